From an optimization exercise on the open Yosys and OpenROAD flow, aimed at small area and a short achievable clock period; shortcuts taken in it are not production practice. Function was checked by simulation only, so behaviour that the tests miss may differ from the original. The runs stand in the order in which they began. Some may have run side by side, so a run need not build on the results above it, and the first need not be the original design. Not every run is shown, and edits may drop behaviour that the tests do not exercise.

--- flow/config.mk ---
export PLATFORM = sky130hd
export DESIGN_NAME = spiral_matrix_order
export DESIGN_NICKNAME = spiral_matrix_order
export VERILOG_FILES = /design/flow/design.v
export SDC_FILE = /design/flow/constraint.sdc
export NUM_CORES = 4
export LEC_CHECK = 0
export CAP_MARGIN = 20
export CORE_MARGIN = 2
export CORE_UTILIZATION = 35
export SLEW_MARGIN = 20
export SYNTH_MEMORY_MAX_BITS = 16384
--- flow/constraint.sdc ---
create_clock -name core_clock -period 8.0 [get_ports {clk}]
set_input_delay 1.6000 -clock core_clock [delete_from_list [all_inputs] [get_ports {clk}]]
set_output_delay 1.6000 -clock core_clock [all_outputs]
set_load 0.01 [all_outputs]
--- flow/design.v ---
package spm_pkg;
  localparam int unsigned COUNT_BITS = 5;
  localparam int unsigned CFG_INDEX_BITS = 2;
  localparam int unsigned FIELD_BITS = 32;
  localparam int unsigned INDEX_BITS = 4;
  localparam logic [COUNT_BITS-1:0] ROW_COUNT_RESET = 5'd4;
  localparam logic [COUNT_BITS-1:0] COL_COUNT_RESET = 5'd4;
  localparam logic [CFG_INDEX_BITS-1:0] REG_ROW_COUNT = 2'd0;
  localparam logic [CFG_INDEX_BITS-1:0] REG_COL_COUNT = 2'd1;
  localparam logic CMD_LOAD = 1'b0;
  localparam logic CMD_EMIT = 1'b1;
  typedef enum logic [3:0] {
    HEAD_RIGHT = 4'b0001,
    HEAD_DOWN  = 4'b0010,
    HEAD_LEFT  = 4'b0100,
    HEAD_UP    = 4'b1000
  } heading_t;
  typedef struct packed {
    logic                         cmd;
    logic signed [FIELD_BITS-1:0] load_value;
  } req_item_t;
  typedef struct packed {
    logic signed [FIELD_BITS-1:0] element;
    logic [INDEX_BITS-1:0]        row_index;
    logic [INDEX_BITS-1:0]        col_index;
    logic                         last_of_spiral;
  } rsp_item_t;
  typedef struct packed {
    logic restart;
    logic step;
  } walk_ctrl_t;
endpackage
module spm_ram #(
  parameter int unsigned WIDTH = 32,
  parameter int unsigned DEPTH = 256
) (
  input  logic                                         clk,
  input  logic                                         we,
  input  logic [(DEPTH > 1 ? $clog2(DEPTH) : 1)-1:0]   waddr,
  input  logic [WIDTH-1:0]                             wdata,
  input  logic                                         re,
  input  logic [(DEPTH > 1 ? $clog2(DEPTH) : 1)-1:0]   raddr,
  output logic [WIDTH-1:0]                             rdata
);
  logic [WIDTH-1:0] mem [DEPTH];
  always_ff @(posedge clk) begin
    if (we) begin
      mem[waddr] <= wdata;
    end
    if (re) begin
      rdata <= mem[raddr];
    end
  end
endmodule
module spm_walker #(
  parameter int unsigned MAX_ROWS = 16,
  parameter int unsigned MAX_COLS = 16
) (
  input  logic                                          clk,
  input  logic                                          rst,
  input  spm_pkg::walk_ctrl_t                           ctrl,
  input  logic [$clog2(MAX_ROWS+1)-1:0]                 rows_used,
  input  logic [$clog2(MAX_COLS+1)-1:0]                 cols_used,
  output logic [(MAX_ROWS > 1 ? $clog2(MAX_ROWS) : 1)-1:0] row,
  output logic [(MAX_COLS > 1 ? $clog2(MAX_COLS) : 1)-1:0] col,
  output logic                                          last
);
  localparam int unsigned RCW = $clog2(MAX_ROWS + 1);
  localparam int unsigned CCW = $clog2(MAX_COLS + 1);
  localparam int unsigned SRW = RCW + 1;
  localparam int unsigned SCW = CCW + 1;
  localparam int unsigned RIW = MAX_ROWS > 1 ? $clog2(MAX_ROWS) : 1;
  localparam int unsigned CIW = MAX_COLS > 1 ? $clog2(MAX_COLS) : 1;
  localparam logic signed [SRW-1:0] R_ONE = SRW'(1);
  localparam logic signed [SCW-1:0] C_ONE = SCW'(1);
  logic signed [SRW-1:0] top_bound, bottom_bound, walk_row;
  logic signed [SCW-1:0] left_bound, right_bound, walk_col;
  spm_pkg::heading_t     heading;
  logic signed [SRW-1:0] top_next, bottom_next, row_next;
  logic signed [SCW-1:0] left_next, right_next, col_next;
  spm_pkg::heading_t     heading_next;
  logic                  more;
  always_comb begin
    logic go_left;
    logic go_up;
    logic go_ring;
    top_next     = top_bound;
    bottom_next  = bottom_bound;
    left_next    = left_bound;
    right_next   = right_bound;
    row_next     = walk_row;
    col_next     = walk_col;
    heading_next = heading;
    more         = 1'b1;
    go_left      = 1'b0;
    go_up        = 1'b0;
    go_ring      = 1'b0;
    unique case (heading)
      spm_pkg::HEAD_RIGHT: begin
        if (walk_col < right_bound) begin
          col_next = walk_col + C_ONE;
        end else begin
          top_next = top_bound + R_ONE;
          if (top_next <= bottom_next) begin
            heading_next = spm_pkg::HEAD_DOWN;
            row_next     = top_next;
            col_next     = right_next;
          end else begin
            more = 1'b0;
          end
        end
      end
      spm_pkg::HEAD_DOWN: begin
        if (walk_row < bottom_bound) begin
          row_next = walk_row + R_ONE;
        end else begin
          right_next = right_bound - C_ONE;
          go_left    = 1'b1;
        end
      end
      spm_pkg::HEAD_LEFT: begin
        if (walk_col > left_bound) begin
          col_next = walk_col - C_ONE;
        end else begin
          bottom_next = bottom_bound - R_ONE;
          go_up       = 1'b1;
        end
      end
      spm_pkg::HEAD_UP: begin
        if (walk_row > top_bound) begin
          row_next = walk_row - R_ONE;
        end else begin
          left_next = left_bound + C_ONE;
          go_ring   = 1'b1;
        end
      end
      default: begin
        more = 1'b0;
      end
    endcase
    if (go_left) begin
      if (top_next <= bottom_next && left_next <= right_next) begin
        heading_next = spm_pkg::HEAD_LEFT;
        row_next     = bottom_next;
        col_next     = right_next;
      end else begin
        if (top_next <= bottom_next) begin
          bottom_next = bottom_next - R_ONE;
        end
        go_up = 1'b1;
      end
    end
    if (go_up) begin
      if (left_next <= right_next && bottom_next >= top_next) begin
        heading_next = spm_pkg::HEAD_UP;
        row_next     = bottom_next;
        col_next     = left_next;
      end else begin
        if (left_next <= right_next) begin
          left_next = left_next + C_ONE;
        end
        go_ring = 1'b1;
      end
    end
    if (go_ring) begin
      if (top_next <= bottom_next && left_next <= right_next) begin
        heading_next = spm_pkg::HEAD_RIGHT;
        row_next     = top_next;
        col_next     = left_next;
      end else begin
        more = 1'b0;
      end
    end
  end
  always_ff @(posedge clk) begin
    if (rst || ctrl.restart || (ctrl.step && !more)) begin
      top_bound    <= '0;
      bottom_bound <= $signed({1'b0, rows_used}) - R_ONE;
      left_bound   <= '0;
      right_bound  <= $signed({1'b0, cols_used}) - C_ONE;
      heading      <= spm_pkg::HEAD_RIGHT;
      walk_row     <= '0;
      walk_col     <= '0;
    end else if (ctrl.step) begin
      top_bound    <= top_next;
      bottom_bound <= bottom_next;
      left_bound   <= left_next;
      right_bound  <= right_next;
      heading      <= heading_next;
      walk_row     <= row_next;
      walk_col     <= col_next;
    end
  end
  assign row  = RIW'($unsigned(walk_row));
  assign col  = CIW'($unsigned(walk_col));
  assign last = !more;
endmodule
module spiral_matrix_order #(
  parameter int unsigned MAX_ROWS  = 16,
  parameter int unsigned MAX_COLS  = 16,
  parameter int unsigned DATA_BITS = 32
) (
  input  logic                                clk,
  input  logic                                rst,
  input  logic                                req_valid,
  output logic                                req_stall,
  input  spm_pkg::req_item_t                  req,
  output logic                                rsp_valid,
  input  logic                                rsp_stall,
  output spm_pkg::rsp_item_t                  rsp,
  input  logic                                cfg_valid,
  output logic                                cfg_ready,
  input  logic [spm_pkg::CFG_INDEX_BITS-1:0]  cfg_index,
  input  logic [spm_pkg::COUNT_BITS-1:0]      cfg_data
);
  localparam int unsigned DEPTH = MAX_ROWS * MAX_COLS;
  localparam int unsigned AW    = DEPTH > 1 ? $clog2(DEPTH) : 1;
  localparam int unsigned TW    = $clog2(DEPTH + 1);
  localparam int unsigned RCW   = $clog2(MAX_ROWS + 1);
  localparam int unsigned CCW   = $clog2(MAX_COLS + 1);
  localparam int unsigned RIW   = MAX_ROWS > 1 ? $clog2(MAX_ROWS) : 1;
  localparam int unsigned CIW   = MAX_COLS > 1 ? $clog2(MAX_COLS) : 1;
  function automatic logic [6:0] clamp_count(input logic [spm_pkg::COUNT_BITS-1:0] v,
                                             input int unsigned max_count);
    logic [6:0] res;
    if (v == '0) begin
      res = 7'd1;
    end else if (32'(v) > max_count) begin
      res = 7'(max_count);
    end else begin
      res = 7'(v);
    end
    clamp_count = res;
  endfunction
  logic [spm_pkg::COUNT_BITS-1:0] row_count, col_count;
  logic [spm_pkg::COUNT_BITS-1:0] row_count_next, col_count_next;
  logic [RCW-1:0]                 rows_cur, rows_new;
  logic [CCW-1:0]                 cols_cur, cols_new;
  logic [TW-1:0]                  total;
  logic                           cfg_hit;
  logic [AW-1:0]                  load_counter;
  logic [AW:0]                    load_counter_inc;
  logic                           req_fire, emit_fire, load_fire;
  spm_pkg::walk_ctrl_t            walk_ctrl;
  logic [RIW-1:0]                 walk_row;
  logic [CIW-1:0]                 walk_col;
  logic                           walk_last;
  logic [AW:0]                    rd_addr_full;
  logic [DATA_BITS-1:0]           rd_data;
  logic                           p_valid, p_advance;
  logic [RIW-1:0]                 p_row;
  logic [CIW-1:0]                 p_col;
  logic                           p_last;
  assign cfg_ready = 1'b1;
  assign cfg_hit   = cfg_valid && cfg_ready &&
                     (cfg_index == spm_pkg::REG_ROW_COUNT ||
                      cfg_index == spm_pkg::REG_COL_COUNT);
  always_comb begin
    row_count_next = row_count;
    col_count_next = col_count;
    if (rst) begin
      row_count_next = spm_pkg::ROW_COUNT_RESET;
      col_count_next = spm_pkg::COL_COUNT_RESET;
    end else if (cfg_valid && cfg_ready && cfg_index == spm_pkg::REG_ROW_COUNT) begin
      row_count_next = cfg_data;
    end else if (cfg_valid && cfg_ready && cfg_index == spm_pkg::REG_COL_COUNT) begin
      col_count_next = cfg_data;
    end
  end
  always_ff @(posedge clk) begin
    row_count <= row_count_next;
    col_count <= col_count_next;
  end
  assign rows_cur = RCW'(clamp_count(row_count, MAX_ROWS));
  assign cols_cur = CCW'(clamp_count(col_count, MAX_COLS));
  assign rows_new = RCW'(clamp_count(row_count_next, MAX_ROWS));
  assign cols_new = CCW'(clamp_count(col_count_next, MAX_COLS));
  assign total    = TW'(rows_cur) * TW'(cols_cur);
  assign p_advance = p_valid && (!rsp_valid || !rsp_stall);
  assign req_stall = p_valid && rsp_valid && rsp_stall;
  assign req_fire  = req_valid && !req_stall;
  assign emit_fire = req_fire && req.cmd == spm_pkg::CMD_EMIT;
  assign load_fire = req_fire && req.cmd == spm_pkg::CMD_LOAD;
  assign load_counter_inc = {1'b0, load_counter} + (AW+1)'(1);
  always_ff @(posedge clk) begin
    if (rst || cfg_hit) begin
      load_counter <= '0;
    end else if (load_fire) begin
      if ((TW+AW+1)'(load_counter_inc) >= (TW+AW+1)'(total)) begin
        load_counter <= '0;
      end else begin
        load_counter <= load_counter_inc[AW-1:0];
      end
    end
  end
  assign walk_ctrl.restart = load_fire || cfg_hit;
  assign walk_ctrl.step    = emit_fire;
  spm_walker #(
    .MAX_ROWS(MAX_ROWS),
    .MAX_COLS(MAX_COLS)
  ) u_walker (
    .clk      (clk),
    .rst      (rst),
    .ctrl     (walk_ctrl),
    .rows_used(rows_new),
    .cols_used(cols_new),
    .row      (walk_row),
    .col      (walk_col),
    .last     (walk_last)
  );
  assign rd_addr_full = (AW+1)'(walk_row) * (AW+1)'(cols_cur) + (AW+1)'(walk_col);
  spm_ram #(
    .WIDTH(DATA_BITS),
    .DEPTH(DEPTH)
  ) u_store (
    .clk  (clk),
    .we   (load_fire),
    .waddr(load_counter),
    .wdata(DATA_BITS'($unsigned(req.load_value))),
    .re   (emit_fire),
    .raddr(rd_addr_full[AW-1:0]),
    .rdata(rd_data)
  );
  always_ff @(posedge clk) begin
    if (rst) begin
      p_valid <= 1'b0;
    end else if (emit_fire) begin
      p_valid <= 1'b1;
    end else if (p_advance) begin
      p_valid <= 1'b0;
    end
  end
  always_ff @(posedge clk) begin
    if (emit_fire) begin
      p_row  <= walk_row;
      p_col  <= walk_col;
      p_last <= walk_last;
    end
  end
  always_ff @(posedge clk) begin
    if (rst) begin
      rsp_valid <= 1'b0;
    end else if (p_advance) begin
      rsp_valid <= 1'b1;
    end else if (!rsp_stall) begin
      rsp_valid <= 1'b0;
    end
  end
  always_ff @(posedge clk) begin
    if (p_advance) begin
      rsp.element        <= spm_pkg::FIELD_BITS'(rd_data);
      rsp.row_index      <= spm_pkg::INDEX_BITS'(p_row);
      rsp.col_index      <= spm_pkg::INDEX_BITS'(p_col);
      rsp.last_of_spiral <= p_last;
    end
  end
endmodule
--- flow/run.sh ---
#!/bin/bash
# synth_recipe.tcl (not shown) runs the flow's synth.tcl, then flattens the netlist and writes it again
# the make line also repeats each setting of config.mk as NAME=value (left out here)
make -C /OpenROAD-flow-scripts/flow DESIGN_CONFIG=/design/flow/config.mk WORK_HOME=/design/flow/orfs CLKGATE_MAP_FILE= SYNTH_SCRIPT=/design/flow/synth_recipe.tcl finish
==> run notes, run 1 <==
- Post-Syn Nets: 13,500
- Ys async rst share: 0%
- Nature of the critical path endpoint: flop
- Clock buffer depth: 5
- Number of port buffers: 87
- Worst reg-to-reg setup slack: 400 ps
- Layout cell share with drive strength beyond 1: 32.9%
- Gr usage total: 18.7%
- Final layout net count: 14,600
- Clock sink count: 8,334
- Warnings, synthesis: 3
- Grt ovf: 0
- Family with the most delay on the worst path: compound AO/OA/AOI/OAI gates
- WL/cell: 32.3 um
- Yosys top cell area share: 77.2%
- R2R Path End: u_walker.walk_col[5]
- Die H: 963 um
- Vias in the first global route: 152,000
- # rows: 352
- Worst Setup SP: u_walker.walk_row[5]
- Min Tclk post-route: 7600 ps
- Final setup violation count: 0
- Hold endpoint: rsp[3]
- Cell type with the largest total area after synthesis: edfxtp_1
- Hold Crit Start: p_col[2]
- Status: no timing/DRC/antenna violations
- Final Instance Area: 373,000 um^2
- Kind of start point of the critical path: flop
- Non-Filler Instances: 27,400
- Vias: 153,000
- GPL Wtd Cong: 0.850
- #FFs+latches synth: 8,334
- Final clock skew: 105 ps
- DR DRC count: 0
- Initial Util: 35.1%
- Setup TNS: 0 ps
- Worst path max stage delay: 460 ps
- Synth Area per Inst: 24.1 um^2
- Final HPWL DP: 527,000 um
- Routed Antenna Nets: 0
- Cell mode on critical path: ha_1
- Critical path class: flop to flop
- Worst slew margin: 10.7%
- Cells on worst reg2reg path: 37
- Crit Path Max Fanout: 11
- Synth cell types: 77
- Root Buffer: clkbuf_16
- Pre-CTS setup slack: 434 ps
- Num CTS Buffers: 851
- Hold Path Stages: 0
- Placed cell area: 346,000 um^2
- Die Footprint: 928,000 um^2
- Max Cap Viol: 0
- Largest net degree at the start of global routing: 163
- Synth Instances: 13,400
- Area Overhead vs Synth: 15.7%
- DRT Pass-1 Iters: 6
- Fin. Hold Viols: 0
- Slowest cell on crit path: dfxtp_1
- # IOs: 89
- Antenna violations before repair: 74
- Inst Count DP: 25,800
- Prevailing post-synth register cell: edfxtp_1
- CTS tree: done
- Mapped cell area: 322,000 um^2
- Drt via density: 5.57
- Routed wire length: 886,000 um
- Reg2reg start: u_walker.walk_row[5]
- Tcrit/Tclk final: 95.0%
- 1st-iter DRT viols: 22,800
- Arrival @ worst endpoint: 8670 ps
- CTS H-Tree Depth: 6
- Register area share after synthesis: 77.5%
- Number of synthesized flops with an enable pin: 8,286
- Reg clk slew, reported paths: 70 ps
- DIE WIDTH: 963 um
- Min-Delay Path Class: flop to flop
- Core Footprint: 918,000 um^2
- First-pass GRT wire length: 1,230,000 um
- Critical Path RT: 9070 ps
- Clk Latency, worst-skew pair: 1150 ps
- Top cells by area, synth: edfxtp_1 (77%), mux4_2 (18%), clkbuf_1 (0.62%)
- Buf/Inv on CP: 5
- F_max: 0.132 GHz
- Worst-margin pin slew: 1340 ps
- Setup WS post-layout: 400 ps
- Max-slew violations: 0
[registers in the layout (all words and copies together) (netlist names), 5 cells and up]
signal	cells
rsp	41
u_walker.walk_row	6
col_count	5
u_walker.right_bound	6
u_store.rdata	32
u_walker.bottom_bound	6
u_walker.left_bound	6
u_store.mem	8192
row_count	5
load_counter	8
u_walker.walk_col	6
u_walker.top_bound	6
[cells in the mapped netlist, types with 5 or more instances]
master / instances
edfxtp_1: 8286
mux4_2: 2592
clkbuf_1: 529
nor2_1: 347
a21oi_1: 184
buf_1: 174
mux2i_1: 149
nor2b_1: 148
a211oi_1: 140
ha_1: 108
inv_1: 98
nand2_1: 90
nand3_1: 57
dfxtp_1: 48
xnor2_1: 48
o21ai_0: 32
nor3_1: 31
and2_1: 28
a21o_1: 22
nand2b_1: 19
fa_1: 16
a31oi_1: 14
nand4_1: 14
buf_2: 13
o211ai_1: 13
xor2_1: 13
nor4_1: 9
nand3b_1: 7
o21bai_1: 7
o31ai_1: 7
o22ai_1: 6
a41oi_1: 5
buf_4: 5
mux2_2: 5
o211a_1: 5
o21a_1: 5
o21ai_1: 5
or3_1: 5
[cell families after synthesis]
group / Yosys count / synth area share [%]
compound gates: 490 / 1.01
xor+xnor: 61 / 0.166
fa+ha+maj: 124 / 0.519
buf+inv: 822 / 0.976
flops: 8334 / 77.5
mux: 2746 / 18.6
other cells: 1 / 0.00116
simple gates: 780 / 1.18
[how the worst max path moves through the flow]
stage | endpoint | slack, ps | depth (start not counted)
2_1_floorplan | u_walker.right_bound[0] | 310 | 41
3_3_place_gp | u_walker.walk_col[5] | 370 | 37
3_5_place_dp | u_walker.walk_col[0] | 430 | 37
4_1_cts | u_walker.walk_col[1] | 360 | 40
5_1_grt | u_walker.walk_col[1] | -6 | 38
6_report | u_walker.walk_col[5] | 400 | 37
[stage by stage]
| step | utilization, % | hold slack, ps |
|---|---|---|
| 6_report | 40.6 | 427 |
| 5_1_grt | 40.6 | 440 |
| 2_1_floorplan | - | 400 |
| 4_1_cts | 40.5 | 429 |
| 3_3_place_gp | 37.7 | 406 |
| 3_5_place_dp | 37.7 | 414 |
[layer usage]
metal	track usage (%)	wire length (um)
met3	3.73	75500
met2	30.0	429000
met1	25.8	353000
met4	6.28	28300
met5	0	204
[layout make-up]
cell class	instances	area (um^2)
diodes	121	303
multi-input cells	4202	71600
flip-flops and latches	8334	250000
fillers	79400	545000
well taps	12200	15300
repair buffers	950	9180
clock inverters	459	3960
inverters	98	369
clock buffers	1045	22200
[worst register-to-register path, delay by kind of cell (launching register included)]
family	cells	cell delay [ps]
compound gates	16	3000
mux	1	220
buf+inv	5	780
xor+xnor	1	280
fa+ha+maj	4	1200
flops	1	460
simple gates	10	1590
[what timing repair did]
item	in CTS	in global routing
setup endpoints to repair	0	40
gates resized for setup	0	19
setup buffers	0	6
hold buffers	0	0
[cells in the final DEF (no fill, tap or decap), drive strengths merged, types with 29 or more instances in the layout]
cell and count:
xnor2 48, nor2b 148, edfxtp 8286, clkinv 355, nor2 347, buf 895, nand3 57, mux4 2592
o21ai 37, dfxtp 48, nand2 90, ha 108, clkbuf 1045, inv 124, a21oi 186, clkdlybuf4s50 55
bufinv 63, nor3 31, diode 121, and2 29, a211oi 142, mux2i 149
Power of run 1 is not shown: the default activity estimate is doubtful for this run.
==> run 2: changes to the inputs <==
==> flow/design.v (replaced) <==
package spm_pkg;
  localparam int unsigned COUNT_BITS = 5;
  localparam int unsigned CFG_INDEX_BITS = 2;
  localparam int unsigned FIELD_BITS = 32;
  localparam int unsigned INDEX_BITS = 4;
  localparam logic [COUNT_BITS-1:0] ROW_COUNT_RESET = 5'd4;
  localparam logic [COUNT_BITS-1:0] COL_COUNT_RESET = 5'd4;
  localparam logic [CFG_INDEX_BITS-1:0] REG_ROW_COUNT = 2'd0;
  localparam logic [CFG_INDEX_BITS-1:0] REG_COL_COUNT = 2'd1;
  localparam logic CMD_LOAD = 1'b0;
  localparam logic CMD_EMIT = 1'b1;
  typedef enum logic [3:0] {
    HEAD_RIGHT = 4'b0001,
    HEAD_DOWN  = 4'b0010,
    HEAD_LEFT  = 4'b0100,
    HEAD_UP    = 4'b1000
  } heading_t;
  typedef struct packed {
    logic                         cmd;
    logic signed [FIELD_BITS-1:0] load_value;
  } req_item_t;
  typedef struct packed {
    logic signed [FIELD_BITS-1:0] element;
    logic [INDEX_BITS-1:0]        row_index;
    logic [INDEX_BITS-1:0]        col_index;
    logic                         last_of_spiral;
  } rsp_item_t;
  typedef struct packed {
    logic restart;
    logic step;
  } walk_ctrl_t;
endpackage
module spm_ram #(
  parameter int unsigned WIDTH = 32,
  parameter int unsigned DEPTH = 256
) (
  input  logic                     clk,
  input  logic                     we,
  input  logic [7:0]               waddr,
  input  logic [WIDTH-1:0]         wdata,
  input  logic [7:0]               raddr,
  output logic [WIDTH-1:0]         rdata
);
  localparam int unsigned NB = 16;   
  localparam int unsigned NS = 16;   
  logic [3:0] ph;
  logic [NS-1:0]             dl_v;
  logic [NS-1:0][7:0]        dl_a;
  logic [NS-1:0][WIDTH-1:0]  dl_d;
  logic [NB-1:0][NS-1:0][WIDTH-1:0] ring;
  always_ff @(posedge clk) begin
    ph <= ph + 4'd1;
  end
  always_ff @(posedge clk) begin
    dl_v <= {dl_v[NS-2:0], we};
    dl_a <= {dl_a[NS-2:0], waddr};
    dl_d <= {dl_d[NS-2:0], wdata};
  end
  logic [NS-1:0]    cz, cn, sz, sn;
  logic             any_z, any_n;
  logic [WIDTH-1:0] bus_z, bus_n;
  logic [3:0]       bank_n;
  always_comb begin
    logic seen_z, seen_n;
    for (int j = 0; j < NS; j++) begin
      cz[j] = dl_v[j] && dl_a[j][3:0] == ph && dl_a[j][7:4] == 4'd0;
      cn[j] = dl_v[j] && dl_a[j][3:0] == ph && dl_a[j][7:4] != 4'd0;
    end
    seen_z = 1'b0;
    seen_n = 1'b0;
    for (int j = 0; j < NS; j++) begin
      sz[j]  = cz[j] && !seen_z;
      sn[j]  = cn[j] && !seen_n;
      seen_z = seen_z || cz[j];
      seen_n = seen_n || cn[j];
    end
    any_z  = seen_z;
    any_n  = seen_n;
    bus_z  = '0;
    bus_n  = '0;
    bank_n = '0;
    for (int j = 0; j < NS; j++) begin
      bus_z  = bus_z | (dl_d[j] & {WIDTH{sz[j]}});
      bus_n  = bus_n | (dl_d[j] & {WIDTH{sn[j]}});
      bank_n = bank_n | (dl_a[j][7:4] & {4{sn[j]}});
    end
  end
  for (genvar b = 0; b < NB; b++) begin : g_bank
    logic             ins;
    logic [WIDTH-1:0] ins_d;
    if (b == 0) begin : g_z
      assign ins   = any_z;
      assign ins_d = bus_z;
    end else begin : g_n
      assign ins   = any_n && bank_n == 4'(b);
      assign ins_d = bus_n;
    end
    always_ff @(posedge clk) begin
      for (int p = 0; p < NS - 1; p++) begin
        ring[b][p] <= ring[b][p+1];
      end
      ring[b][NS-1] <= ins ? ins_d : ring[b][0];
    end
  end
  logic [3:0]       rpos;
  logic [15:0]      r_hi, r_lo;
  logic [NB*NS-1:0] rsel;
  logic [WIDTH-1:0] ring_rd, byp_d;
  logic [NS-1:0]    hit, hsel;
  logic             any_hit;
  assign rpos = raddr[3:0] - ph;
  always_comb begin
    logic seen;
    for (int i = 0; i < 16; i++) begin
      r_hi[i] = (raddr[7:4] == 4'(i));
      r_lo[i] = (rpos == 4'(i));
    end
    for (int i = 0; i < NB * NS; i++) begin
      rsel[i] = r_hi[i / NS] && r_lo[i % NS];
    end
    ring_rd = '0;
    for (int b = 0; b < NB; b++) begin
      for (int p = 0; p < NS; p++) begin
        ring_rd = ring_rd | (ring[b][p] & {WIDTH{rsel[b*NS+p]}});
      end
    end
    seen = 1'b0;
    for (int j = 0; j < NS; j++) begin
      hit[j]  = dl_v[j] && dl_a[j] == raddr;
      hsel[j] = hit[j] && !seen;
      seen    = seen || hit[j];
    end
    any_hit = seen;
    byp_d = '0;
    for (int j = 0; j < NS; j++) begin
      byp_d = byp_d | (dl_d[j] & {WIDTH{hsel[j]}});
    end
    rdata = any_hit ? byp_d : ring_rd;
  end
endmodule
module spm_walker (
  input  logic       clk,
  input  logic       rst,
  input  logic       restart,
  input  logic       step,
  input  logic [3:0] rows_m1_new,   
  input  logic [3:0] cols_m1_new,   
  input  logic [4:0] cols_cur,      
  output logic [3:0] row,
  output logic [3:0] col,
  output logic       last,
  output logic [7:0] addr
);
  localparam int unsigned HR = 0, HD = 1, HL = 2, HU = 3;
  logic [3:0] head;
  logic [3:0] seg_rem;           
  logic       seg_end;           
  logic       seg_one;           
  logic [3:0] h_len, v_len;      
  logic       h_zero, v_zero, h_one, v_one;
  logic [3:0] row_q, col_q;
  logic [7:0] addr_q;
  logic       horiz;             
  logic       next_zero, next_one;
  logic [3:0] next_len;
  logic [3:0] nhead;
  logic [7:0] cols8;
  assign horiz     = head[HR] || head[HL];
  assign next_len  = horiz ? v_len : h_len;
  assign next_zero = horiz ? v_zero : h_zero;
  assign next_one  = horiz ? v_one : h_one;
  assign last      = seg_end && next_zero;
  assign nhead     = seg_end ? {head[2:0], head[3]} : head;
  assign cols8     = 8'(cols_cur);
  always_ff @(posedge clk) begin
    if (rst || restart || (step && last)) begin
      head    <= 4'b0001;
      seg_rem <= cols_m1_new;
      seg_end <= cols_m1_new == 4'd0;
      seg_one <= cols_m1_new == 4'd1;
      h_len   <= cols_m1_new;
      h_zero  <= cols_m1_new == 4'd0;
      h_one   <= cols_m1_new == 4'd1;
      v_len   <= rows_m1_new;
      v_zero  <= rows_m1_new == 4'd0;
      v_one   <= rows_m1_new == 4'd1;
      row_q   <= '0;
      col_q   <= '0;
      addr_q  <= '0;
    end else if (step) begin
      head <= nhead;
      if (seg_end) begin
        seg_rem <= next_len - 4'd1;
        seg_end <= next_one;
        seg_one <= next_len == 4'd2;
        if (horiz) begin
          v_len  <= v_len - 4'd1;
          v_zero <= v_one;
          v_one  <= v_len == 4'd2;
        end else begin
          h_len  <= h_len - 4'd1;
          h_zero <= h_one;
          h_one  <= h_len == 4'd2;
        end
      end else begin
        seg_rem <= seg_rem - 4'd1;
        seg_end <= seg_one;
        seg_one <= seg_rem == 4'd2;
      end
      if (nhead[HR]) begin
        col_q  <= col_q + 4'd1;
        addr_q <= addr_q + 8'd1;
      end else if (nhead[HD]) begin
        row_q  <= row_q + 4'd1;
        addr_q <= addr_q + cols8;
      end else if (nhead[HL]) begin
        col_q  <= col_q - 4'd1;
        addr_q <= addr_q - 8'd1;
      end else begin
        row_q  <= row_q - 4'd1;
        addr_q <= addr_q - cols8;
      end
    end
  end
  assign row  = row_q;
  assign col  = col_q;
  assign addr = addr_q;
endmodule
module spiral_matrix_order #(
  parameter int unsigned MAX_ROWS  = 16,
  parameter int unsigned MAX_COLS  = 16,
  parameter int unsigned DATA_BITS = 32
) (
  input  logic                                clk,
  input  logic                                rst,
  input  logic                                req_valid,
  output logic                                req_stall,
  input  spm_pkg::req_item_t                  req,
  output logic                                rsp_valid,
  input  logic                                rsp_stall,
  output spm_pkg::rsp_item_t                  rsp,
  input  logic                                cfg_valid,
  output logic                                cfg_ready,
  input  logic [spm_pkg::CFG_INDEX_BITS-1:0]  cfg_index,
  input  logic [spm_pkg::COUNT_BITS-1:0]      cfg_data
);
  function automatic logic [3:0] clamp_m1(input logic [4:0] v);
    logic [3:0] res;
    if (v == 5'd0) begin
      res = 4'd0;
    end else if (v[4]) begin
      res = 4'd15;
    end else begin
      res = 4'(v - 5'd1);
    end
    clamp_m1 = res;
  endfunction
  logic [3:0] rows_m1, cols_m1, rows_m1_next, cols_m1_next;
  logic       cfg_row, cfg_col, cfg_hit;
  logic [3:0] ld_row, ld_col;
  logic [7:0] ld_addr;
  logic       req_fire, emit_fire, load_fire;
  logic [3:0] walk_row, walk_col;
  logic       walk_last;
  logic [7:0] walk_addr;
  logic [DATA_BITS-1:0] rd_data;
  logic       p_valid, p_advance, stall_pair;
  logic [7:0] p_addr;
  logic [3:0] p_row, p_col;
  logic       p_last;
  logic       p_valid_next, rsp_valid_next;
  assign cfg_ready = 1'b1;
  assign cfg_row   = cfg_valid && cfg_index == spm_pkg::REG_ROW_COUNT;
  assign cfg_col   = cfg_valid && cfg_index == spm_pkg::REG_COL_COUNT;
  assign cfg_hit   = cfg_row || cfg_col;
  always_comb begin
    rows_m1_next = rows_m1;
    cols_m1_next = cols_m1;
    if (rst) begin
      rows_m1_next = 4'(spm_pkg::ROW_COUNT_RESET - 1);
      cols_m1_next = 4'(spm_pkg::COL_COUNT_RESET - 1);
    end else if (cfg_row) begin
      rows_m1_next = clamp_m1(cfg_data);
    end else if (cfg_col) begin
      cols_m1_next = clamp_m1(cfg_data);
    end
  end
  always_ff @(posedge clk) begin
    rows_m1 <= rows_m1_next;
    cols_m1 <= cols_m1_next;
  end
  assign req_stall = stall_pair && rsp_stall;
  assign p_advance = p_valid && (!rsp_valid || !rsp_stall);
  assign req_fire  = req_valid && !req_stall;
  assign emit_fire = req_fire && req.cmd == spm_pkg::CMD_EMIT;
  assign load_fire = req_fire && req.cmd == spm_pkg::CMD_LOAD;
  always_ff @(posedge clk) begin
    if (rst || cfg_hit) begin
      ld_row  <= '0;
      ld_col  <= '0;
      ld_addr <= '0;
    end else if (load_fire) begin
      if (ld_col == cols_m1) begin
        ld_col <= '0;
        if (ld_row == rows_m1) begin
          ld_row  <= '0;
          ld_addr <= '0;
        end else begin
          ld_row  <= ld_row + 4'd1;
          ld_addr <= ld_addr + 8'd1;
        end
      end else begin
        ld_col  <= ld_col + 4'd1;
        ld_addr <= ld_addr + 8'd1;
      end
    end
  end
  spm_walker u_walker (
    .clk        (clk),
    .rst        (rst),
    .restart    (load_fire || cfg_hit),
    .step       (emit_fire),
    .rows_m1_new(rows_m1_next),
    .cols_m1_new(cols_m1_next),
    .cols_cur   (5'(cols_m1) + 5'd1),
    .row        (walk_row),
    .col        (walk_col),
    .last       (walk_last),
    .addr       (walk_addr)
  );
  spm_ram #(
    .WIDTH(DATA_BITS),
    .DEPTH(MAX_ROWS * MAX_COLS)
  ) u_store (
    .clk  (clk),
    .we   (load_fire),
    .waddr(ld_addr),
    .wdata(DATA_BITS'($unsigned(req.load_value))),
    .raddr(p_addr),
    .rdata(rd_data)
  );
  always_comb begin
    p_valid_next = p_valid;
    if (rst) begin
      p_valid_next = 1'b0;
    end else if (emit_fire) begin
      p_valid_next = 1'b1;
    end else if (p_advance) begin
      p_valid_next = 1'b0;
    end
    rsp_valid_next = rsp_valid;
    if (rst) begin
      rsp_valid_next = 1'b0;
    end else if (p_advance) begin
      rsp_valid_next = 1'b1;
    end else if (!rsp_stall) begin
      rsp_valid_next = 1'b0;
    end
  end
  always_ff @(posedge clk) begin
    p_valid    <= p_valid_next;
    rsp_valid  <= rsp_valid_next;
    stall_pair <= p_valid_next && rsp_valid_next;
  end
  always_ff @(posedge clk) begin
    if (emit_fire) begin
      p_addr <= walk_addr;
      p_row  <= walk_row;
      p_col  <= walk_col;
      p_last <= walk_last;
    end
  end
  always_ff @(posedge clk) begin
    if (p_advance) begin
      rsp.element        <= spm_pkg::FIELD_BITS'(rd_data);
      rsp.row_index      <= p_row;
      rsp.col_index      <= p_col;
      rsp.last_of_spiral <= p_last;
    end
  end
endmodule
--- a/flow/config.mk
+++ b/flow/config.mk
@@ -9,3 +9,3 @@
 export CORE_MARGIN = 2
-export CORE_UTILIZATION = 35
+export CORE_UTILIZATION = 60
 export SLEW_MARGIN = 20
==> run 2 against run 1 <==
  * The run now fails in 5_1_grt
  * Area after synthesis down 21%
  * Synthesized cell count up 49%
==> run notes, run 2 <==
- Synth Instances: 19,900
- Placed cell area: 269,000 um^2
- Halt Stage: 5_1_grt
- Buffer count from post-CTS setup fixing: 0
- Hold_buf cts: 0
- Synth cell types: 89
- Number of synthesized flops with an enable pin: 76
- Warnings, synthesis: 3
- Post-Syn Nets: 20,000
- Cell type with the largest total area after synthesis: dfxtp_1
- Clock sink count: 8,975
- Count leader, synth: dfxtp_1
- Initial Util: 60.2%
- DIE WIDTH: 654 um
- Mapped cell area: 253,000 um^2
- Largest net degree at the start of global routing: 77
- Ys async rst share: 0%
- Prevailing post-synth register cell: dfxtp_1
- Die H: 654 um
- CTS H-Tree Depth: 6
- Grt ovf: 2
- Register area share after synthesis: 71.3%
- Synth cell count leaders: dfxtp_1 (8,899), a22oi_1 (2,610), nand2_1 (1,061)
- Post-cts sizing count: 0
- Synth Area per Inst: 12.7 um^2
- Number of port buffers: 87
- First Err: [ERROR GRT-0116] Global routing finished with congestion. Check the congestion regions in the DRC Viewer.
- Num CTS Buffers: 808
- # IOs: 89
- Status: aborted with a tool error
- First-pass GRT wire length: 2,390,000 um
- Yosys top cell area share: 70.4%
- Top cells by area, synth: dfxtp_1 (70%), a22oi_1 (7.7%), mux2_2 (1.9%)
- Clock buffer depth: 4
- #FFs+latches synth: 8,975
- # rows: 238
- Gr usage total: 85.6%
- Root Buffer: clkbuf_16
- Vias in the first global route: 225,000
- GPL Wtd Cong: 1.28
- Final HPWL DP: 1,200,000 um
run 2: cell types whose count changed after synthesis, moves of 415 or more:
cell / previous run / this run
dfxtp_1: 48 / 8899
edfxtp_1: 8286 / 76
a22oi_1: 0 / 2610
mux4_2: 2592 / 0
nand2_1: 90 / 1061
nand4_1: 14 / 679
clkbuf_1: 529 / 1015
mux2_2: 5 / 420
run 2: kinds of logic after synthesis:
| group | count (synthesis) | synth area share, % |
|---|---|---|
| AO/OA/AOI/OAI | 5082 | 15.5 |
| XOR/XNOR | 228 | 0.789 |
| adder cells (fa/ha/maj) | 32 | 0.170 |
| buffers and inverters | 1300 | 2.03 |
| flip-flops | 8975 | 71.3 |
| multiplexers | 522 | 2.40 |
| other | 1 | 0.00148 |
| AND/OR/NAND/NOR | 3742 | 7.80 |
run 2: routing by layer:
metal	track usage, %	GRT overflow
met5	70.7	0
met4	81.6	1
met3	79.5	0
met2	92.8	1
met1	86.4	0
run 2: how the worst max path moves through the flow:
| stage | startpoint | end | slack [ps] | depth (start not counted) |
|---|---|---|---|---|
| 4_1_cts | p_addr[0] | rsp[32] | 2010 | 16 |
| 3_5_place_dp | p_addr[0] | rsp[22] | 2040 | 17 |
| 3_3_place_gp | p_addr[0] | rsp[17] | 1330 | 16 |
| 2_1_floorplan | rsp_stall | rsp[0] | 2900 | 1 |
run 2: stage by stage:
stage	hold WS (ps)	std cells	setup slack (ps)
after floorplan	323	19900	2900
after global placement	326	25400	1330
after detailed placement	330	25400	2040
after CTS	301	26900	2010
==> run 3: changes to the inputs <==
--- a/flow/design.v
+++ b/flow/design.v
@@ -40,3 +40,4 @@
   input  logic [WIDTH-1:0]         wdata,
-  input  logic [7:0]               raddr,
+  input  logic                     rload,
+  input  logic [7:0]               raddr_new,
   output logic [WIDTH-1:0]         rdata
@@ -45,3 +46,3 @@
   localparam int unsigned NS = 16;   
-  logic [3:0] ph;
+  logic [3:0] ph, ph1;
   logic [NS-1:0]             dl_v;
@@ -50,4 +51,5 @@
   logic [NB-1:0][NS-1:0][WIDTH-1:0] ring;
+  assign ph1 = ph + 4'd1;
   always_ff @(posedge clk) begin
-    ph <= ph + 4'd1;
+    ph <= ph1;
   end
@@ -58,11 +60,14 @@
   end
-  logic [NS-1:0]    cz, cn, sz, sn;
-  logic             any_z, any_n;
-  logic [WIDTH-1:0] bus_z, bus_n;
-  logic [3:0]       bank_n;
+  logic [NS-1:0]  nv;
+  logic [NS-1:0][7:0] na;
+  logic [NS-1:0]  cz, cn, sz_d, sn_d, sz, sn;
+  logic [NB-1:0]  ins_d_en, ins_en;
+  logic           any_z;
   always_comb begin
     logic seen_z, seen_n;
+    nv = {dl_v[NS-2:0], we};
+    na = {dl_a[NS-2:0], waddr};
     for (int j = 0; j < NS; j++) begin
-      cz[j] = dl_v[j] && dl_a[j][3:0] == ph && dl_a[j][7:4] == 4'd0;
-      cn[j] = dl_v[j] && dl_a[j][3:0] == ph && dl_a[j][7:4] != 4'd0;
+      cz[j] = nv[j] && na[j][3:0] == ph1 && na[j][7:4] == 4'd0;
+      cn[j] = nv[j] && na[j][3:0] == ph1 && na[j][7:4] != 4'd0;
     end
@@ -71,16 +76,27 @@
     for (int j = 0; j < NS; j++) begin
-      sz[j]  = cz[j] && !seen_z;
-      sn[j]  = cn[j] && !seen_n;
-      seen_z = seen_z || cz[j];
-      seen_n = seen_n || cn[j];
-    end
-    any_z  = seen_z;
-    any_n  = seen_n;
-    bus_z  = '0;
-    bus_n  = '0;
-    bank_n = '0;
+      sz_d[j] = cz[j] && !seen_z;
+      sn_d[j] = cn[j] && !seen_n;
+      seen_z  = seen_z || cz[j];
+      seen_n  = seen_n || cn[j];
+    end
+    ins_d_en[0] = seen_z;
+    for (int b = 1; b < NB; b++) begin
+      ins_d_en[b] = 1'b0;
+      for (int j = 0; j < NS; j++) begin
+        ins_d_en[b] = ins_d_en[b] || (sn_d[j] && na[j][7:4] == 4'(b));
+      end
+    end
+  end
+  always_ff @(posedge clk) begin
+    sz     <= sz_d;
+    sn     <= sn_d;
+    ins_en <= ins_d_en;
+  end
+  logic [WIDTH-1:0] bus_z, bus_n;
+  always_comb begin
+    bus_z = '0;
+    bus_n = '0;
     for (int j = 0; j < NS; j++) begin
-      bus_z  = bus_z | (dl_d[j] & {WIDTH{sz[j]}});
-      bus_n  = bus_n | (dl_d[j] & {WIDTH{sn[j]}});
-      bank_n = bank_n | (dl_a[j][7:4] & {4{sn[j]}});
+      bus_z = bus_z | (dl_d[j] & {WIDTH{sz[j]}});
+      bus_n = bus_n | (dl_d[j] & {WIDTH{sn[j]}});
     end
@@ -88,9 +104,6 @@
   for (genvar b = 0; b < NB; b++) begin : g_bank
-    logic             ins;
     logic [WIDTH-1:0] ins_d;
     if (b == 0) begin : g_z
-      assign ins   = any_z;
       assign ins_d = bus_z;
     end else begin : g_n
-      assign ins   = any_n && bank_n == 4'(b);
       assign ins_d = bus_n;
@@ -101,8 +114,22 @@
       end
-      ring[b][NS-1] <= ins ? ins_d : ring[b][0];
+      ring[b][NS-1] <= ins_en[b] ? ins_d : ring[b][0];
     end
   end
-  logic [3:0]       rpos;
-  logic [15:0]      r_hi, r_lo;
-  logic [NB*NS-1:0] rsel;
+  logic [7:0]       r_addr;
+  logic [NB-1:0]    r_bank;    
+  logic [NS-1:0]    r_pos;     
+  logic [3:0]       pos_new;
+  assign pos_new = raddr_new[3:0] - ph1;
+  always_ff @(posedge clk) begin
+    if (rload) begin
+      r_addr <= raddr_new;
+      for (int i = 0; i < 16; i++) begin
+        r_bank[i] <= raddr_new[7:4] == 4'(i);
+        r_pos[i]  <= pos_new == 4'(i);
+      end
+    end else begin
+      r_pos <= {r_pos[0], r_pos[NS-1:1]};
+    end
+  end
+  logic [NB-1:0][WIDTH-1:0] bank_rd;
   logic [WIDTH-1:0] ring_rd, byp_d;
@@ -110,21 +137,17 @@
   logic             any_hit;
-  assign rpos = raddr[3:0] - ph;
   always_comb begin
     logic seen;
-    for (int i = 0; i < 16; i++) begin
-      r_hi[i] = (raddr[7:4] == 4'(i));
-      r_lo[i] = (rpos == 4'(i));
-    end
-    for (int i = 0; i < NB * NS; i++) begin
-      rsel[i] = r_hi[i / NS] && r_lo[i % NS];
-    end
-    ring_rd = '0;
     for (int b = 0; b < NB; b++) begin
+      bank_rd[b] = '0;
       for (int p = 0; p < NS; p++) begin
-        ring_rd = ring_rd | (ring[b][p] & {WIDTH{rsel[b*NS+p]}});
+        bank_rd[b] = bank_rd[b] | (ring[b][p] & {WIDTH{r_pos[p]}});
       end
     end
+    ring_rd = '0;
+    for (int b = 0; b < NB; b++) begin
+      ring_rd = ring_rd | (bank_rd[b] & {WIDTH{r_bank[b]}});
+    end
     seen = 1'b0;
     for (int j = 0; j < NS; j++) begin
-      hit[j]  = dl_v[j] && dl_a[j] == raddr;
+      hit[j]  = dl_v[j] && dl_a[j] == r_addr;
       hsel[j] = hit[j] && !seen;
@@ -267,3 +290,2 @@
   logic       p_valid, p_advance, stall_pair;
-  logic [7:0] p_addr;
   logic [3:0] p_row, p_col;
@@ -338,3 +360,4 @@
     .wdata(DATA_BITS'($unsigned(req.load_value))),
-    .raddr(p_addr),
+    .rload(emit_fire),
+    .raddr_new(walk_addr),
     .rdata(rd_data)
@@ -366,3 +389,2 @@
     if (emit_fire) begin
-      p_addr <= walk_addr;
       p_row  <= walk_row;
--- a/flow/config.mk
+++ b/flow/config.mk
@@ -7,5 +7,7 @@
 export LEC_CHECK = 0
+export ABC_CLOCK_PERIOD_IN_PS = 3500
 export CAP_MARGIN = 20
 export CORE_MARGIN = 2
-export CORE_UTILIZATION = 60
+export CORE_UTILIZATION = 45
+export SETUP_SLACK_MARGIN = 4.2
 export SLEW_MARGIN = 20
==> run 3 against run 2 <==
  * Now clean on timing, DRC and antenna
  * Synthesized cell count shrank 2.4%
  * Area after synthesis shrank 1.1%
==> run notes, run 3 <==
- Status: no timing/DRC/antenna violations
- Post-Syn Nets: 19,500
- Warnings, synthesis: 3
- Tcrit/Tclk final: 48.5%
- Most frequent cells in the layout: dfxtp_1 (8,896), a22oi_1 (2,146), a221oi_1 (1,348), a22o_1 (1,306), clkbuf_16 (832)
- # rows: 273
- Final HPWL DP: 434,000 um
- Reg clk slew, reported paths: 70 ps
- DR DRC count: 0
- First-pass GRT wire length: 1,160,000 um
- Worst slew margin: 21.2%
- RSZ-0062 raised after global routing: yes
- #FFs+latches synth: 9,055
- Core Footprint: 553,000 um^2
- Number of synthesized flops with an enable pin: 92
- Largest net degree at the start of global routing: 101
- Pre-CTS setup slack: 2300 ps
- Max-slew violations: 0
- Root Buffer: clkbuf_16
- Synth cell types: 92
- GPL Wtd Cong: 0.932
- Clock buffer depth: 4
- Prevailing post-synth register cell: dfxtp_1
- Worst-margin pin slew: 1180 ps
- Setup WS post-layout: 4120 ps
- Final clock skew: 102 ps
- Synth Instances: 19,400
- Crit Path Max Fanout: 40
- Antenna violations before repair: 73
- Non-Filler Instances: 27,400
- Fin. Hold Viols: 0
- CTS tree: done
- Clock sink count: 9,055
- Register area share after synthesis: 72.8%
- Commonest non-fill, non-tap cell in the layout: dfxtp_1
- Drt via density: 6.16
- Largest registers: u_store.ring x8192, u_store.dl_d x512, u_store.dl_a x128
- Critical Path RT: 8870 ps
- Vias in the first global route: 168,000
- Synth Area per Inst: 12.9 um^2
- 1st-iter DRT viols: 19,000
- Ys async rst share: 0%
- Setup TNS: 0 ps
- CTS H-Tree Depth: 6
- Min-Delay Path Class: flop to flop
- Routed wire length: 811,000 um
- Nature of the critical path endpoint: flop
- Kind of start point of the critical path: flop
- Hold slack: 301 ps
- Num CTS Buffers: 816
- DIE WIDTH: 750 um
- Mapped cell area: 250,000 um^2
- Inst Count DP: 25,800
- Number of port buffers: 87
- DRT Pass-1 Iters: 15
- Die Footprint: 562,000 um^2
- Final layout net count: 19,500
- Die H: 750 um
- Clk Latency, worst-skew pair: 1180 ps
- Synth cell count leaders: dfxtp_1 (8,963), a22oi_1 (2,147), a221oi_1 (1,349)
- F_max: 0.258 GHz
- Final setup violation count: 0
- WL/cell: 29.6 um
- Max Cap Viol: 0
- Cell type with the largest total area after synthesis: dfxtp_1
- Critical path class: flop to flop
- Routed Antenna Nets: 0
- Min Tclk post-route: 3880 ps
- Number of flip-flops in the largest register: 8,192
- Arrival @ worst endpoint: 4750 ps
- # IOs: 89
- Gr usage total: 27.4%
- Layout cell share with drive strength beyond 1: 9.95%
- Yosys top cell area share: 71.7%
- Initial Util: 45.2%
- Top cells by area, synth: dfxtp_1 (72%), a22oi_1 (6.4%), a221oi_1 (4.7%)
- Fillcell total: 46,900
- Top reg by flops: u_store.ring
- Count leader, synth: dfxtp_1
- Vias: 169,000
- Area Overhead vs Synth: 15.3%
- Grt ovf: 0
run 3: changes by cell type after synthesis, sizes merged, moves of 253 or more:
| cell | change |
|---|---|
| a221oi | +938 |
| a222oi | -297 |
| a22o | +907 |
| a22oi | -463 |
| mux2 | -489 |
| nand2 | -753 |
| nor2 | +402 |
| nor3 | -253 |
run 3: path summary, 6_finish.rpt:
path,startpoint,to,slack (ps),cells past startpoint
max reg2reg,u_store.r_pos[4],rsp[26],4120,9
min reg2reg,u_store.ring[1113],u_store.ring[1081],300,0
min,u_store.ring[1113],u_store.ring[1081],300,0
max,u_store.r_pos[4],rsp[26],4120,9
run 3: worst max-delay path: stages, from the launching register on:
cell	delay (ps)
dfxtp_4	520
buf_4	430
buf_4	440
a22o_1	280
a221oi_1	240
nand3_1	100
o21ai_0	280
nand4_1	200
nor4_1	840
a22oi_1	220
run 3: cell families after synthesis:
family / Yosys count / synth area share [%]
mux: 12 / 0.0500
buf+inv: 1385 / 2.11
other cells: 1 / 0.00150
simple gates: 2628 / 5.30
fa+ha+maj: 32 / 0.172
xor+xnor: 241 / 0.960
flops: 9055 / 72.8
compound gates: 6046 / 18.6
run 3: per-layer routing:
layer | global-route usage [%] | wire length (um) | vias to the layer above
li1 | - | - | 73300
met1 | 38.3 | 351000 | 84800
met2 | 41.3 | 349000 | 8710
met3 | 6.57 | 79200 | 1809
met4 | 10.2 | 31100 | 24
met5 | 0.0850 | 137 | -
run 3: metrics by stage:
step	instance area (um^2)	utilization, %
2_1_floorplan	250000	-
6_report	289000	52.1
4_1_cts	288000	52.0
3_3_place_gp	259000	46.8
3_5_place_dp	259000	46.8
5_1_grt	288000	52.1
run 3: what timing repair did:
item                                    4_1_cts  5_1_grt
resized for setup                           142       48
setup buffers                                27       34
pin swaps                                    20       14
cloned                                        4        2
hold buffers                                  0        0
endpoints found under the setup margin       88       59
run 3: area by class of cell:
type | instances | area (um^2) | area share (%)
Inverter | 34 | 130 | 0.0451
Sequential cell | 9055 | 182000 | 63.2
Antenna cell | 40 | 100 | 0.0347
Tap cell | 7287 | 9120 | 3.16
Clock buffer | 1203 | 24200 | 8.38
Clock inverter | 305 | 3860 | 1.34
Multi-Input combinational cell | 8961 | 63500 | 22.0
Timing Repair Buffer | 517 | 5280 | 1.83
Power of run 3 is not shown: the default activity estimate is doubtful for this run.
==> run 4: changes to the inputs <==
--- a/flow/design.v
+++ b/flow/design.v
@@ -46,3 +46,3 @@
   localparam int unsigned NS = 16;   
-  logic [3:0] ph, ph1;
+  logic [3:0] ph, ph1;   
   logic [NS-1:0]             dl_v;
@@ -51,5 +51,5 @@
   logic [NB-1:0][NS-1:0][WIDTH-1:0] ring;
-  assign ph1 = ph + 4'd1;
   always_ff @(posedge clk) begin
-    ph <= ph1;
+    ph1 <= ph1 + 4'd1;
+    ph  <= ph1;
   end
@@ -66,3 +66,3 @@
   always_comb begin
-    logic seen_z, seen_n;
+    logic seen_z;
     nv = {dl_v[NS-2:0], we};
@@ -74,9 +74,7 @@
     seen_z = 1'b0;
-    seen_n = 1'b0;
     for (int j = 0; j < NS; j++) begin
       sz_d[j] = cz[j] && !seen_z;
-      sn_d[j] = cn[j] && !seen_n;
       seen_z  = seen_z || cz[j];
-      seen_n  = seen_n || cn[j];
     end
+    sn_d = cn;
     ins_d_en[0] = seen_z;
@@ -85,3 +83,3 @@
       for (int j = 0; j < NS; j++) begin
-        ins_d_en[b] = ins_d_en[b] || (sn_d[j] && na[j][7:4] == 4'(b));
+        ins_d_en[b] = ins_d_en[b] || (cn[j] && na[j][7:4] == 4'(b));
       end
--- a/flow/config.mk
+++ b/flow/config.mk
@@ -11,3 +11,6 @@
 export CORE_UTILIZATION = 45
-export SETUP_SLACK_MARGIN = 4.2
+export CTS_BUF_LIST = sky130_fd_sc_hd__clkbuf_16
+export CTS_CLUSTER_DIAMETER = 70
+export CTS_CLUSTER_SIZE = 30
+export SETUP_SLACK_MARGIN = 4.3
 export SLEW_MARGIN = 20
==> run 4 against run 3 <==
  * Still clean on timing, DRC and antenna
  * Worst setup slack gained 4.2 ps
  * Flip-flop and latch count is the same
  * Sequential share of layout area grew 3.0 points
  * Fmax grew 0.11%
  * Critical path type unchanged
  * Largest cell class unchanged
==> run notes, run 4 <==
- Synth Instances: 19,400
- Worst Setup SP: u_store.r_pos[0]
- Synth cell types: 88
- Root Buffer: clkbuf_16
- Crit Path Max Fanout: 64
- Nature of the critical path endpoint: flop
- Die Footprint: 561,000 um^2
- Final setup violation count: 0
- Prevailing post-synth register cell: dfxtp_1
- First-pass GRT wire length: 1,170,000 um
- Kind of start point of the critical path: flop
- Final clock skew: 78.1 ps
- Routed Antenna Nets: 0
- F_max: 0.258 GHz
- DR DRC count: 0
- # IOs: 89
- Die H: 749 um
- Largest registers: u_store.ring x8192, u_store.dl_d x512, u_store.dl_a x128
- Setup TNS: 0 ps
- Family with the most delay on the worst path: simple AND/OR/NAND/NOR gates
- Vias in the first global route: 163,000
- Initial Util: 45.2%
- Vias: 167,000
- Ys async rst share: 0%
- Routed wire length: 826,000 um
- Yosys top cell area share: 71.8%
- Clock sink count: 9,055
- Count leader, synth: dfxtp_1
- Reg clk slew, reported paths: 100 ps
- GPL Wtd Cong: 0.953
- Number of synthesized flops with an enable pin: 92
- Mapped cell area: 250,000 um^2
- Critical Path RT: 8760 ps
- RSZ-0062 raised after global routing: yes
- Number of flip-flops in the largest register: 8,192
- Commonest non-fill, non-tap cell in the layout: dfxtp_1
- Num CTS Buffers: 417
- Clk Latency, worst-skew pair: 1090 ps
- CTS tree: done
- Cell type with the largest total area after synthesis: dfxtp_1
- Area Overhead vs Synth: 10.4%
- Synth cell count leaders: dfxtp_1 (8,963), a22oi_1 (2,369), a221oi_1 (1,201)
- #FFs+latches synth: 9,055
- Reg2reg start: u_store.r_pos[0]
- Layout cell share with drive strength beyond 1: 7.61%
- Max Cap Viol: 0
- Final HPWL DP: 451,000 um
- Buf/Inv on CP: 1
- Hold Path Stages: 0
- Gr usage total: 28.0%
- Min Tclk post-route: 3880 ps
- Post-Syn Nets: 19,500
- Final layout net count: 19,200
- Worst reg-to-reg setup slack: 4120 ps
- Cells on worst reg2reg path: 9
- Worst path max stage delay: 860 ps
- Most frequent cells in the layout: dfxtp_1 (8,896), a22oi_1 (2,365), a221oi_1 (1,198), a22o_1 (1,187), nor2_1 (740)
- Max-slew violations: 0
- Largest net degree at the start of global routing: 94
- Slowest cell on crit path: nor4_4
- Antenna violations before repair: 64
- Hold Crit Start: u_store.ring[4942]
- Grt ovf: 0
- WL/cell: 30.9 um
- Top reg by flops: u_store.ring
- Worst-margin pin slew: 1130 ps
- Drt via density: 6.25
- Crit path cell chain: buf_12 -> a22o_1 -> a221oi_2 -> nand4_1 -> a22o_1 -> a221oi_1 -> nand4_1 -> nor4_4 -> a41oi_2
- # rows: 273
- Worst slew margin: 23.9%
- Warnings, synthesis: 3
- Critical path class: flop to flop
- DIE WIDTH: 749 um
- R2R Path End: rsp[13]
- Status: no timing/DRC/antenna violations
- Number of port buffers: 87
- Min-Delay Path Class: flop to flop
- Hold endpoint: u_store.ring[4910]
- CTS H-Tree Depth: 5
- Core Footprint: 553,000 um^2
- Fin. Hold Viols: 0
- Clock buffer depth: 4
- Arrival @ worst endpoint: 4640 ps
- Tcrit/Tclk final: 48.5%
- Synth Area per Inst: 12.9 um^2
- 1st-iter DRT viols: 21,400
- DRT Pass-1 Iters: 10
- Top cells by area, synth: dfxtp_1 (72%), a22oi_1 (7.1%), a221oi_1 (4.2%)
- Register area share after synthesis: 73.0%
[run 4: changes by cell type after synthesis, moves of 25 or more]
cell and change:
nand4_1 -42, clkbuf_1 -45, and3_1 -37, a22oi_1 +222, o22ai_1 +53, nand2_1 -90, a22o_1 -119, nand3_1 +126
a221o_1 -42, a221oi_1 -148, nor2b_1 -25
[run 4: cells by family (layout without fill, tap and decap cells)]
logic type	Yosys count	count (layout)	share of synthesized area (%)
simple gates	2602	2604	5.29
fa+ha+maj	32	32	0.172
other cells	1	44	0.00150
mux	11	11	0.0451
xor+xnor	240	240	0.842
compound gates	6070	6070	18.5
flops	9055	9055	73.0
buf+inv	1386	1393	2.17
[run 4: how the worst max path moves through the flow]
| stage | end | slack [ps] | depth (start not counted) |
|---|---|---|---|
| 2_1_floorplan | u_store.ins_en[0] | 4320 | 9 |
| 3_3_place_gp | rsp[15] | 2490 | 11 |
| 3_5_place_dp | rsp[25] | 2690 | 12 |
| 4_1_cts | rsp[13] | 4230 | 1 |
| 5_1_grt | rsp[28] | 4140 | 9 |
| 6_report | rsp[13] | 4120 | 9 |
[run 4: stage by stage]
stage | setup slack, ps | hold slack [ps] | util [%] | std cells | instance area [um^2]
2_1_floorplan | 4320 | 326 | - | 19400 | 250000
4_1_cts | 4230 | 311 | 49.7 | 26700 | 275000
6_report | 4120 | 299 | 49.9 | 26700 | 276000
3_5_place_dp | 2690 | 335 | 46.8 | 25800 | 259000
5_1_grt | 4140 | 311 | 49.9 | 26700 | 276000
3_3_place_gp | 2490 | 332 | 46.8 | 25800 | 259000
[run 4: cell type report]
cell class / count / area [um^2]
diodes: 43 / 108
clock buffers: 420 / 10500
clock inverters: 301 / 3780
fillers: 47900 / 277000
inverters: 45 / 173
multi-input cells: 8958 / 62700
flip-flops and latches: 9055 / 182000
well taps: 7287 / 9120
repair buffers: 627 / 6840
[run 4: per-layer routing]
| metal | GRT usage, % | part of all wire, % |
|---|---|---|
| met5 | 0 | 0.022 |
| met4 | 10.9 | 4.4 |
| met3 | 6.47 | 9.8 |
| met2 | 42.1 | 43 |
| met1 | 39.1 | 43 |
[run 4: what timing repair did]
item,CTS,global route
pin swaps,28,32
hold buffers,0,0
setup endpoints to repair,68,43
gates cloned,15,8
setup buffers,89,33
endpoints found under the hold margin,0,0
resized for setup,220,87
Power of run 4 is not shown: the default activity estimate is doubtful for this run.
==> run 5: changes to the inputs <==
--- a/flow/config.mk
+++ b/flow/config.mk
@@ -14,3 +14,3 @@
 export CTS_CLUSTER_SIZE = 30
-export SETUP_SLACK_MARGIN = 4.3
+export SETUP_SLACK_MARGIN = 4.6
 export SLEW_MARGIN = 20
==> run 5 against run 4 <==
  * Wire length increased by 2.4%
  * Synthesized cell count unchanged
  * First-iteration DRC count increased by 6.0%
  * Now fails the layout checks on antenna rules
  * Fmax increased by 5.8%
  * Clock skew increased by 7.7 ps
==> run notes, run 5 <==
- Arrival @ worst endpoint: 2070 ps
- Critical Path RT: 6400 ps
- Area share of fa/ha/maj cells after synthesis: 0.172%
- Die Footprint: 561,000 um^2
- Final setup violation count: 0
- Routed wire length: 846,000 um
- # rows: 273
- Core Footprint: 553,000 um^2
- Layout check faults: antenna rules
- Drt via density: 6.28
- Global routing usage on met1: 39.6%
- Routed Antenna Nets: 1
- Final clock skew: 85.8 ps
- Max-slew violations: 0
- Synth cell types: 88
- Kind of start point of the critical path: flop
- CTS tree: done
- Layout cell share with drive strength beyond 1: 9.04%
- Root Buffer: clkbuf_16
- Top cells by area, synth: dfxtp_1 (72%), a22oi_1 (7.1%), a221oi_1 (4.2%)
- Worst-margin pin slew: 1150 ps
- Largest family of logic cells by synthesized area: compound AO/OA/AOI/OAI gates
- Yosys top cell area share: 71.8%
- Antenna violations before repair: 68
- Family with the most delay on the worst path: flip-flops
- Gr usage total: 28.3%
- Most frequent cells in the layout: dfxtp_1 (8,898), a22oi_1 (2,340), a22o_1 (1,187), a221oi_1 (1,158), nor2_1 (741)
- Final layout net count: 19,300
- Post-Syn Nets: 19,500
- Prevailing post-synth register cell: dfxtp_1
- Ys async rst share: 0%
- Number of port buffers: 87
- Commonest non-fill, non-tap cell in the layout: dfxtp_1
- Fin. Hold Viols: 0
- Vias: 169,000
- Compound-Gate Fraction of Synth Area: 18.5%
- F_max: 0.273 GHz
- Worst reg-to-reg setup slack: 4350 ps
- Buf/Inv on CP: 1
- Multiplexer area fraction after synthesis: 0.0451%
- Largest registers: u_store.ring x8192, u_store.dl_d x512, u_store.dl_a x128
- Synth Instances: 19,400
- Clk Latency, worst-skew pair: 1090 ps
- Synth cell count leaders: dfxtp_1 (8,963), a22oi_1 (2,369), a221oi_1 (1,201)
- Tcrit/Tclk final: 45.8%
- Vias in the first global route: 164,000
- Die H: 749 um
- Grt ovf: 0
- Register area share after synthesis: 73.0%
- Number of flip-flops in the largest register: 8,192
- Worst slew margin: 23.0%
- DIE WIDTH: 749 um
- GR Util met3: 5.96%
- Warnings, synthesis: 3
- First-pass GRT wire length: 1,180,000 um
- RSZ-0062 raised after global routing: yes
- Clock buffer depth: 4
- #FFs+latches synth: 9,055
- Max Cap Viol: 0
- Simple-gate share of the synthesized area: 5.29%
- Mapped cell area: 250,000 um^2
- Num CTS Buffers: 433
- Number of synthesized flops with an enable pin: 92
- Synth Area per Inst: 12.9 um^2
- CTS H-Tree Depth: 5
- Setup TNS: 0 ps
- Min Tclk post-route: 3670 ps
- GPL Wtd Cong: 0.984
- Area Overhead vs Synth: 12.2%
- Worst path max stage delay: 730 ps
- Cell type with the largest total area after synthesis: dfxtp_1
- Slowest cell on crit path: edfxtp_1
- Largest net degree at the start of global routing: 101
- Met2 usage: 42.6%
- Status: failed layout checks
- Reg clk slew, reported paths: 120 ps
- Top reg by flops: u_store.ring
- XOR/XNOR share of the synthesized area: 0.842%
- Crit path cell chain: buf_2
- # IOs: 89
- 1st-iter DRT viols: 22,700
- Count leader, synth: dfxtp_1
- WL/cell: 31.4 um
- Most Crowded Layer GR: met2
- DRT Pass-1 Iters: 10
- DR DRC count: 0
- Nature of the critical path endpoint: output pin
- Clock sink count: 9,055
- Critical path class: flop to output pin
- Initial Util: 45.2%
- Crit Path Max Fanout: 2
- Min-Delay Path Class: flop to flop
- Final HPWL DP: 451,000 um
[run 5: cell counts after synthesis]
No cell type changed its count.
[run 5: final cells by class]
type	count	area [um^2]
antenna	50	125
clock buffer	440	11000
sequential	9055	182000
inverter	45	175
clock inverter	354	4360
tap	7287	9120
multi-input combinational	8958	63400
fill	47300	273000
timing repair buffer	741	9560
[run 5: per-stage QoR]
step                      utilization (%)  cell area, um^2  hold WS (ps)  setup slack, ps  instances
after global placement               46.8           259000           332             2960      25800
after global routing                 50.7           280000           328             4340      26900
after CTS                            50.2           277000           323             4320      26800
after floorplan                         -           250000           326             4380      19400
final                                50.7           280000           321             4330      26900
after detailed placement             46.8           259000           335             2790      25800
[run 5: timing repair]
item                                   CTS  global route
gates resized for setup                421           251
hold buffers                             0             0
setup buffers                          149            71
setup endpoints to repair               80            71
pin swaps                               59            98
cloned                                  28            37
endpoints found under the hold margin    0             0
[run 5: cell families after synthesis]
family | after synthesis
compound gates | 6070
xor+xnor | 240
buf+inv | 1386
simple gates | 2602
flops | 9055
mux | 11
other cells | 1
fa+ha+maj | 32
[run 5: worst paths after layout]
check,start,to,cells after the start
worst max-delay path,rsp[36],rsp[36],1
worst max register to register,u_store.r_addr[7],rsp[27],12
worst min-delay path,u_store.ring[3109],u_store.ring[3077],0
worst min register to register,u_store.ring[3109],u_store.ring[3077],0
[run 5: metal layers]
layer / vias to the layer above / part of all wire (%)
li1: 72600 / -
met1: 84900 / 42
met2: 9622 / 43
met3: 1924 / 10
met4: 28 / 4.7
met5: - / 0.061
Power of run 5 is not shown: the default activity estimate is doubtful for this run.
==> run 6: changes to the inputs <==
--- a/flow/design.v
+++ b/flow/design.v
@@ -44,5 +44,5 @@
 );
-  localparam int unsigned NB = 16;   
-  localparam int unsigned NS = 16;   
-  logic [3:0] ph, ph1;   
+  localparam int unsigned NB = 32;   
+  localparam int unsigned NS = 8;    
+  logic [2:0] ph, ph1;   
   logic [NS-1:0]             dl_v;
@@ -52,3 +52,3 @@
   always_ff @(posedge clk) begin
-    ph1 <= ph1 + 4'd1;
+    ph1 <= ph1 + 3'd1;
     ph  <= ph1;
@@ -70,4 +70,4 @@
     for (int j = 0; j < NS; j++) begin
-      cz[j] = nv[j] && na[j][3:0] == ph1 && na[j][7:4] == 4'd0;
-      cn[j] = nv[j] && na[j][3:0] == ph1 && na[j][7:4] != 4'd0;
+      cz[j] = nv[j] && na[j][2:0] == ph1 && na[j][7:3] == 5'd0;
+      cn[j] = nv[j] && na[j][2:0] == ph1 && na[j][7:3] != 5'd0;
     end
@@ -83,3 +83,3 @@
       for (int j = 0; j < NS; j++) begin
-        ins_d_en[b] = ins_d_en[b] || (cn[j] && na[j][7:4] == 4'(b));
+        ins_d_en[b] = ins_d_en[b] || (cn[j] && na[j][7:3] == 5'(b));
       end
@@ -118,4 +118,4 @@
   logic [NS-1:0]    r_pos;     
-  logic [3:0]       pos_new;
-  assign pos_new = raddr_new[3:0] - ph1;
+  logic [2:0]       pos_new;
+  assign pos_new = raddr_new[2:0] - ph1;
   always_ff @(posedge clk) begin
@@ -123,5 +123,7 @@
       r_addr <= raddr_new;
-      for (int i = 0; i < 16; i++) begin
-        r_bank[i] <= raddr_new[7:4] == 4'(i);
-        r_pos[i]  <= pos_new == 4'(i);
+      for (int i = 0; i < NB; i++) begin
+        r_bank[i] <= raddr_new[7:3] == 5'(i);
+      end
+      for (int i = 0; i < NS; i++) begin
+        r_pos[i]  <= pos_new == 3'(i);
       end
--- a/flow/config.mk
+++ b/flow/config.mk
@@ -14,3 +14,3 @@
 export CTS_CLUSTER_SIZE = 30
-export SETUP_SLACK_MARGIN = 4.6
+export SETUP_SLACK_MARGIN = 4.5
 export SLEW_MARGIN = 20
==> run 6 against run 5 <==
  * The run now finishes clean
  * Register-to-register slack worse by 240 ps
  * Sequential share of layout area rose by 1.1 points
  * Non-clock buffer count fell by 199
  * Critical path depth is 8 higher
  * First-iteration DRC count down 2.7%
  * Wire length down 6.6%
==> run notes, run 6 <==
- Status: no timing/DRC/antenna violations
- Root Buffer: clkbuf_16
- Mapped cell area: 243,000 um^2
- Number of flip-flops in the largest register: 8,192
- Register area share after synthesis: 72.4%
- Final HPWL DP: 420,000 um
- Area Overhead vs Synth: 9.54%
- Min-Delay Path Class: flop to flop
- Clk Latency, worst-skew pair: 1070 ps
- Critical path class: flop to flop
- Number of synthesized flops with an enable pin: 108
- #FFs+latches synth: 8,734
- Kind of start point of the critical path: flop
- Largest net degree at the start of global routing: 136
- Synth cell types: 79
- Top cells by area, synth: dfxtp_1 (71%), a22oi_1 (15%), nand4_1 (3.0%)
- Commonest non-fill, non-tap cell in the layout: dfxtp_1
- # rows: 269
- Setup TNS: 0 ps
- Final layout net count: 19,100
- Hold endpoint: u_store.ring[3897]
- First-pass GRT wire length: 1,120,000 um
- Antenna violations before repair: 61
- GPL Wtd Cong: 0.940
- Largest registers: u_store.ring x8192, u_store.dl_d x256, u_store.dl_a x64
- Reg2reg start: u_store.r_pos[5]
- Nature of the critical path endpoint: flop
- Final setup violation count: 0
- Vias in the first global route: 156,000
- F_max: 0.257 GHz
- Routed Antenna Nets: 0
- Drt via density: 6.16
- CTS tree: done
- RSZ-0062 raised after global routing: yes
- Ys async rst share: 0%
- 1st-iter DRT viols: 22,100
- Arrival @ worst endpoint: 4720 ps
- Prevailing post-synth register cell: dfxtp_1
- Min Tclk post-route: 3890 ps
- Initial Util: 45.2%
- Hold Path Stages: 0
- DR DRC count: 0
- Core Footprint: 537,000 um^2
- Reg clk slew, reported paths: 110 ps
- Max-slew violations: 0
- Top reg by flops: u_store.ring
- Die Footprint: 546,000 um^2
- CTS H-Tree Depth: 5
- Die H: 739 um
- Gr usage total: 27.4%
- Clock buffer depth: 4
- Most frequent cells in the layout: dfxtp_1 (8,585), a22oi_1 (4,700), nor2_1 (1,199), nand4_1 (1,177), a21oi_1 (1,083)
- Routed wire length: 790,000 um
- Max Cap Viol: 0
- Tcrit/Tclk final: 48.7%
- Worst slew margin: 20.4%
- Layout cell share with drive strength beyond 1: 6.34%
- Clock sink count: 8,734
- Hold_buf cts: 0
- WL/cell: 29.8 um
- Count leader, synth: dfxtp_1
- Num CTS Buffers: 378
- Yosys top cell area share: 71.1%
- Grt ovf: 0
- Placed cell area: 251,000 um^2
- DRT Pass-1 Iters: 14
- Fin. Hold Viols: 0
- R2R Path End: rsp[26]
- Cell type with the largest total area after synthesis: dfxtp_1
- Warnings, synthesis: 3
- Synth Instances: 19,600
- Synth cell count leaders: dfxtp_1 (8,626), a22oi_1 (4,749), clkbuf_1 (1,354)
- Final clock skew: 82.5 ps
- Cells on worst reg2reg path: 9
- Synth Area per Inst: 12.4 um^2
- DIE WIDTH: 739 um
- Crit Path Max Fanout: 99
- # IOs: 89
- Post-Syn Nets: 19,700
- Critical Path RT: 8820 ps
- Number of port buffers: 87
- Worst-margin pin slew: 1190 ps
- Hold Crit Start: u_store.ring[3929]
- Fillcell total: 47,000
- Vias: 163,000
- Final Instance Area: 266,000 um^2
- Worst reg-to-reg setup slack: 4110 ps
run 6: cell count changes in the layout (fill, tap and decap cells not counted), moves of 83 or more:
| cell | delta |
|---|---|
| dfxtp_1 | -313 |
| a221oi_1 | -1076 |
| a22o_1 | -1067 |
| nand4_1 | +580 |
| xnor2_1 | -96 |
| nor2_1 | +458 |
| a21oi_1 | +498 |
| a22oi_1 | +2360 |
| o21ai_0 | -293 |
| nand3_1 | -588 |
| buf_4 | -98 |
| clkbuf_16 | -83 |
run 6: worst max-delay path: stages (launching register included):
cell	delay (ps)
dfxtp_4	470
buf_12	180
buf_12	160
a22oi_2	370
nand4_1	170
a22oi_1	230
nand4_1	480
nor4_4	870
nand2_2	210
o31a_1	170
run 6: through the flow:
step	setup slack, ps	std cells	hold WS, ps	util (%)
6_report	4110	26500	306	49.5
5_1_grt	4280	26500	311	49.5
4_1_cts	4310	26400	308	49.3
3_5_place_dp	3470	25700	336	46.7
3_3_place_gp	2980	25700	332	46.7
2_1_floorplan	4560	19600	326	-
run 6: kinds of logic (layout without fill, tap and decap cells):
kind of cell | Yosys count | in the layout | share of synthesized area, %
flops | 8734 | 8734 | 72.4
mux | 12 | 12 | 0.0505
other cells | 1 | 61 | 0.00154
fa+ha+maj | 30 | 30 | 0.167
compound gates | 6303 | 6303 | 18.4
xor+xnor | 129 | 129 | 0.465
simple gates | 2863 | 2863 | 6.02
buf+inv | 1545 | 1160 | 2.42
run 6: how the worst max path moves through the flow:
| stage | startpoint | to | slack, ps | cells after the start |
|---|---|---|---|---|
| 4_1_cts | u_store.r_pos[0] | rsp[26] | 4310 | 10 |
| 5_1_grt | u_store.r_pos[6] | rsp[26] | 4280 | 9 |
| 3_3_place_gp | u_store.r_pos[0] | rsp[26] | 2980 | 10 |
| 2_1_floorplan | req_valid | p_col[0] | 4560 | 4 |
| 3_5_place_dp | rsp_stall | u_store.ins_en[6] | 3470 | 8 |
| 6_report | u_store.r_pos[5] | rsp[26] | 4110 | 9 |
run 6: layout make-up:
type	count	area, um^2	area share [%]
Sequential cell	8734	176000	66.2
Multi-Input combinational cell	9338	61700	23.2
Clock buffer	381	9530	3.58
Tap cell	7181	8980	3.38
Timing Repair Buffer	542	6860	2.58
Clock inverter	203	2550	0.959
Antenna cell	60	150	0.0564
Inverter	34	128	0.0480
run 6: per-layer routing:
layer,wire length [um],GRT usage [%]
met5,182,0.0524
met2,346000,42.3
met3,69800,4.71
met1,340000,38.3
met4,34100,10.7
run 6: timing repair:
item / in CTS / in global routing
setup endpoints to repair: 77 / 27
cloned: 27 / 13
setup buffers: 57 / 27
gates resized for setup: 227 / 67
pin swaps: 29 / 30
hold endpoints to repair: 0 / 0
Power of run 6 is not shown: the default activity estimate is doubtful for this run.
==> run 7: changes to the inputs <==
--- a/flow/config.mk
+++ b/flow/config.mk
@@ -10,3 +10,3 @@
 export CORE_MARGIN = 2
-export CORE_UTILIZATION = 45
+export CORE_UTILIZATION = 55
 export CTS_BUF_LIST = sky130_fd_sc_hd__clkbuf_16
@@ -14,2 +14,3 @@
 export CTS_CLUSTER_SIZE = 30
+export PLACE_DENSITY = 0.7
 export SETUP_SLACK_MARGIN = 4.5
==> run 7 against run 6 <==
  * Critical path type is now flop to output pin
  * Die area fell by 18%
  * First-iteration DRC count increased by 5.0%
  * Worst setup slack better by 240 ps
  * Final area shrank 1.9%
  * Largest cell class unchanged
==> run notes, run 7 <==
- Status: no timing/DRC/antenna violations
- CTS tree: done
- Count leader, synth: dfxtp_1
- Kind of start point of the critical path: flop
- Initial Util: 55.1%
- Synth cell types: 79
- Ys async rst share: 0%
- Reg clk slew, reported paths: 110 ps
- Crit path cell chain: buf_2
- Prevailing post-synth register cell: dfxtp_1
- First-pass GRT wire length: 1,080,000 um
- Core Footprint: 441,000 um^2
- Final clock skew: 58.3 ps
- Warnings, synthesis: 3
- Clock buffer depth: 4
- Synth Instances: 19,600
- Root Buffer: clkbuf_16
- Antenna violations before repair: 44
- Final HPWL DP: 404,000 um
- 1st-iter DRT viols: 23,200
- Grt ovf: 0
- Number of port buffers: 87
- Drt via density: 6.57
- Critical Path RT: 6400 ps
- Worst slew margin: 17.7%
- Vias: 164,000
- Max Cap Viol: 0
- Slowest cell on crit path: edfxtp_1
- Arrival @ worst endpoint: 2050 ps
- Layout cell share with drive strength beyond 1: 5.15%
- Register area share after synthesis: 72.4%
- Min Tclk post-route: 3650 ps
- Top reg by flops: u_store.ring
- Met3 WL post-DR: 79,600 um
- #FFs+latches synth: 8,734
- CTS H-Tree Depth: 5
- Top layer in use: met5
- F_max: 0.274 GHz
- Fillcell total: 34,900
- Clk Latency, worst-skew pair: 1040 ps
- Most frequent cells in the layout: dfxtp_1 (8,585), a22oi_1 (4,725), nor2_1 (1,199), nand4_1 (1,177), a21oi_1 (1,083)
- Mapped cell area: 243,000 um^2
- Final setup violation count: 0
- Number of synthesized flops with an enable pin: 108
- DR WL met2: 327,000 um
- Area Overhead vs Synth: 7.42%
- Critical path class: flop to output pin
- Cell type with the largest total area after synthesis: dfxtp_1
- Nature of the critical path endpoint: output pin
- WL/cell: 30.2 um
- Synth Area per Inst: 12.4 um^2
- Top cells by area, synth: dfxtp_1 (71%), a22oi_1 (15%), nand4_1 (3.0%)
- Max-slew violations: 0
- # rows: 244
- Yosys top cell area share: 71.1%
- Commonest non-fill, non-tap cell in the layout: dfxtp_1
- Worst-margin pin slew: 1230 ps
- Tcrit/Tclk final: 45.6%
- Worst path max stage delay: 780 ps
- Setup TNS: 0 ps
- DRT Pass-1 Iters: 9
- Fin util: 59.2%
- DIE WIDTH: 668 um
- Largest registers: u_store.ring x8192, u_store.dl_d x256, u_store.dl_a x64
- Die H: 668 um
- Synth cell count leaders: dfxtp_1 (8,626), a22oi_1 (4,749), clkbuf_1 (1,354)
- # IOs: 89
- Number of flip-flops in the largest register: 8,192
- Final layout net count: 19,000
- Num CTS Buffers: 347
- GPL Wtd Cong: 0.986
- Buf/Inv on CP: 1
- Hold_buf cts: 0
- WL met1: 306,000 um
- Die Footprint: 447,000 um^2
- Fin. Hold Viols: 0
- Routed wire length: 754,000 um
- Gr usage total: 32.4%
- Min-Delay Path Class: flop to flop
- DR DRC count: 0
- Post-Syn Nets: 19,700
- RSZ-0062 raised after global routing: yes
- Family with the most delay on the worst path: flip-flops
- Crit Path Max Fanout: 1
- Clock sink count: 8,734
- Vias in the first global route: 158,000
- Routed Antenna Nets: 0
- Largest net degree at the start of global routing: 122
run 7: cell counts after synthesis:
Identical to the previous run, type by type.
run 7: per-layer routing:
metal	global-route usage (%)	vias up
met5	0	-
met4	16.2	28
met3	6.94	1788
met2	48.9	9595
met1	44.2	81600
li1	-	71200
run 7: through the flow:
step	hold slack, ps	instances	setup slack [ps]	instance area, um^2
3_5_place_dp	336	24400	3470	249000
2_1_floorplan	326	19600	4560	243000
5_1_grt	317	24900	4350	261000
4_1_cts	310	24900	4280	260000
6_report	322	25000	4350	261000
3_3_place_gp	332	24400	3420	249000
run 7: what timing repair did:
item | CTS | global route
cloned | 11 | 5
setup endpoints to repair | 79 | 47
setup buffers | 34 | 8
resized for setup | 173 | 65
pin swaps | 22 | 17
run 7: cell families (layout without fill, tap and decap cells):
group | count (synthesis) | count (layout) | synth area share, %
other | 1 | 38 | 0.00154
adder cells (fa/ha/maj) | 30 | 30 | 0.167
AND/OR/NAND/NOR | 2863 | 2864 | 6.02
flip-flops | 8734 | 8734 | 72.4
AO/OA/AOI/OAI | 6303 | 6303 | 18.4
XOR/XNOR | 129 | 129 | 0.465
buffers and inverters | 1545 | 966 | 2.42
multiplexers | 12 | 12 | 0.0505
run 7: final timing paths:
kind	startpoint	to	slack, ps	depth (start not counted)
hold reg to reg	u_store.ring[5174]	u_store.ring[5142]	320	0
setup / recovery	rsp[25]	rsp[25]	4350	1
setup reg to reg	u_store.r_pos[0]	rsp[15]	4380	9
hold / removal	u_store.ring[5174]	u_store.ring[5142]	320	0
run 7: final cells by class:
class | instances | area (um^2) | share of cell area (%)
clock inverters | 115 | 1290 | 0.496
flip-flops and latches | 8734 | 176000 | 67.5
multi-input cells | 9339 | 61600 | 23.6
inverters | 34 | 133 | 0.0508
well taps | 5904 | 7390 | 2.83
diodes | 37 | 92.6 | 0.0355
clock buffers | 356 | 8910 | 3.42
repair buffers | 461 | 5360 | 2.06
Power of run 7 is not shown: the default activity estimate is doubtful for this run.
==> run 8: changes to the inputs <==
--- a/flow/design.v
+++ b/flow/design.v
@@ -40,4 +40,6 @@
   input  logic [WIDTH-1:0]         wdata,
-  input  logic                     rload,
-  input  logic [7:0]               raddr_new,
+  input  logic [7:0]               raddr,
+  input  logic [31:0]              rbank,   
+  input  logic [7:0]               rpos,    
+  output logic [2:0]               ph_next,
   output logic [WIDTH-1:0]         rdata
@@ -115,21 +117,4 @@
   end
-  logic [7:0]       r_addr;
-  logic [NB-1:0]    r_bank;    
-  logic [NS-1:0]    r_pos;     
-  logic [2:0]       pos_new;
-  assign pos_new = raddr_new[2:0] - ph1;
-  always_ff @(posedge clk) begin
-    if (rload) begin
-      r_addr <= raddr_new;
-      for (int i = 0; i < NB; i++) begin
-        r_bank[i] <= raddr_new[7:3] == 5'(i);
-      end
-      for (int i = 0; i < NS; i++) begin
-        r_pos[i]  <= pos_new == 3'(i);
-      end
-    end else begin
-      r_pos <= {r_pos[0], r_pos[NS-1:1]};
-    end
-  end
-  logic [NB-1:0][WIDTH-1:0] bank_rd;
+  assign ph_next = ph1;
+  logic [NS-1:0][WIDTH-1:0] pos_rd;
   logic [WIDTH-1:0] ring_rd, byp_d;
@@ -139,6 +124,6 @@
     logic seen;
-    for (int b = 0; b < NB; b++) begin
-      bank_rd[b] = '0;
-      for (int p = 0; p < NS; p++) begin
-        bank_rd[b] = bank_rd[b] | (ring[b][p] & {WIDTH{r_pos[p]}});
+    for (int p = 0; p < NS; p++) begin
+      pos_rd[p] = '0;
+      for (int b = 0; b < NB; b++) begin
+        pos_rd[p] = pos_rd[p] | (ring[b][p] & {WIDTH{rbank[b]}});
       end
@@ -146,4 +131,4 @@
     ring_rd = '0;
-    for (int b = 0; b < NB; b++) begin
-      ring_rd = ring_rd | (bank_rd[b] & {WIDTH{r_bank[b]}});
+    for (int p = 0; p < NS; p++) begin
+      ring_rd = ring_rd | (pos_rd[p] & {WIDTH{rpos[p]}});
     end
@@ -151,3 +136,3 @@
     for (int j = 0; j < NS; j++) begin
-      hit[j]  = dl_v[j] && dl_a[j] == r_addr;
+      hit[j]  = dl_v[j] && dl_a[j] == raddr;
       hsel[j] = hit[j] && !seen;
@@ -171,2 +156,3 @@
   input  logic [4:0] cols_cur,      
+  input  logic [2:0] ph_next,       
   output logic [3:0] row,
@@ -174,3 +160,5 @@
   output logic       last,
-  output logic [7:0] addr
+  output logic [7:0] addr,
+  output logic [31:0] addr_bank,    
+  output logic [7:0]  addr_pos      
 );
@@ -190,2 +178,10 @@
   logic [7:0] cols8;
+  logic [31:0] bank_q;
+  logic [7:0]  pos_q;
+  logic [3:0][7:0]  cand;         
+  logic [3:0][31:0] cand_bank;
+  logic [3:0][7:0]  cand_pos;
+  logic [31:0] step_bank;
+  logic [7:0]  step_pos;
+  logic [2:0]  zero_pos;
   assign horiz     = head[HR] || head[HL];
@@ -197,2 +193,34 @@
   assign cols8     = 8'(cols_cur);
+  always_comb begin
+    cand[HR] = addr_q + 8'd1;
+    cand[HD] = addr_q + cols8;
+    cand[HL] = addr_q - 8'd1;
+    cand[HU] = addr_q - cols8;
+    for (int h = 0; h < 4; h++) begin
+      logic [2:0] pos;
+      pos = cand[h][2:0] - ph_next;
+      for (int i = 0; i < 32; i++) cand_bank[h][i] = cand[h][7:3] == 5'(i);
+      for (int i = 0; i < 8; i++)  cand_pos[h][i]  = pos == 3'(i);
+    end
+    step_bank = '0;
+    step_pos  = '0;
+    for (int h = 0; h < 4; h++) begin
+      step_bank = step_bank | (cand_bank[h] & {32{nhead[h]}});
+      step_pos  = step_pos  | (cand_pos[h]  & {8{nhead[h]}});
+    end
+    zero_pos = 3'd0 - ph_next;
+  end
+  always_ff @(posedge clk) begin
+    if (rst || restart || (step && last)) begin
+      bank_q <= 32'd1;
+      for (int i = 0; i < 8; i++) pos_q[i] <= zero_pos == 3'(i);
+    end else if (step) begin
+      bank_q <= step_bank;
+      pos_q  <= step_pos;
+    end else begin
+      pos_q  <= {pos_q[0], pos_q[7:1]};
+    end
+  end
+  assign addr_bank = bank_q;
+  assign addr_pos  = pos_q;
   always_ff @(posedge clk) begin
@@ -288,3 +316,6 @@
   logic [7:0] walk_addr;
-  logic [DATA_BITS-1:0] rd_data;
+  logic [31:0] walk_bank;
+  logic [7:0]  walk_pos;
+  logic [2:0]  ph_next;
+  logic [DATA_BITS-1:0] rd_data, p_data;
   logic       p_valid, p_advance, stall_pair;
@@ -347,2 +378,3 @@
     .cols_cur   (5'(cols_m1) + 5'd1),
+    .ph_next    (ph_next),
     .row        (walk_row),
@@ -350,3 +382,5 @@
     .last       (walk_last),
-    .addr       (walk_addr)
+    .addr       (walk_addr),
+    .addr_bank  (walk_bank),
+    .addr_pos   (walk_pos)
   );
@@ -360,4 +394,6 @@
     .wdata(DATA_BITS'($unsigned(req.load_value))),
-    .rload(emit_fire),
-    .raddr_new(walk_addr),
+    .raddr(walk_addr),
+    .rbank(walk_bank),
+    .rpos (walk_pos),
+    .ph_next(ph_next),
     .rdata(rd_data)
@@ -389,2 +425,3 @@
     if (emit_fire) begin
+      p_data <= rd_data;
       p_row  <= walk_row;
@@ -396,3 +433,3 @@
     if (p_advance) begin
-      rsp.element        <= spm_pkg::FIELD_BITS'(rd_data);
+      rsp.element        <= spm_pkg::FIELD_BITS'(p_data);
       rsp.row_index      <= p_row;
--- a/flow/config.mk
+++ b/flow/config.mk
@@ -10,3 +10,3 @@
 export CORE_MARGIN = 2
-export CORE_UTILIZATION = 55
+export CORE_UTILIZATION = 45
 export CTS_BUF_LIST = sky130_fd_sc_hd__clkbuf_16
@@ -14,3 +14,2 @@
 export CTS_CLUSTER_SIZE = 30
-export PLACE_DENSITY = 0.7
 export SETUP_SLACK_MARGIN = 4.5
==> run 8 against run 7 <==
  * Still clean on timing, DRC and antenna
  * Register-to-register slack lost 160 ps
  * Highest routed layer unchanged
  * Hold slack lost 43 ps
  * First-iteration DRC count grew 34%
==> run notes, run 8 <==
- 1st-iter DRT viols: 31,200
- FF+latch area: 177,000 um^2
- Crit Path Max Fanout: 47
- Worst reg-to-reg setup slack: 4220 ps
- Setup TNS: 0 ps
- Synth Area per Inst: 12.4 um^2
- Reg clk slew, reported paths: 90 ps
- Drt via density: 6.64
- Routed wire length: 1,020,000 um
- Synth cell count leaders: dfxtp_1 (8,658), a22oi_1 (3,435), nor2_1 (1,243)
- Area of the multi-input gates: 62,700 um^2
- Mapped cell area: 244,000 um^2
- Routed Antenna Nets: 0
- Worst path max stage delay: 540 ps
- Warnings, synthesis: 3
- Worst-margin pin slew: 1340 ps
- Critical path class: flop to flop
- Clock sink count: 8,758
- Max-slew violations: 0
- Final layout net count: 19,200
- Final clock skew: 128 ps
- Register area share after synthesis: 72.3%
- Fin util: 49.8%
- DR WL met2: 424,000 um
- First-pass GRT wire length: 1,360,000 um
- Yosys top cell area share: 71.0%
- Antenna violations before repair: 96
- Min Tclk post-route: 3780 ps
- Met3 WL post-DR: 137,000 um
- Gr usage total: 35.1%
- Commonest non-fill, non-tap cell in the layout: dfxtp_1
- Initial Util: 45.2%
- Setup WS post-layout: 4220 ps
- Grt ovf: 0
- RSZ-0062 raised after global routing: yes
- Synth cell types: 88
- Top cells by area, synth: dfxtp_1 (71%), a22oi_1 (11%), a21oi_1 (2.3%)
- Top layer in use: met5
- Tcrit/Tclk final: 47.3%
- Vias in the first global route: 168,000
- Layout cell share with drive strength beyond 1: 7.33%
- Final HPWL DP: 661,000 um
- Num CTS Buffers: 434
- CTS H-Tree Depth: 5
- Synth Instances: 19,700
- Number of flip-flops in the largest register: 8,192
- Largest net degree at the start of global routing: 77
- Cell type with the largest total area after synthesis: dfxtp_1
- #FFs+latches synth: 8,758
- Largest registers: u_store.ring x8192, u_store.dl_d x256, u_store.dl_a x64
- Slowest cell on crit path: dfxtp_4
- Die Footprint: 548,000 um^2
- # rows: 270
- Min-Delay Path Class: flop to flop
- Nature of the critical path endpoint: flop
- Most frequent cells in the layout: dfxtp_1 (8,567), a22oi_1 (3,433), nor2_1 (1,242), a21oi_1 (1,138), nand4_1 (750)
- Cell mode on critical path: nand4_1
- Clk Latency, worst-skew pair: 1170 ps
- Ys async rst share: 0%
- Vias: 178,000
- WL met1: 392,000 um
- DRT Pass-1 Iters: 9
- Crit path cell chain: buf_12 -> buf_4 -> a22oi_1 -> nand4_1 -> o41ai_1 -> nand4_1 -> nor3_4 -> a31oi_1
- DR DRC count: 0
- Max Cap Viol: 0
- WL/cell: 37.9 um
- Final setup violation count: 0
- Core Footprint: 541,000 um^2
- Prevailing post-synth register cell: dfxtp_1
- Pre-CTS setup slack: 3060 ps
- Number of synthesized flops with an enable pin: 100
- Count leader, synth: dfxtp_1
- Number of port buffers: 87
- Die H: 740 um
- Area Overhead vs Synth: 10.3%
- Clock buffer depth: 4
- Fin. Hold Viols: 0
- Hold slack: 279 ps
- Critical Path RT: 8840 ps
- Kind of start point of the critical path: flop
- GPL Wtd Cong: 0.970
- Status: no timing/DRC/antenna violations
- # IOs: 89
- Worst slew margin: 10.5%
- Post-Syn Nets: 19,800
- Top reg by flops: u_store.ring
- Fillcell total: 47,300
- F_max: 0.264 GHz
- Arrival @ worst endpoint: 4620 ps
- DIE WIDTH: 740 um
- CTS tree: done
- Root Buffer: clkbuf_16
[run 8: changes by cell type in the layout (fill, tap and decap cells not counted), moves of 48 or more]
cell / before / now
o41ai_1: 0 / 201
buf_4: 224 / 330
nand4_1: 1177 / 750
a31oi_1: 42 / 119
inv_6: 17 / 65
o41ai_2: 0 / 48
a22oi_1: 4725 / 3433
nand3_1: 51 / 471
a22o_1: 120 / 480
xnor2_1: 76 / 130
a21oi_1: 1083 / 1138
clkbuf_16: 361 / 444
a221oi_1: 82 / 498
[run 8: timing repair]
| item | 4_1_cts | 5_1_grt |
|---|---|---|
| gates resized for setup | 117 | 80 |
| pin swaps | 11 | 14 |
| hold buffers | 0 | 0 |
| gates cloned | 1 | 0 |
| setup buffers | 7 | 5 |
| setup endpoints to repair | 162 | 76 |
| hold endpoints to repair | 0 | 0 |
[run 8: final cells by class]
cell class	instances	area share, %
clock inverters	352	1.69
diodes	77	0.0716
flip-flops and latches	8758	65.6
repair buffers	500	1.78
multi-input cells	9394	23.3
inverters	46	0.0669
well taps	7208	3.35
clock buffers	444	4.13
[run 8: logic make-up after synthesis]
kind of cell               after synthesis  synth area share, %
DFF                                   8758                 72.3
AOI/OAI and AO/OA                     6215                 18.5
and+or+nand+nor                       2931                 5.87
buffers and inverters                 1544                 2.41
xor gates and xnor gates               158                0.575
adders and majority gates               45                0.255
muxes                                   43                0.178
other                                    1              0.00154
[run 8: through the flow]
stage | instance area, um^2 | std cells
2_1_floorplan | 244000 | 19700
3_3_place_gp | 252000 | 25900
3_5_place_dp | 252000 | 25900
4_1_cts | 268000 | 26700
5_1_grt | 269000 | 26700
6_report | 269000 | 26800
[run 8: path summary, 6_finish.rpt]
check / start / to / depth (start not counted)
max: u_walker.bank_q[17] / p_data[18] / 8
min: u_store.ring[1327] / u_store.ring[1295] / 0
max reg2reg: u_walker.bank_q[17] / p_data[18] / 8
min reg2reg: u_store.ring[1327] / u_store.ring[1295] / 0
[run 8: routing by layer]
layer	track usage (%)	vias to the layer above
li1	-	72000
met1	46.1	87800
met2	51.2	14800
met3	11.8	3217
met4	18.8	66
met5	0	-
[run 8: worst max-delay path: cells and delay by family (launching register included)]
kind	cells	cell delay (ps)
compound gates	3	860
simple gates	3	960
buf+inv	2	840
flops	1	540
Power of run 8 is not shown: the default activity estimate is doubtful for this run.
==> run 9: changes to the inputs <==
--- a/flow/design.v
+++ b/flow/design.v
@@ -62,4 +62,2 @@
   end
-  logic [NS-1:0]  nv;
-  logic [NS-1:0][7:0] na;
   logic [NS-1:0]  cz, cn, sz_d, sn_d, sz, sn;
@@ -67,23 +65,36 @@
   logic           any_z;
+  logic           new_z, new_n;
+  logic [NB-1:0]  new_bank, old_n_bank;
+  logic           old_z;
   always_comb begin
     logic seen_z;
-    nv = {dl_v[NS-2:0], we};
-    na = {dl_a[NS-2:0], waddr};
-    for (int j = 0; j < NS; j++) begin
-      cz[j] = nv[j] && na[j][2:0] == ph1 && na[j][7:3] == 5'd0;
-      cn[j] = nv[j] && na[j][2:0] == ph1 && na[j][7:3] != 5'd0;
+    new_z = waddr[2:0] == ph1 && waddr[7:3] == 5'd0;
+    new_n = waddr[2:0] == ph1 && waddr[7:3] != 5'd0;
+    for (int b = 0; b < NB; b++) begin
+      new_bank[b] = waddr[2:0] == ph1 && waddr[7:3] == 5'(b);
     end
-    seen_z = 1'b0;
-    for (int j = 0; j < NS; j++) begin
-      sz_d[j] = cz[j] && !seen_z;
+    cz[0] = we && new_z;
+    cn[0] = we && new_n;
+    for (int j = 1; j < NS; j++) begin
+      cz[j] = dl_v[j-1] && dl_a[j-1][2:0] == ph1 && dl_a[j-1][7:3] == 5'd0;
+      cn[j] = dl_v[j-1] && dl_a[j-1][2:0] == ph1 && dl_a[j-1][7:3] != 5'd0;
+    end
+    seen_z  = 1'b0;
+    sz_d[0] = cz[0];
+    for (int j = 1; j < NS; j++) begin
+      sz_d[j] = cz[j] && !seen_z && !cz[0];
       seen_z  = seen_z || cz[j];
     end
+    old_z = seen_z;
     sn_d = cn;
-    ins_d_en[0] = seen_z;
-    for (int b = 1; b < NB; b++) begin
-      ins_d_en[b] = 1'b0;
-      for (int j = 0; j < NS; j++) begin
-        ins_d_en[b] = ins_d_en[b] || (cn[j] && na[j][7:3] == 5'(b));
+    for (int b = 0; b < NB; b++) begin
+      old_n_bank[b] = 1'b0;
+      for (int j = 1; j < NS; j++) begin
+        old_n_bank[b] = old_n_bank[b] || (cn[j] && dl_a[j-1][7:3] == 5'(b));
       end
     end
+    ins_d_en[0] = (we && new_z) || old_z;
+    for (int b = 1; b < NB; b++) begin
+      ins_d_en[b] = (we && new_bank[b]) || old_n_bank[b];
+    end
   end
--- a/flow/config.mk
+++ b/flow/config.mk
@@ -10,3 +10,3 @@
 export CORE_MARGIN = 2
-export CORE_UTILIZATION = 45
+export CORE_UTILIZATION = 62
 export CTS_BUF_LIST = sky130_fd_sc_hd__clkbuf_16
@@ -14,2 +14,3 @@
 export CTS_CLUSTER_SIZE = 30
+export PLACE_DENSITY = 0.78
 export SETUP_SLACK_MARGIN = 4.5
==> run 9 against run 8 <==
  * Flip-flop and latch count unchanged
  * Synthesized cell count about the same
  * Worst setup slack improved by 70 ps
  * Cell count decreased by 8.8%
  * Non-clock buffer count decreased by 61
  * Fmax increased by 1.9%
  * Sequential share of layout area increased by 2.0 points
  * Clock skew decreased by 32 ps
  * Utilization increased by 17 points
  * Critical endpoint is now p_data[17]
==> run notes, run 9 <==
- Reg2reg start: u_walker.bank_q[17]
- Root Buffer: clkbuf_16
- 1st-iter DRT viols: 35,800
- Initial Util: 62.2%
- Worst-margin pin slew: 1360 ps
- Final Instance Area: 261,000 um^2
- Layout cell share with drive strength beyond 1: 5.48%
- Register area share after synthesis: 72.3%
- Grt ovf: 0
- CTS H-Tree Depth: 5
- Final layout net count: 19,100
- Mapped cell area: 244,000 um^2
- Top reg by flops: u_store.ring
- Drt via density: 7.41
- Area Overhead vs Synth: 7.08%
- Synth Instances: 19,700
- Min Tclk post-route: 3710 ps
- Fin. Hold Viols: 0
- #FFs+latches synth: 8,758
- Prevailing post-synth register cell: dfxtp_1
- Number of flip-flops in the largest register: 8,192
- Commonest non-fill, non-tap cell in the layout: dfxtp_1
- Routed wire length: 934,000 um
- GPL Wtd Cong: 1.01
- Warnings, synthesis: 3
- Final clock skew: 95.3 ps
- Pre-CTS setup slack: 2730 ps
- Hold Path Stages: 0
- Hold Crit Start: u_store.ring[3274]
- Worst slew margin: 9.53%
- Crit Path Max Fanout: 67
- Top cells by area, synth: dfxtp_1 (71%), a22oi_1 (11%), a21oi_1 (2.3%)
- Die Footprint: 398,000 um^2
- Number of port buffers: 87
- DIE WIDTH: 631 um
- RSZ-0062 raised after global routing: yes
- Die H: 631 um
- Vias in the first global route: 170,000
- Kind of start point of the critical path: flop
- Min-Delay Path Class: flop to flop
- Most frequent cells in the layout: dfxtp_1 (8,563), a22oi_1 (3,491), nor2_1 (1,256), a21oi_1 (1,126), nand4_1 (757)
- First-pass GRT wire length: 1,270,000 um
- Hold endpoint: u_store.ring[3242]
- Cell type with the largest total area after synthesis: dfxtp_1
- # rows: 230
- Core Footprint: 392,000 um^2
- R2R Path End: p_data[17]
- FF+latch area: 177,000 um^2
- Tcrit/Tclk final: 46.4%
- Synth cell types: 79
- Status: no timing/DRC/antenna violations
- Final HPWL DP: 595,000 um
- Synth Area per Inst: 12.4 um^2
- Routed Antenna Nets: 0
- WL/cell: 38.2 um
- Critical path class: flop to flop
- Worst reg-to-reg setup slack: 4290 ps
- Crit path cell chain: buf_12 -> buf_8 -> a22o_1 -> a221oi_1 -> nand3_1 -> o41ai_1 -> nand4_1 -> nor3_4 -> a31oi_1
- Max Cap Viol: 0
- Setup TNS: 0 ps
- Final setup violation count: 0
- Yosys top cell area share: 71.1%
- Clock buffer depth: 4
- Max-slew violations: 0
- Nature of the critical path endpoint: flop
- Slowest cell on crit path: nor3_4
- Synth cell count leaders: dfxtp_1 (8,658), a22oi_1 (3,491), nor2_1 (1,257)
- Vias: 181,000
- Count leader, synth: dfxtp_1
- # IOs: 89
- Worst path max stage delay: 610 ps
- Critical Path RT: 8800 ps
- Antenna violations before repair: 80
- Arrival @ worst endpoint: 4510 ps
- Largest net degree at the start of global routing: 91
- Ys async rst share: 0%
- Area of the multi-input gates: 62,400 um^2
- Fin util: 66.6%
- Clock sink count: 8,758
- Setup WS post-layout: 4290 ps
- Largest registers: u_store.ring x8192, u_store.dl_d x256, u_store.dl_a x64
- CTS tree: done
- Num CTS Buffers: 354
- Cells on worst reg2reg path: 9
- Number of synthesized flops with an enable pin: 100
- Placed cell area: 249,000 um^2
- Clk Latency, worst-skew pair: 1100 ps
- DRT Pass-1 Iters: 10
- Fillcell total: 28,500
- F_max: 0.269 GHz
- DR DRC count: 0
- Post-Syn Nets: 19,800
- Reg clk slew, reported paths: 110 ps
- Gr usage total: 44.7%
## run 9: cell families after synthesis
family,synth area share (%)
compound gates,18.4
xor+xnor,0.557
fa+ha+maj,0.256
buf+inv,2.42
flops,72.3
mux,0.191
other cells,0.00154
simple gates,5.88
## run 9: timing repair
action / CTS / global route
resized for setup: 142 / 122
gates cloned: 2 / 1
hold buffers: 0 / 0
pin swaps: 14 / 21
setup endpoints to repair: 123 / 79
setup buffers: 3 / 7
## run 9: how the worst max path moves through the flow
stage | to | startpoint | cells past startpoint | slack, ps
after floorplan | u_walker.h_len[0] | cfg_valid | 8 | 4560
after CTS | p_data[11] | u_walker.bank_q[4] | 9 | 4400
after global routing | p_data[12] | u_walker.bank_q[6] | 8 | 4460
after global placement | p_data[17] | u_walker.addr_q[4] | 9 | 2620
final | p_data[17] | u_walker.bank_q[17] | 9 | 4290
after detailed placement | p_data[8] | u_walker.addr_q[4] | 9 | 2730
## run 9: area by class of cell
class                      count  area share, %
clock buffer                 361           3.46
multi-input combinational   9372           23.9
inverter                      50         0.0748
sequential                  8758           67.7
timing repair buffer         439           1.74
clock inverter               130          0.591
tap                         5220           2.50
antenna                       87         0.0834
## run 9: critical path: cells and delay by family, from the launching register on
family                 cells  cell delay [ps]
buffers and inverters      2              610
AND/OR/NAND/NOR            3             1040
flip-flops                 1              470
AO/OA/AOI/OAI              4             1060
## run 9: per-stage QoR
stage | std cells | hold WS (ps)
after floorplan | 19700 | 329
final | 24400 | 306
after global routing | 24300 | 318
after global placement | 23800 | 332
after detailed placement | 23800 | 336
after CTS | 24300 | 310
## run 9: layer usage
| layer | GRT usage, % | routed length (um) | up-vias |
|---|---|---|---|
| met5 | 0.0362 | 298 | - |
| met3 | 18.5 | 161000 | 4349 |
| li1 | - | - | 71400 |
| met2 | 61.6 | 371000 | 18400 |
| met4 | 28.0 | 71100 | 46 |
| met1 | 58.0 | 330000 | 86700 |
Power of run 9 is not shown: the default activity estimate is doubtful for this run.
==> run 10: changes to the inputs <==
--- a/flow/config.mk
+++ b/flow/config.mk
@@ -15,3 +15,3 @@
 export PLACE_DENSITY = 0.78
-export SETUP_SLACK_MARGIN = 4.5
+export SETUP_SLACK_MARGIN = 4.6
 export SLEW_MARGIN = 20
==> run 10 against run 9 <==
  * Wire length is 1.3% higher
  * Flip-flop and latch count unchanged
  * Clock skew rose by 3.4 ps
  * Final area up 0.30%
  * Synthesized cell count is the same
  * Non-clock buffer count grew 30
  * Sequential share of layout area decreased by 0.20 points
  * Worst setup slack got worse by 50 ps
  * Global-route usage increased by 0.62 points
  * Via count increased by 0.84%
  * Critical endpoint is now p_data[5]
  * Largest cell class unchanged
==> run notes, run 10 <==
- Cell type with the largest total area after synthesis: dfxtp_1
- CTS tree: done
- Synth Area per Inst: 12.4 um^2
- Count leader, synth: dfxtp_1
- DRT Pass-1 Iters: 17
- Ys async rst share: 0%
- WL/cell: 38.7 um
- Initial Util: 62.2%
- Setup WS post-layout: 4240 ps
- Synth Instances: 19,700
- Largest net degree at the start of global routing: 89
- Worst reg-to-reg setup slack: 4240 ps
- Critical path class: flop to flop
- First-pass GRT wire length: 1,280,000 um
- Capture point of the worst path: p_data[5]
- Yosys top cell area share: 71.1%
- Final Instance Area: 262,000 um^2
- Pre-CTS setup slack: 3030 ps
- Vias: 182,000
- Clock sink count: 8,758
- Routed Antenna Nets: 0
- Layout cell share with drive strength beyond 1: 5.87%
- Min-Delay Path Class: flop to flop
- Number of port buffers: 87
- Most frequent cells in the layout: dfxtp_1 (8,561), a22oi_1 (3,491), nor2_1 (1,251), a21oi_1 (1,125), nand4_1 (757)
- Synth cell types: 79
- Warnings, synthesis: 3
- Final layout net count: 19,100
- Worst slew margin: 10.6%
- Reg clk slew, reported paths: 110 ps
- Final clock skew: 98.7 ps
- F_max: 0.266 GHz
- Clk Latency, worst-skew pair: 1150 ps
- Min Tclk post-route: 3760 ps
- Area Overhead vs Synth: 7.40%
- # rows: 230
- Drt via density: 7.45
- Gr usage total: 45.3%
- Fillcell total: 28,400
- DIE WIDTH: 631 um
- Nature of the critical path endpoint: flop
- Number of flip-flops in the largest register: 8,192
- Final HPWL DP: 601,000 um
- Placed cell area: 249,000 um^2
- Critical Path RT: 8830 ps
- Root Buffer: clkbuf_16
- Crit Path Max Fanout: 70
- GPL Wtd Cong: 1.02
- Largest registers: u_store.ring x8192, u_store.dl_d x256, u_store.dl_a x64
- Final setup violation count: 0
- Die Footprint: 398,000 um^2
- R2R Path End: p_data[5]
- Tcrit/Tclk final: 47.0%
- Num CTS Buffers: 357
- Top cells by area, synth: dfxtp_1 (71%), a22oi_1 (11%), a21oi_1 (2.3%)
- Grt ovf: 0
- Top reg by flops: u_store.ring
- Cells on worst reg2reg path: 8
- 1st-iter DRT viols: 36,300
- Mapped cell area: 244,000 um^2
- Number of synthesized flops with an enable pin: 100
- Kind of start point of the critical path: flop
- Max Cap Viol: 0
- Prevailing post-synth register cell: dfxtp_1
- Worst-margin pin slew: 1340 ps
- Setup TNS: 0 ps
- Vias in the first global route: 172,000
- Worst Setup SP: u_walker.bank_q[2]
- Synth cell count leaders: dfxtp_1 (8,658), a22oi_1 (3,491), nor2_1 (1,257)
- Die H: 631 um
- Arrival @ worst endpoint: 4590 ps
- Core Footprint: 392,000 um^2
- Max-slew violations: 0
- CTS H-Tree Depth: 5
- Commonest non-fill, non-tap cell in the layout: dfxtp_1
- Hold_buf cts: 0
- Reg2reg start: u_walker.bank_q[2]
- DR DRC count: 0
- # IOs: 89
- Status: no timing/DRC/antenna violations
- Routed wire length: 946,000 um
- Clock buffer depth: 4
- #FFs+latches synth: 8,758
- Register area share after synthesis: 72.3%
- Post-Syn Nets: 19,800
- Fin. Hold Viols: 0
- Antenna violations before repair: 85
- RSZ-0062 raised after global routing: yes
==> run 10: what timing repair did <==
item                       4_1_cts  5_1_grt
pin swaps                       22       32
gates cloned                     1        4
setup buffers                   10       26
setup endpoints to repair      158       75
gates resized for setup        189      129
==> run 10: metrics by stage <==
| step | hold WS (ps) | util, % | cells |
|---|---|---|---|
| 2_1_floorplan | 329 | - | 19700 |
| 3_3_place_gp | 332 | 63.5 | 23800 |
| 3_5_place_dp | 336 | 63.5 | 23800 |
| 4_1_cts | 328 | 66.5 | 24300 |
| 5_1_grt | 307 | 66.8 | 24400 |
| 6_report | 303 | 66.8 | 24500 |
==> run 10: layout make-up <==
class	count	area (um^2)	area share, %
diodes	106	265	0.101
well taps	5220	6530	2.49
inverters	50	199	0.0760
flip-flops and latches	8758	177000	67.5
multi-input cells	9372	62600	23.9
repair buffers	469	4870	1.86
clock inverters	139	1600	0.612
clock buffers	367	9180	3.51
==> run 10: how the worst min path moves through the flow <==
stage / endpoint / depth (start not counted) / startpoint / slack [ps]
detailed placement: u_store.ring[2721] / 0 / u_store.ring[2753] / 340
floorplan: u_store.dl_a[11] / 0 / u_store.dl_a[3] / 330
finish: u_store.ring[5719] / 0 / u_store.ring[5751] / 300
CTS: u_store.ring[1425] / 0 / u_store.ring[1457] / 330
global placement: u_store.ring[1628] / 0 / u_store.ring[1660] / 330
global route: u_store.ring[6467] / 0 / u_store.ring[6499] / 310
==> run 10: worst max-delay path, cell delays in order (launching register included) <==
cell and delay [ps]:
dfxtp_4 550, buf_12 280, buf_12 410, a22oi_1 280, nand4_1 120, o41ai_1 800, nand4_1 310, nor3_1 330
a31oi_1 80
==> run 10: cell families after synthesis <==
logic type | synth area share [%]
compound gates | 18.4
other cells | 0.00154
fa+ha+maj | 0.256
buf+inv | 2.42
mux | 0.191
flops | 72.3
simple gates | 5.88
xor+xnor | 0.557
==> run 10: metal layers <==
layer  part of all wire (%)  up-vias  global-route usage, %
met5                  0.049        -                  0.700
met4                    9.0       54                   33.0
met3                     17     4973                   18.4
met2                     40    18700                   63.1
met1                     34    87200                   56.5
li1                       -    71400                      -
Power of run 10 is not shown: the default activity estimate is doubtful for this run.
==> run 11: changes to the inputs <==
--- a/flow/config.mk
+++ b/flow/config.mk
@@ -10,3 +10,3 @@
 export CORE_MARGIN = 2
-export CORE_UTILIZATION = 62
+export CORE_UTILIZATION = 66
 export CTS_BUF_LIST = sky130_fd_sc_hd__clkbuf_16
@@ -14,4 +14,4 @@
 export CTS_CLUSTER_SIZE = 30
-export PLACE_DENSITY = 0.78
-export SETUP_SLACK_MARGIN = 4.6
+export PLACE_DENSITY = 0.82
+export SETUP_SLACK_MARGIN = 4.5
 export SLEW_MARGIN = 20
==> run 11 against run 10 <==
  * Critical path depth shrank 1
  * Fmax grew 1.5%
  * Cell count down 1.6%
  * Largest cell class unchanged
==> run notes, run 11 <==
- Number of port buffers: 87
- Most frequent cells in the layout: dfxtp_1 (8,566), a22oi_1 (3,489), nor2_1 (1,252), a21oi_1 (1,126), nand4_1 (757)
- Num CTS Buffers: 354
- Cell mode on critical path: nand4_1
- Hold endpoint: u_store.ring[4663]
- WL/cell: 39.0 um
- Fin. Hold Viols: 0
- CTS tree: done
- DIE WIDTH: 612 um
- Cell type with the largest total area after synthesis: dfxtp_1
- 1st-iter DRT viols: 38,700
- Clk Latency, worst-skew pair: 1130 ps
- Max Cap Viol: 0
- DR DRC count: 0
- Final HPWL DP: 590,000 um
- Tcrit/Tclk final: 46.4%
- Kind of start point of the critical path: flop
- Max-slew violations: 0
- Inst Count DP: 23,400
- Setup TNS: 0 ps
- #FFs+latches synth: 8,758
- Final clock skew: 101 ps
- FF+latch area: 177,000 um^2
- DRT Pass-1 Iters: 13
- Number of synthesized flops with an enable pin: 100
- Final layout net count: 19,100
- Grt ovf: 0
- Cells on worst reg2reg path: 7
- Crit Path Max Fanout: 76
- First-pass GRT wire length: 1,270,000 um
- Arrival @ worst endpoint: 4480 ps
- Nature of the critical path endpoint: flop
- Worst path max stage delay: 590 ps
- Largest registers: u_store.ring x8192, u_store.dl_d x256, u_store.dl_a x64
- # IOs: 89
- Min-Delay Path Class: flop to flop
- Synth cell count leaders: dfxtp_1 (8,658), a22oi_1 (3,491), nor2_1 (1,257)
- Core Footprint: 368,000 um^2
- Fillcell total: 24,900
- Register area share after synthesis: 72.3%
- Initial Util: 66.2%
- Clock buffer depth: 4
- Gr usage total: 47.9%
- # rows: 223
- Fin util: 70.8%
- Crit path cell chain: buf_12 -> a22oi_1 -> nand4_1 -> o41ai_2 -> nand4_1 -> nor3_4 -> a31oi_1
- Post-Syn Nets: 19,800
- Min Tclk post-route: 3710 ps
- Top reg by flops: u_store.ring
- Synth Instances: 19,700
- Routed Antenna Nets: 0
- Hold Path Stages: 0
- R2R Path End: p_data[20]
- GPL Wtd Cong: 1.06
- Area Overhead vs Synth: 6.90%
- Drt via density: 7.69
- Critical path class: flop to flop
- Warnings, synthesis: 3
- Die H: 612 um
- Worst-margin pin slew: 1350 ps
- Routed wire length: 941,000 um
- Layout cell share with drive strength beyond 1: 5.55%
- Count leader, synth: dfxtp_1
- Critical Path RT: 8770 ps
- Die Footprint: 374,000 um^2
- Worst slew margin: 10.1%
- Largest net degree at the start of global routing: 85
- Mapped cell area: 244,000 um^2
- Antenna violations before repair: 92
- Slowest cell on crit path: a22oi_1
- Reg2reg start: u_walker.bank_q[4]
- Hold_buf cts: 0
- CTS H-Tree Depth: 5
- RSZ-0062 raised after global routing: yes
- Commonest non-fill, non-tap cell in the layout: dfxtp_1
- Number of flip-flops in the largest register: 8,192
- Worst reg-to-reg setup slack: 4290 ps
- Synth cell types: 79
- F_max: 0.270 GHz
- Area of the multi-input gates: 62,300 um^2
- Final setup violation count: 0
- Vias in the first global route: 174,000
- Top cells by area, synth: dfxtp_1 (71%), a22oi_1 (11%), a21oi_1 (2.3%)
- Hold slack: 298 ps
- Hold Crit Start: u_store.ring[4695]
- Prevailing post-synth register cell: dfxtp_1
- Vias: 185,000
- Status: no timing/DRC/antenna violations
- Clock sink count: 8,758
- Non-Filler Instances: 24,100
- Ys async rst share: 0%
- Root Buffer: clkbuf_16
- Reg clk slew, reported paths: 110 ps
- Yosys top cell area share: 71.1%
- Synth Area per Inst: 12.4 um^2
[run 11: cell types whose count changed in the layout (fill, tap and decap cells not counted), moves of 8 or more]
cell | before | now
buf_4 | 259 | 268
buf_8 | 13 | 3
clkbuf_16 | 371 | 361
clkdlybuf4s15_1 | 12 | 1
diode_2 | 106 | 124
dlygate4sd2_1 | 29 | 40
inv_6 | 28 | 20
o41ai_1 | 191 | 217
o41ai_2 | 55 | 33
[run 11: how the worst max path moves through the flow]
stage	endpoint	start	cells past startpoint
after CTS	req_stall	rsp_stall	3
after floorplan	u_walker.h_len[0]	cfg_valid	8
after detailed placement	u_walker.bank_q[12]	rsp_stall	8
after global placement	p_data[4]	u_walker.addr_q[2]	10
after global routing	p_data[0]	u_walker.bank_q[11]	10
final	p_data[20]	u_walker.bank_q[4]	7
[run 11: layer usage]
metal	GRT usage, %	part of all wire (%)	vias up
met5	0.297	0.065	-
met4	36.3	9.6	72
met3	22.2	18	5986
met2	65.7	39	20300
met1	58.3	33	87400
li1	-	-	71500
[run 11: per-stage QoR]
step	instance area, um^2	worst slack (ps)
finish	261000	4290
global route	260000	4430
CTS	260000	4470
detailed placement	249000	3080
global placement	249000	2870
floorplan	244000	4560
[run 11: worst max-delay path, delay by kind of cell, from the launching register on]
kind / cells / cell delay [ps]
flops: 1 / 540
compound gates: 3 / 1120
simple gates: 3 / 1180
buf+inv: 1 / 270
[run 11: layout make-up]
| class | count | share of cell area [%] |
|---|---|---|
| clock inverter | 130 | 0.571 |
| antenna | 124 | 0.119 |
| sequential | 8758 | 67.8 |
| timing repair buffer | 460 | 1.78 |
| clock buffer | 361 | 3.47 |
| inverter | 50 | 0.0744 |
| multi-input combinational | 9372 | 23.9 |
| tap | 4837 | 2.32 |
[run 11: cells by family after synthesis]
| kind of cell | count (synthesis) | share of synthesized area, % |
|---|---|---|
| other | 1 | 0.00154 |
| flip-flops | 8758 | 72.3 |
| AO/OA/AOI/OAI | 6188 | 18.4 |
| adder cells (fa/ha/maj) | 45 | 0.256 |
| AND/OR/NAND/NOR | 2936 | 5.88 |
| XOR/XNOR | 155 | 0.557 |
| multiplexers | 46 | 0.191 |
| buffers and inverters | 1556 | 2.42 |
[run 11: repair_timing]
item | 4_1_cts | 5_1_grt
setup buffers | 9 | 25
resized for setup | 127 | 74
gates cloned | 1 | 0
pin swaps | 10 | 16
endpoints found under the setup margin | 134 | 114
Power of run 11 is not shown: the default activity estimate is doubtful for this run.
==> run 12: changes to the inputs <==
--- a/flow/design.v
+++ b/flow/design.v
@@ -40,6 +40,4 @@
   input  logic [WIDTH-1:0]         wdata,
-  input  logic [7:0]               raddr,
-  input  logic [31:0]              rbank,   
-  input  logic [7:0]               rpos,    
-  output logic [2:0]               ph_next,
+  input  logic                     rload,
+  input  logic [7:0]               raddr_new,
   output logic [WIDTH-1:0]         rdata
@@ -62,2 +60,4 @@
   end
+  logic [NS-1:0]  nv;
+  logic [NS-1:0][7:0] na;
   logic [NS-1:0]  cz, cn, sz_d, sn_d, sz, sn;
@@ -65,35 +65,22 @@
   logic           any_z;
-  logic           new_z, new_n;
-  logic [NB-1:0]  new_bank, old_n_bank;
-  logic           old_z;
   always_comb begin
     logic seen_z;
-    new_z = waddr[2:0] == ph1 && waddr[7:3] == 5'd0;
-    new_n = waddr[2:0] == ph1 && waddr[7:3] != 5'd0;
-    for (int b = 0; b < NB; b++) begin
-      new_bank[b] = waddr[2:0] == ph1 && waddr[7:3] == 5'(b);
-    end
-    cz[0] = we && new_z;
-    cn[0] = we && new_n;
-    for (int j = 1; j < NS; j++) begin
-      cz[j] = dl_v[j-1] && dl_a[j-1][2:0] == ph1 && dl_a[j-1][7:3] == 5'd0;
-      cn[j] = dl_v[j-1] && dl_a[j-1][2:0] == ph1 && dl_a[j-1][7:3] != 5'd0;
-    end
-    seen_z  = 1'b0;
-    sz_d[0] = cz[0];
-    for (int j = 1; j < NS; j++) begin
-      sz_d[j] = cz[j] && !seen_z && !cz[0];
+    nv = {dl_v[NS-2:0], we};
+    na = {dl_a[NS-2:0], waddr};
+    for (int j = 0; j < NS; j++) begin
+      cz[j] = nv[j] && na[j][2:0] == ph1 && na[j][7:3] == 5'd0;
+      cn[j] = nv[j] && na[j][2:0] == ph1 && na[j][7:3] != 5'd0;
+    end
+    seen_z = 1'b0;
+    for (int j = 0; j < NS; j++) begin
+      sz_d[j] = cz[j] && !seen_z;
       seen_z  = seen_z || cz[j];
     end
-    old_z = seen_z;
     sn_d = cn;
-    for (int b = 0; b < NB; b++) begin
-      old_n_bank[b] = 1'b0;
-      for (int j = 1; j < NS; j++) begin
-        old_n_bank[b] = old_n_bank[b] || (cn[j] && dl_a[j-1][7:3] == 5'(b));
-      end
-    end
-    ins_d_en[0] = (we && new_z) || old_z;
+    ins_d_en[0] = seen_z;
     for (int b = 1; b < NB; b++) begin
-      ins_d_en[b] = (we && new_bank[b]) || old_n_bank[b];
+      ins_d_en[b] = 1'b0;
+      for (int j = 0; j < NS; j++) begin
+        ins_d_en[b] = ins_d_en[b] || (cn[j] && na[j][7:3] == 5'(b));
+      end
     end
@@ -128,3 +115,20 @@
   end
-  assign ph_next = ph1;
+  logic [7:0]       r_addr;
+  logic [NB-1:0]    r_bank;    
+  logic [NS-1:0]    r_pos;     
+  logic [2:0]       pos_new;
+  assign pos_new = raddr_new[2:0] - ph1;
+  always_ff @(posedge clk) begin
+    if (rload) begin
+      r_addr <= raddr_new;
+      for (int i = 0; i < NB; i++) begin
+        r_bank[i] <= raddr_new[7:3] == 5'(i);
+      end
+      for (int i = 0; i < NS; i++) begin
+        r_pos[i]  <= pos_new == 3'(i);
+      end
+    end else begin
+      r_pos <= {r_pos[0], r_pos[NS-1:1]};
+    end
+  end
   logic [NS-1:0][WIDTH-1:0] pos_rd;
@@ -138,3 +142,3 @@
       for (int b = 0; b < NB; b++) begin
-        pos_rd[p] = pos_rd[p] | (ring[b][p] & {WIDTH{rbank[b]}});
+        pos_rd[p] = pos_rd[p] | (ring[b][p] & {WIDTH{r_bank[b]}});
       end
@@ -143,3 +147,3 @@
     for (int p = 0; p < NS; p++) begin
-      ring_rd = ring_rd | (pos_rd[p] & {WIDTH{rpos[p]}});
+      ring_rd = ring_rd | (pos_rd[p] & {WIDTH{r_pos[p]}});
     end
@@ -147,3 +151,3 @@
     for (int j = 0; j < NS; j++) begin
-      hit[j]  = dl_v[j] && dl_a[j] == raddr;
+      hit[j]  = dl_v[j] && dl_a[j] == r_addr;
       hsel[j] = hit[j] && !seen;
@@ -167,3 +171,2 @@
   input  logic [4:0] cols_cur,      
-  input  logic [2:0] ph_next,       
   output logic [3:0] row,
@@ -171,5 +174,3 @@
   output logic       last,
-  output logic [7:0] addr,
-  output logic [31:0] addr_bank,    
-  output logic [7:0]  addr_pos      
+  output logic [7:0] addr
 );
@@ -189,10 +190,2 @@
   logic [7:0] cols8;
-  logic [31:0] bank_q;
-  logic [7:0]  pos_q;
-  logic [3:0][7:0]  cand;         
-  logic [3:0][31:0] cand_bank;
-  logic [3:0][7:0]  cand_pos;
-  logic [31:0] step_bank;
-  logic [7:0]  step_pos;
-  logic [2:0]  zero_pos;
   assign horiz     = head[HR] || head[HL];
@@ -204,34 +197,2 @@
   assign cols8     = 8'(cols_cur);
-  always_comb begin
-    cand[HR] = addr_q + 8'd1;
-    cand[HD] = addr_q + cols8;
-    cand[HL] = addr_q - 8'd1;
-    cand[HU] = addr_q - cols8;
-    for (int h = 0; h < 4; h++) begin
-      logic [2:0] pos;
-      pos = cand[h][2:0] - ph_next;
-      for (int i = 0; i < 32; i++) cand_bank[h][i] = cand[h][7:3] == 5'(i);
-      for (int i = 0; i < 8; i++)  cand_pos[h][i]  = pos == 3'(i);
-    end
-    step_bank = '0;
-    step_pos  = '0;
-    for (int h = 0; h < 4; h++) begin
-      step_bank = step_bank | (cand_bank[h] & {32{nhead[h]}});
-      step_pos  = step_pos  | (cand_pos[h]  & {8{nhead[h]}});
-    end
-    zero_pos = 3'd0 - ph_next;
-  end
-  always_ff @(posedge clk) begin
-    if (rst || restart || (step && last)) begin
-      bank_q <= 32'd1;
-      for (int i = 0; i < 8; i++) pos_q[i] <= zero_pos == 3'(i);
-    end else if (step) begin
-      bank_q <= step_bank;
-      pos_q  <= step_pos;
-    end else begin
-      pos_q  <= {pos_q[0], pos_q[7:1]};
-    end
-  end
-  assign addr_bank = bank_q;
-  assign addr_pos  = pos_q;
   always_ff @(posedge clk) begin
@@ -327,6 +288,3 @@
   logic [7:0] walk_addr;
-  logic [31:0] walk_bank;
-  logic [7:0]  walk_pos;
-  logic [2:0]  ph_next;
-  logic [DATA_BITS-1:0] rd_data, p_data;
+  logic [DATA_BITS-1:0] rd_data;
   logic       p_valid, p_advance, stall_pair;
@@ -389,3 +347,2 @@
     .cols_cur   (5'(cols_m1) + 5'd1),
-    .ph_next    (ph_next),
     .row        (walk_row),
@@ -393,5 +350,3 @@
     .last       (walk_last),
-    .addr       (walk_addr),
-    .addr_bank  (walk_bank),
-    .addr_pos   (walk_pos)
+    .addr       (walk_addr)
   );
@@ -405,6 +360,4 @@
     .wdata(DATA_BITS'($unsigned(req.load_value))),
-    .raddr(walk_addr),
-    .rbank(walk_bank),
-    .rpos (walk_pos),
-    .ph_next(ph_next),
+    .rload(emit_fire),
+    .raddr_new(walk_addr),
     .rdata(rd_data)
@@ -436,3 +389,2 @@
     if (emit_fire) begin
-      p_data <= rd_data;
       p_row  <= walk_row;
@@ -444,3 +396,3 @@
     if (p_advance) begin
-      rsp.element        <= spm_pkg::FIELD_BITS'(p_data);
+      rsp.element        <= spm_pkg::FIELD_BITS'(rd_data);
       rsp.row_index      <= p_row;
--- a/flow/config.mk
+++ b/flow/config.mk
@@ -10,3 +10,3 @@
 export CORE_MARGIN = 2
-export CORE_UTILIZATION = 66
+export CORE_UTILIZATION = 55
 export CTS_BUF_LIST = sky130_fd_sc_hd__clkbuf_16
@@ -14,4 +14,4 @@
 export CTS_CLUSTER_SIZE = 30
-export PLACE_DENSITY = 0.82
-export SETUP_SLACK_MARGIN = 4.5
+export PLACE_DENSITY = 0.7
+export SETUP_SLACK_MARGIN = 4.6
 export SLEW_MARGIN = 20
==> run 12 against run 11 <==
  * Still clean
  * Hold slack gained 14 ps
  * Die area grew 18%
  * Register-to-register slack gained 50 ps
  * Critical endpoint is now rsp[34]
  * Clock skew shrank 30 ps
  * Non-clock buffer count grew 174
==> run notes, run 12 <==
- DR DRC count: 0
- F_max: 0.271 GHz
- Gr usage total: 40.9%
- Capture point of the worst path: rsp[34]
- Most frequent cells in the layout: dfxtp_1 (8,558), a22oi_1 (3,604), nor2_1 (1,226), a21oi_1 (1,070), nand4_1 (856)
- Largest net degree at the start of global routing: 89
- # IOs: 89
- Layout cell share with drive strength beyond 1: 7.75%
- Fin. Hold Viols: 0
- Worst Setup SP: rsp[34]
- Drt via density: 7.18
- Min Tclk post-route: 3690 ps
- Top cells by area, synth: dfxtp_1 (72%), a22oi_1 (11%), a21oi_1 (2.2%)
- Area Overhead vs Synth: 10.0%
- Core Footprint: 435,000 um^2
- Area of the multi-input gates: 60,600 um^2
- Reg clk slew, reported paths: 110 ps
- Buf/Inv on CP: 1
- #FFs+latches synth: 8,734
- Root Buffer: clkbuf_16
- Clk Latency, worst-skew pair: 1080 ps
- 1st-iter DRT viols: 35,500
- Number of synthesized flops with an enable pin: 108
- Largest registers: u_store.ring x8192, u_store.dl_d x256, u_store.dl_a x64
- Cell type with the largest total area after synthesis: dfxtp_1
- Vias in the first global route: 166,000
- Reg2reg start: u_store.r_bank[8]
- R2R Path End: rsp[12]
- Number of flip-flops in the largest register: 8,192
- Synth Instances: 19,200
- Crit path cell chain: buf_2
- Die Footprint: 443,000 um^2
- Antenna violations before repair: 84
- Num CTS Buffers: 388
- Synth cell count leaders: dfxtp_1 (8,626), a22oi_1 (3,623), nor2_1 (1,229)
- FF+latch area: 176,000 um^2
- Worst slew margin: 13.3%
- Kind of start point of the critical path: flop
- Clock sink count: 8,734
- Clock buffer depth: 4
- Slowest cell on crit path: edfxtp_1
- Final clock skew: 70.9 ps
- DIE WIDTH: 666 um
- Ys async rst share: 0%
- Top reg by flops: u_store.ring
- Family with the most delay on the worst path: flip-flops
- Vias: 178,000
- # rows: 242
- Post-Syn Nets: 19,300
- Tcrit/Tclk final: 46.2%
- Final layout net count: 18,900
- Routed wire length: 973,000 um
- Prevailing post-synth register cell: dfxtp_1
- Worst reg-to-reg setup slack: 4340 ps
- Cells on worst reg2reg path: 8
- Routed Antenna Nets: 0
- Critical Path RT: 6400 ps
- Worst-margin pin slew: 1300 ps
- Initial Util: 55.3%
- Status: no timing/DRC/antenna violations
- First-pass GRT wire length: 1,280,000 um
- Final setup violation count: 0
- Synth Area per Inst: 12.5 um^2
- Worst path max stage delay: 760 ps
- CTS tree: done
- WL/cell: 39.2 um
- Yosys top cell area share: 71.7%
- Mapped cell area: 241,000 um^2
- GPL Wtd Cong: 1.01
- Max Cap Viol: 0
- Setup TNS: 0 ps
- DRT Pass-1 Iters: 10
- Synth cell types: 71
- Fillcell total: 33,600
- Count leader, synth: dfxtp_1
- Critical path class: flop to output pin
- Register area share after synthesis: 73.1%
- Final HPWL DP: 605,000 um
- RSZ-0062 raised after global routing: yes
- Nature of the critical path endpoint: output pin
- Max-slew violations: 0
- Arrival @ worst endpoint: 2090 ps
- Die H: 666 um
- Crit Path Max Fanout: 1
- Grt ovf: 0
- Warnings, synthesis: 3
- Min-Delay Path Class: flop to flop
- CTS H-Tree Depth: 5
- Number of port buffers: 87
- Number of cells on the critical path: 1
- Commonest non-fill, non-tap cell in the layout: dfxtp_1
==> run 12: cell count changes after synthesis, sizes merged, moves of 32 or more <==
cell,change
a22o,-84
a221oi,-91
dfxtp,-32
a22oi,+132
clkbuf,-81
a31oi,-52
mux2i,-33
a21oi,-58
nand4,+99
nand3,-161
o21ai,-41
==> run 12: timing repair <==
action	4_1_cts	5_1_grt
endpoints found under the hold margin	0	0
gates resized for setup	320	273
setup buffers	47	94
setup endpoints to repair	79	81
pin swaps	27	65
gates cloned	7	41
hold buffers	0	0
==> run 12: cells by family (layout without fill, tap and decap cells) <==
logic type               after synthesis  count (layout)  share of synthesized area, %
adder cells (fa/ha/maj)               30              30                         0.168
AND/OR/NAND/NOR                     2787            2787                          5.75
buffers and inverters               1468            1303                          2.33
AO/OA/AOI/OAI                       6021            6021                          18.1
multiplexers                          11              11                        0.0468
XOR/XNOR                             129             129                         0.469
flip-flops                          8734            8734                          73.1
other                                  1              91                       0.00156
==> run 12: per-layer routing <==
layer	track usage [%]	vias up	wire [um]
li1	-	70400	-
met1	53.5	86500	350000
met2	57.1	17400	390000
met3	15.2	4072	158000
met4	25.4	54	74700
met5	0	-	473
==> run 12: worst min path at each step <==
stage,start,endpoint,cells after the start
4_1_cts,u_store.ring[4726],u_store.ring[4694],0
6_report,u_store.ring[3892],u_store.ring[3860],0
5_1_grt,u_store.ring[5109],u_store.ring[5077],0
3_5_place_dp,u_store.ring[4064],u_store.ring[4032],0
2_1_floorplan,u_store.dl_a[3],u_store.dl_a[11],0
3_3_place_gp,u_store.ring[4149],u_store.ring[4117],0
==> run 12: cell type report <==
| class | instances | area share (%) |
|---|---|---|
| well taps | 5734 | 2.71 |
| clock inverters | 236 | 1.13 |
| multi-input cells | 8979 | 22.9 |
| inverters | 39 | 0.0572 |
| clock buffers | 394 | 3.72 |
| diodes | 90 | 0.0851 |
| repair buffers | 634 | 2.91 |
| flip-flops and latches | 8734 | 66.5 |
==> run 12: metrics by stage <==
stage | util (%) | std cells | area, um^2 | setup slack (ps) | hold WS (ps)
global placement | 56.7 | 23900 | 247000 | 2850 | 333
global route | 60.8 | 24800 | 265000 | 4330 | 321
finish | 60.9 | 24800 | 265000 | 4310 | 312
detailed placement | 56.8 | 23900 | 247000 | 3400 | 336
CTS | 60.0 | 24600 | 261000 | 4380 | 310
floorplan | - | 19200 | 241000 | 4630 | 326
Power of run 12 is not shown: the default activity estimate is doubtful for this run.

==> port drivers added, routing unchanged <==
The flow's constraints put no driver on any port. The routed layouts listed below were extracted and timed again, unchanged, in two steps.
Step 1: set_driving_cell puts a clkbuf_16 on clk and a buf_2 on each other input, an assumption about the parent block.
Step 2 moves the port delays by t, midway between the first and last clock arrival at a register: inputs arrive t later, outputs are due t later. That takes back most of the time a late clock gives input paths.
a / b / c = ideal / step 1 / step 2; a / b = the first two.
| run | t (ns) | setup WS [ns] | latest minus earliest clock arrival (ns) |
|---|---|---|---|
| run 1 | 1.258 | 0.400 / 0.400 / 0.400 | 0.133 / 0.134 |
| run 3 | 1.249 | 4.119 / 4.054 / 3.083 | 0.111 / 0.111 |
| run 4 | 1.187 | 4.123 / 4.097 / 3.362 | 0.090 / 0.090 |
| run 5 | 1.173 | 4.334 / 4.206 / 3.616 | 0.091 / 0.091 |
| run 6 | 1.161 | 4.106 / 4.106 / 3.568 | 0.101 / 0.102 |
| run 7 | 1.137 | 4.349 / 4.230 / 3.568 | 0.068 / 0.068 |
| run 8 | 1.230 | 4.217 / 4.217 / 3.417 | 0.158 / 0.158 |
| run 9 | 1.166 | 4.287 / 4.287 / 3.614 | 0.102 / 0.102 |
| run 10 | 1.196 | 4.237 / 4.237 / 3.656 | 0.098 / 0.098 |
| run 11 | 1.190 | 4.291 / 4.291 / 3.581 | 0.131 / 0.132 |
| run 12 | 1.167 | 4.308 / 4.183 / 3.687 | 0.086 / 0.086 |
For run 3, which loses most, drivers alone change the setup slack by -0.065 ns; drivers and shift together by -1.036 ns.
